What follows belongs to an exercise in optimizing a design on an open flow for small area, a short achievable clock period and few clock cycles; a production flow would make more cautious choices. In this exercise RTL edits were held to simulation tests only and were not proved equivalent to the original. The runs stand in the order in which they began. Some may have run side by side, so a run need not build on the results above it, and the first need not be the original design. Not every run is shown, and edits may drop behaviour that the tests do not exercise.

File: flow/config.mk
export PLATFORM = sky130hd
export DESIGN_NAME = stack_queue_engine_top
export DESIGN_NICKNAME = stack_queue_engine_top
export VERILOG_FILES = /design/flow/design.v
export SDC_FILE = /design/flow/constraint.sdc
export NUM_CORES = 4
export LEC_CHECK = 0
export CAP_MARGIN = 20
export CORE_MARGIN = 2
export CORE_UTILIZATION = 45
export SLEW_MARGIN = 20
File: flow/constraint.sdc
create_clock -name core_clock -period 6.0 [get_ports {clk}]
set_input_delay 1.2000 -clock core_clock [delete_from_list [all_inputs] [get_ports {clk}]]
set_output_delay 1.2000 -clock core_clock [all_outputs]
set_load 0.01 [all_outputs]
File: flow/design.v
package sqe_pkg;
  localparam int DEPTH = 64;
  localparam int PTR_W = (DEPTH > 1) ? $clog2(DEPTH) : 1;
  localparam int CNT_W = $clog2(DEPTH + 1);
  localparam int FQ_DEPTH = 2;
  localparam int FQ_PTR_W = (FQ_DEPTH > 1) ? $clog2(FQ_DEPTH) : 1;
  localparam int FQ_CNT_W = $clog2(FQ_DEPTH + 1);
  localparam logic [2:0] OP_PUSH = 3'd0;
  localparam logic [2:0] OP_POP  = 3'd1;
  localparam logic [2:0] OP_SWAP = 3'd2;
  localparam logic [2:0] OP_PEEK = 3'd3;
  localparam logic [2:0] OP_DUMP = 3'd4;
  localparam logic [2:0] ST_VALUE      = 3'd0;
  localparam logic [2:0] ST_PEEK_EMPTY = 3'd1;
  localparam logic [2:0] ST_POP_EMPTY  = 3'd2;
  localparam logic [2:0] ST_SWAP_SHORT = 3'd3;
  localparam logic [2:0] ST_PUSH_FULL  = 3'd4;
  typedef struct packed {
    logic [2:0]         operation;
    logic signed [31:0] push_value;
  } in_item_t;
  typedef struct packed {
    logic signed [31:0] result_value;
    logic [2:0]         status;
    logic               last;
  } out_item_t;
  typedef enum logic [2:0] {
    CMD_PUSH,
    CMD_POP,
    CMD_SWAP,
    CMD_PEEK,
    CMD_DUMP,
    CMD_PUSH_Q
  } cmd_kind_t;
  typedef struct packed {
    cmd_kind_t          kind;
    logic signed [31:0] value;
  } cmd_t;
  typedef enum logic [2:0] {
    S_IDLE,
    S_SWAP_WR0,
    S_SWAP_WR1,
    S_PEEK,
    S_DUMP
  } back_state_t;
  typedef struct packed {
    logic [CNT_W-1:0] count;
    logic             busy;
  } back_stat_t;
endpackage
module sqe_front (
  input  logic             clk,
  input  logic             rst_n,
  input  logic             cfg_we,
  input  logic             cfg_wdata,
  input  logic             in_valid,
  output logic             in_ready,
  input  sqe_pkg::in_item_t in_data,
  output logic             cmd_valid,
  input  logic             cmd_ready,
  output sqe_pkg::cmd_t    cmd_data
);
  logic      legal;
  sqe_pkg::cmd_kind_t kind;
  logic      seen_r;
  logic      queue_mode_r;
  always_comb begin
    legal = 1'b1;
    kind  = sqe_pkg::CMD_PUSH;
    case (in_data.operation)
      sqe_pkg::OP_PUSH: kind = queue_mode_r ? sqe_pkg::CMD_PUSH_Q : sqe_pkg::CMD_PUSH;
      sqe_pkg::OP_POP:  kind = sqe_pkg::CMD_POP;
      sqe_pkg::OP_SWAP: kind = sqe_pkg::CMD_SWAP;
      sqe_pkg::OP_PEEK: kind = sqe_pkg::CMD_PEEK;
      sqe_pkg::OP_DUMP: kind = sqe_pkg::CMD_DUMP;
      default: legal = 1'b0;
    endcase
  end
  assign in_ready       = cmd_ready && seen_r;
  assign cmd_valid      = in_valid && legal && seen_r;
  assign cmd_data.kind  = kind;
  assign cmd_data.value = in_data.push_value;
  always_ff @(posedge clk) begin
    if (!rst_n) begin
      seen_r       <= 1'b0;
      queue_mode_r <= 1'b0;
    end else begin
      seen_r <= 1'b1;
      if (cfg_we) begin
        queue_mode_r <= cfg_wdata;
      end
    end
  end
endmodule
module sqe_cmd_fifo (
  input  logic          clk,
  input  logic          rst_n,
  input  logic          wr_valid,
  output logic          wr_ready,
  input  sqe_pkg::cmd_t wr_data,
  output logic          rd_valid,
  input  logic          rd_ready,
  output sqe_pkg::cmd_t rd_data
);
  localparam int FQ_DEPTH = sqe_pkg::FQ_DEPTH;
  localparam int FQ_PTR_W = sqe_pkg::FQ_PTR_W;
  localparam int FQ_CNT_W = sqe_pkg::FQ_CNT_W;
  localparam int CMD_W = 3 + 32;   
  logic [CMD_W-1:0]    mem [FQ_DEPTH];
  logic [FQ_PTR_W-1:0] wr_ptr_r, wr_ptr_nxt;
  logic [FQ_PTR_W-1:0] rd_ptr_r, rd_ptr_nxt;
  logic [FQ_CNT_W-1:0] cnt_r, cnt_nxt;
  logic                do_wr, do_rd;
  assign wr_ready = cnt_r != FQ_CNT_W'(FQ_DEPTH);
  assign rd_valid = cnt_r != '0;
  assign rd_data  = mem[rd_ptr_r];
  assign do_wr    = wr_valid && wr_ready;
  assign do_rd    = rd_valid && rd_ready;
  always_comb begin
    wr_ptr_nxt = wr_ptr_r;
    rd_ptr_nxt = rd_ptr_r;
    cnt_nxt    = cnt_r;
    if (do_wr) begin
      wr_ptr_nxt = (wr_ptr_r == FQ_PTR_W'(FQ_DEPTH - 1)) ? '0 : wr_ptr_r + 1'b1;
    end
    if (do_rd) begin
      rd_ptr_nxt = (rd_ptr_r == FQ_PTR_W'(FQ_DEPTH - 1)) ? '0 : rd_ptr_r + 1'b1;
    end
    case ({do_wr, do_rd})
      2'b10:   cnt_nxt = cnt_r + 1'b1;
      2'b01:   cnt_nxt = cnt_r - 1'b1;
      default: cnt_nxt = cnt_r;
    endcase
  end
  always_ff @(posedge clk) begin
    if (!rst_n) begin
      wr_ptr_r <= '0;
      rd_ptr_r <= '0;
      cnt_r    <= '0;
    end else begin
      wr_ptr_r <= wr_ptr_nxt;
      rd_ptr_r <= rd_ptr_nxt;
      cnt_r    <= cnt_nxt;
    end
  end
  always_ff @(posedge clk) begin
    if (do_wr) begin
      mem[wr_ptr_r] <= wr_data;
    end
  end
endmodule
module sqe_back (
  input  logic                clk,
  input  logic                rst_n,
  input  logic                cmd_valid,
  output logic                cmd_ready,
  input  sqe_pkg::cmd_t       cmd_data,
  output logic                out_valid,
  input  logic                out_ready,
  output sqe_pkg::out_item_t  out_data,
  output sqe_pkg::back_stat_t stat
);
  localparam int DEPTH = sqe_pkg::DEPTH;
  localparam int PTR_W = sqe_pkg::PTR_W;
  localparam int CNT_W = sqe_pkg::CNT_W;
  localparam int SUM_W = CNT_W + 1;
  function automatic logic [PTR_W-1:0] slot_add(input logic [PTR_W-1:0] base,
                                                input logic [CNT_W-1:0] off);
    logic [SUM_W-1:0] sum;
    sum = SUM_W'(base) + SUM_W'(off);
    if (sum >= SUM_W'(DEPTH)) begin
      sum = sum - SUM_W'(DEPTH);
    end
    slot_add = sum[PTR_W-1:0];
  endfunction
  sqe_pkg::back_state_t      state_r, state_nxt;
  logic [PTR_W-1:0] top_r, top_nxt;
  logic [CNT_W-1:0] count_r, count_nxt;
  logic [PTR_W-1:0] idx_r, idx_nxt;
  logic             out_valid_r;
  sqe_pkg::out_item_t        out_data_r, out_data_nxt;
  logic             out_load;
  logic signed [31:0] mem [DEPTH];
  logic signed [31:0] rd0_r, rd1_r;
  logic               rd_en;
  logic [PTR_W-1:0]   raddr0;
  logic               we;
  logic [PTR_W-1:0]   waddr;
  logic signed [31:0] wdata;
  logic             full, empty, too_short, out_free, take, dump_last;
  logic [PTR_W-1:0] slot0, slot1, slot_tail, top_dec, dump_next;
  logic [CNT_W-1:0] idx_ext;
  assign full      = count_r == CNT_W'(DEPTH);
  assign empty     = count_r == '0;
  assign too_short = count_r < CNT_W'(2);
  assign out_free  = !out_valid_r || out_ready;
  assign take      = (state_r == sqe_pkg::S_IDLE) && cmd_valid && out_free;
  assign slot0     = top_r;
  assign slot1     = slot_add(top_r, CNT_W'(1));
  assign slot_tail = slot_add(top_r, count_r);
  assign top_dec   = (top_r == '0) ? PTR_W'(DEPTH - 1) : top_r - 1'b1;
  assign idx_ext   = CNT_W'(idx_r) + CNT_W'(1);
  assign dump_next = slot_add(top_r, idx_ext);
  assign dump_last = idx_ext == count_r;
  assign cmd_ready  = take;
  assign out_valid  = out_valid_r;
  assign out_data   = out_data_r;
  assign stat.count = count_r;
  assign stat.busy  = state_r != sqe_pkg::S_IDLE;
  always_comb begin
    state_nxt = state_r;
    case (state_r)
      sqe_pkg::S_IDLE: begin
        if (take) begin
          case (cmd_data.kind)
            sqe_pkg::CMD_SWAP: if (!too_short) state_nxt = sqe_pkg::S_SWAP_WR0;
            sqe_pkg::CMD_PEEK: if (!empty) state_nxt = sqe_pkg::S_PEEK;
            sqe_pkg::CMD_DUMP: if (!empty) state_nxt = sqe_pkg::S_DUMP;
            default:  state_nxt = sqe_pkg::S_IDLE;
          endcase
        end
      end
      sqe_pkg::S_SWAP_WR0: state_nxt = sqe_pkg::S_SWAP_WR1;
      sqe_pkg::S_SWAP_WR1: state_nxt = sqe_pkg::S_IDLE;
      sqe_pkg::S_PEEK:     if (out_free) state_nxt = sqe_pkg::S_IDLE;
      sqe_pkg::S_DUMP:     if (out_free && dump_last) state_nxt = sqe_pkg::S_IDLE;
      default:    state_nxt = sqe_pkg::S_IDLE;
    endcase
  end
  always_comb begin
    top_nxt      = top_r;
    count_nxt    = count_r;
    idx_nxt      = idx_r;
    rd_en        = 1'b0;
    raddr0       = slot0;
    we           = 1'b0;
    waddr        = slot0;
    wdata        = rd1_r;
    out_load     = 1'b0;
    out_data_nxt = out_data_r;
    case (state_r)
      sqe_pkg::S_IDLE: begin
        if (take) begin
          case (cmd_data.kind)
            sqe_pkg::CMD_PUSH, sqe_pkg::CMD_PUSH_Q: begin
              if (full) begin
                out_load     = 1'b1;
                out_data_nxt = {32'sd0, sqe_pkg::ST_PUSH_FULL, 1'b1};
              end else begin
                we        = 1'b1;
                wdata     = cmd_data.value;
                count_nxt = count_r + 1'b1;
                if (cmd_data.kind == sqe_pkg::CMD_PUSH_Q) begin
                  waddr = slot_tail;
                end else begin
                  waddr   = top_dec;
                  top_nxt = top_dec;
                end
              end
            end
            sqe_pkg::CMD_POP: begin
              if (empty) begin
                out_load     = 1'b1;
                out_data_nxt = {32'sd0, sqe_pkg::ST_POP_EMPTY, 1'b1};
              end else begin
                top_nxt   = slot1;
                count_nxt = count_r - 1'b1;
              end
            end
            sqe_pkg::CMD_SWAP: begin
              if (too_short) begin
                out_load     = 1'b1;
                out_data_nxt = {32'sd0, sqe_pkg::ST_SWAP_SHORT, 1'b1};
              end else begin
                rd_en = 1'b1;
              end
            end
            sqe_pkg::CMD_PEEK: begin
              if (empty) begin
                out_load     = 1'b1;
                out_data_nxt = {32'sd0, sqe_pkg::ST_PEEK_EMPTY, 1'b1};
              end else begin
                rd_en = 1'b1;
              end
            end
            sqe_pkg::CMD_DUMP: begin
              if (!empty) begin
                rd_en   = 1'b1;
                idx_nxt = '0;
              end
            end
            default: ;
          endcase
        end
      end
      sqe_pkg::S_SWAP_WR0: begin
        we    = 1'b1;
        waddr = slot0;
        wdata = rd1_r;
      end
      sqe_pkg::S_SWAP_WR1: begin
        we    = 1'b1;
        waddr = slot1;
        wdata = rd0_r;
      end
      sqe_pkg::S_PEEK: begin
        if (out_free) begin
          out_load     = 1'b1;
          out_data_nxt = {rd0_r, sqe_pkg::ST_VALUE, 1'b1};
        end
      end
      sqe_pkg::S_DUMP: begin
        if (out_free) begin
          out_load     = 1'b1;
          out_data_nxt = {rd0_r, sqe_pkg::ST_VALUE, dump_last};
          if (!dump_last) begin
            idx_nxt = idx_r + 1'b1;
            rd_en   = 1'b1;
            raddr0  = dump_next;
          end
        end
      end
      default: ;
    endcase
  end
  always_ff @(posedge clk) begin
    if (!rst_n) begin
      state_r      <= sqe_pkg::S_IDLE;
      top_r        <= '0;
      count_r      <= '0;
      idx_r        <= '0;
      out_valid_r  <= 1'b0;
    end else begin
      state_r <= state_nxt;
      top_r   <= top_nxt;
      count_r <= count_nxt;
      idx_r   <= idx_nxt;
      if (out_load) begin
        out_valid_r <= 1'b1;
      end else if (out_ready) begin
        out_valid_r <= 1'b0;
      end
    end
  end
  always_ff @(posedge clk) begin
    if (out_load) begin
      out_data_r <= out_data_nxt;
    end
  end
  always_ff @(posedge clk) begin
    if (we) begin
      mem[waddr] <= wdata;
    end
    if (rd_en) begin
      rd0_r <= mem[raddr0];
      rd1_r <= mem[slot1];
    end
  end
endmodule
module stack_queue_engine_top (
  input  logic               clk,
  input  logic               rst_n,
  input  logic               in_valid,
  output logic               in_ready,
  input  sqe_pkg::in_item_t  in_data,
  output logic               out_valid,
  input  logic               out_ready,
  output sqe_pkg::out_item_t out_data,
  input  logic               cfg_we,
  input  logic               cfg_wdata
);
  localparam int DEPTH = sqe_pkg::DEPTH;
  localparam int CNT_W = sqe_pkg::CNT_W;
  logic       fq_wr_valid, fq_wr_ready;
  sqe_pkg::cmd_t       fq_wr_data;
  logic       fq_rd_valid, fq_rd_ready;
  sqe_pkg::cmd_t       fq_rd_data;
  sqe_pkg::back_stat_t back_stat;
  sqe_front u_front (
    .clk       (clk),
    .rst_n     (rst_n),
    .cfg_we    (cfg_we),
    .cfg_wdata (cfg_wdata),
    .in_valid  (in_valid),
    .in_ready  (in_ready),
    .in_data   (in_data),
    .cmd_valid (fq_wr_valid),
    .cmd_ready (fq_wr_ready),
    .cmd_data  (fq_wr_data)
  );
  sqe_cmd_fifo u_cmd_fifo (
    .clk      (clk),
    .rst_n    (rst_n),
    .wr_valid (fq_wr_valid),
    .wr_ready (fq_wr_ready),
    .wr_data  (fq_wr_data),
    .rd_valid (fq_rd_valid),
    .rd_ready (fq_rd_ready),
    .rd_data  (fq_rd_data)
  );
  sqe_back u_back (
    .clk       (clk),
    .rst_n     (rst_n),
    .cmd_valid (fq_rd_valid),
    .cmd_ready (fq_rd_ready),
    .cmd_data  (fq_rd_data),
    .out_valid (out_valid),
    .out_ready (out_ready),
    .out_data  (out_data),
    .stat      (back_stat)
  );
endmodule
File: flow/run.sh
#!/bin/bash
# synth_recipe.tcl (not shown) runs the flow's synth.tcl, then flattens the netlist and writes it again
# the make line also repeats each setting of config.mk as NAME=value (left out here)
make -C /OpenROAD-flow-scripts/flow DESIGN_CONFIG=/design/flow/config.mk WORK_HOME=/design/flow/orfs CLKGATE_MAP_FILE= SYNTH_SCRIPT=/design/flow/synth_recipe.tcl finish
==> summary.txt, run 1 <==
TritonCTS clock tree=built; Tmin final=between 5 and 6 ns; first-pass GRT wire length=517.9 mm; Die Area=between 200000 and 250000 um2; setup TNS=0 ns; H-Tree Depth=4; met3 routed WL=between 40 and 50 mm; Synth top cells by count=edfxtp_1, nand2_1, mux4_2; Yosys top cell by area=edfxtp_1; final count of hold timing violations=0; Worst-Skew Late Latency=0.90 ns; Vias=approximately 71000; drt total wl=367.8 mm; gpl congestion=0.8966; post-synth top area share=0.6320; DRC Markers=0; Worst EP arrival=6.29 ns; routed vias/inst=6.847; Post-CTS Setup Bufs=0; crit-path max FO=37; Setup-failing EPs final=0; Max Used Layer=met5; # nets final=7134; MaxCap Viol Count=0; Synth Flop Type=edfxtp_1; RSZ-0062 raised after global routing=false; Synth Instances=about 7000; post-detail-place hpwl=~220 mm; Setup crit start kind=flip-flop; initial antenna violation count=24; Core ar.=232800 um2; slew margin rel.=0.1867; share of cells above drive strength 1=0.2258; largest net degree at the start of global routing=around 110; period utilization=0.9383; total track usage=0.3055; EDFF count, synth=around 2200; wire per inst=roughly 35 um; Boundary Pins=between 70 and 80; synthesized area per cell=15.16 um2; Pre-antenna DRT Iters=7; Congestion Overflow GR=0; Min-Delay Path Class=flip-flop to flip-flop; Slew @ Worst Pin=approximately 1.2 ns; FP Rows=177; status=no timing/DRC/antenna violations; Die W=between 400 and 500 um; crit end category=flip-flop; Routed Antenna Nets=0; synthesized area=105400 um2; vias in the first global route=roughly 69000; CTS Buf Count=230; fmax=0.1776 GHz; Ys Warns=3; P&R area growth vs syn=14.33%; PostCTS Resize Cnt=0; Slew Viols, Final=0; DR WL met2=165.1 mm; Initial Utilization=0.4527; Die H=~500 um; Synth async-reset ratio=0; met1 wire length=between 100 and 150 mm; Worst Clk Skew=0.04975 ns; register area share after synthesis=0.6377; Synth area leaders=edfxtp_1, mux4_2, nand2_1; critical path type=flip-flop to flip-flop; Yosys reg bits=about 2200; Yosys cell types=81; Worst-path clk slew=0.06 ns; Hold Buf Count CTS=0; Clock Path Buffers=3; Syn Nets=roughly 7000; port buffer count=78; clk root buf=clkbuf_16; Sink Count=approximately 2200; WP data required=approximately 6.7 ns; count leader, synth=edfxtp_1; initial drt markers=approximately 12000
==> state kept, by name (all words and copies together) (netlist names), named ones only <==
register and count:
u_back.rd0_r 32, u_back.rd1_r 32, u_back.top_r 6, u_back.state_r 3, u_cmd_fifo.rd_ptr_r 1, u_cmd_fifo.wr_ptr_r 1
u_back.out_data_r 36, u_back.count_r 7, u_back.mem 2048, u_back.idx_r 6, u_front.queue_mode_r 1, u_back.out_valid_r 1
u_cmd_fifo.cnt_r 2, u_cmd_fifo.mem 70, u_front.seen_r 1
==> layout make-up <==
class                      count  area (um2)
fill                       18870      112300
sequential                  2248       67210
multi-input combinational   4090       36670
clock buffer                 278        6021
timing repair buffer         473        5074
tap                         3132        3919
clock inverter               152        1465
inverter                      27       101.3
antenna                       10       25.02
==> worst paths after layout <==
check | start | end | cells past startpoint | slack (ns)
worst max-delay path | u_back.idx_r[0] | u_back.rd0_r[22] | 13 | 0.37
worst max register to register | u_back.idx_r[0] | u_back.rd0_r[22] | 13 | 0.37
worst min-delay path | u_cmd_fifo.rd_ptr_r | u_cmd_fifo.rd_ptr_r | 2 | 0.52
worst min register to register | u_cmd_fifo.rd_ptr_r | u_cmd_fifo.rd_ptr_r | 2 | 0.52
==> routing by layer <==
metal | global-route usage | vias up
li1 | - | 28500
met1 | 0.4156 | 36800
met2 | 0.4609 | 5130
met3 | 0.09065 | 847
met4 | 0.1234 | 6
met5 | 0 | -
==> placed cells by master, fill, tap and decap left out, types with 24 or more instances in the layout <==
cell type,n
a31oi_1,66
a211oi_1,312
and3_1,251
nor2_4,105
a21oi_1,342
clkbuf_1,44
a311oi_1,161
clkdlybuf4s50_1,78
buf_12,101
mux2i_1,161
nor2_1,110
o41ai_1,24
inv_1,25
buf_4,290
and2_1,38
a22o_1,26
o32ai_1,28
nand3_1,68
nor4_1,36
clkbuf_16,234
dfxtp_1,27
edfxtp_1,2218
mux4_2,694
nor3_1,82
nand2_1,1035
clkinv_2,49
clkinv_1,54
a222oi_1,50
o22ai_1,116
mux2_2,60
o21ai_0,100
==> stage by stage <==
stage                 util  instances  area, um2  hold slack [ns]  worst slack (ns)
finish              0.5176      10410     120500           0.5194            0.3701
global route        0.5176      10410     120500           0.5650            0.1927
CTS                 0.5174      10400     120400           0.5272            0.5707
detailed placement  0.4852       9969     112900           0.5081            0.1046
global placement    0.4848       9965     112800           0.4947           0.02030
floorplan                -       6952     105400           0.4652            0.5427
==> critical path, stage by stage, from the launching register on <==
cell	delay, ns
dfxtp_1	0.51
ha_1	0.34
xor2_1	0.25
a2bb2oi_1	0.22
nand4_1	0.32
o21ai_0	0.70
or2_4	0.44
buf_12	0.27
buf_4	0.33
a211oi_1	0.08
a311oi_1	0.26
nor3_1	0.16
o32ai_1	0.94
and3_1	0.50
==> logic make-up after synthesis <==
family / after synthesis / synth area share
AOI/OAI and AO/OA: 1325 / 0.08679
xor gates and xnor gates: 32 / 0.002802
adders and majority gates: 23 / 0.002945
buffers and inverters: 614 / 0.02429
DFF: 2248 / 0.6377
muxes: 918 / 0.1703
and+or+nand+nor: 1792 / 0.07511
Testbench counts, summed over its fixed seeds: cycles 45,425.
Power of run 1 is not shown: the default activity estimate is doubtful for this run.
==> run 2, diff against run 1 <==
==> flow/design.v (replaced) <==
package sqe_pkg;
  typedef struct packed {
    logic [2:0]         operation;
    logic signed [31:0] push_value;
  } in_item_t;
  typedef struct packed {
    logic signed [31:0] result_value;
    logic [2:0]         status;
    logic               last;
  } out_item_t;
endpackage
module stack_queue_engine_top (
  input  logic               clk,
  input  logic               rst_n,
  input  logic               in_valid,
  output logic               in_ready,
  input  sqe_pkg::in_item_t  in_data,
  output logic               out_valid,
  input  logic               out_ready,
  output sqe_pkg::out_item_t out_data,
  input  logic               cfg_we,
  input  logic               cfg_wdata
);
  localparam int RING = 63;
  logic        mode_r;
  logic        in_ready_r;
  logic        cv;                  
  logic [2:0]  c_op;
  logic        c_q;                 
  logic [31:0] c_val;
  logic [31:0] head_r;              
  logic [31:0] ring [RING];         
  logic [5:0]  rtop;                
  logic [5:0]  rtail;               
  logic [6:0]  count;
  logic        dbusy;               
  logic [5:0]  dptr;
  logic [5:0]  dcnt;                
  logic        ov, sv;
  logic [35:0] od, sd;
  function automatic logic [5:0] inc63(input logic [5:0] p);
    inc63 = (p == 6'd62) ? 6'd0 : p + 6'd1;
  endfunction
  function automatic logic [5:0] dec63(input logic [5:0] p);
    dec63 = (p == 6'd0) ? 6'd62 : p - 6'd1;
  endfunction
  logic empty, full, short;
  assign empty = (count == 7'd0);
  assign full  = count[6];
  assign short = (count[6:1] == 6'd0);
  logic is_push, is_pop, is_swap, is_peek, is_dump;
  assign is_push = (c_op == 3'd0);
  assign is_pop  = (c_op == 3'd1);
  assign is_swap = (c_op == 3'd2);
  assign is_peek = (c_op == 3'd3);
  assign is_dump = (c_op == 3'd4);
  logic c_err, c_res;
  assign c_err = (is_push && full) || (is_pop && empty) || (is_swap && short) ||
                 (is_peek && empty);
  assign c_res = c_err || is_peek || (is_dump && !empty);
  logic room, ex;
  assign room = !sv || out_ready;
  assign ex   = cv && !dbusy && (!c_res || room);
  logic [5:0]  raddr;
  logic [31:0] rdata;
  assign raddr = dbusy ? dptr : rtop;
  assign rdata = ring[raddr];
  logic        we;
  logic [5:0]  waddr;
  logic [31:0] wdata;
  logic        qpush;
  assign qpush = c_q;
  assign we    = ex && !c_err && ((is_push && !empty) || is_swap);
  assign waddr = is_swap ? rtop : (qpush ? rtail : dec63(rtop));
  assign wdata = (is_push && qpush) ? c_val : head_r;
  always_ff @(posedge clk) begin
    for (int i = 0; i < RING; i++) begin
      if (we && waddr == 6'(i)) ring[i] <= wdata;
    end
  end
  always_ff @(posedge clk) begin
    if (ex && !c_err) begin
      if (is_push && (!qpush || empty)) head_r <= c_val;
      else if ((is_pop && !short) || is_swap) head_r <= rdata;
    end
  end
  always_ff @(posedge clk) begin
    if (!rst_n) begin
      rtop  <= 6'd0;
      rtail <= 6'd0;
      count <= 7'd0;
    end else if (ex && !c_err) begin
      if (is_push) begin
        count <= count + 7'd1;
        if (!empty) begin
          if (qpush) rtail <= inc63(rtail);
          else       rtop  <= dec63(rtop);
        end
      end else if (is_pop) begin
        count <= count - 7'd1;
        if (!short) rtop <= inc63(rtop);
      end
    end
  end
  logic emit;
  assign emit = dbusy && room;
  always_ff @(posedge clk) begin
    if (!rst_n) begin
      dbusy <= 1'b0;
    end else if (ex && is_dump && !empty) begin
      dbusy <= !short ? (count != 7'd1) : 1'b0;
      dptr  <= rtop;
      dcnt  <= 6'(count - 7'd1);
    end else if (emit) begin
      dbusy <= (dcnt != 6'd1);
      dptr  <= inc63(dptr);
      dcnt  <= dcnt - 6'd1;
    end
  end
  logic        push_v;
  logic [35:0] push_d;
  logic [2:0]  st;
  always_comb begin
    st = 3'd0;
    if (is_peek && empty)      st = 3'd1;
    else if (is_pop && empty)  st = 3'd2;
    else if (is_swap && short) st = 3'd3;
    else if (is_push && full)  st = 3'd4;
  end
  assign push_v = emit || (ex && c_res);
  always_comb begin
    if (dbusy)      push_d = {rdata, 3'd0, dcnt == 6'd1};
    else if (c_err) push_d = {32'd0, st, 1'b1};
    else            push_d = {head_r, 3'd0, is_peek || (count == 7'd1)};
  end
  logic o_free;
  assign o_free = !ov || out_ready;
  always_ff @(posedge clk) begin
    if (!rst_n) begin
      ov <= 1'b0;
      sv <= 1'b0;
    end else if (o_free) begin
      if (sv) begin
        ov <= 1'b1;
        sv <= push_v;
      end else begin
        ov <= push_v;
      end
    end else if (push_v) begin
      sv <= 1'b1;
    end
  end
  always_ff @(posedge clk) begin
    if (o_free) begin
      if (sv) od <= sd;
      else if (push_v) od <= push_d;
    end
    if (push_v && (sv || !o_free)) sd <= push_d;
  end
  logic acc, cv_nxt, dbusy_nxt, sv_nxt;
  assign acc = in_valid && in_ready_r && (in_data.operation <= 3'd4);
  assign cv_nxt = (cv && !ex) || acc;
  assign dbusy_nxt = (ex && is_dump && !short) ? 1'b1 :
                     (emit ? (dcnt != 6'd1) : dbusy);
  assign sv_nxt = o_free ? (sv && push_v) : (sv || push_v);
  always_ff @(posedge clk) begin
    if (!rst_n) begin
      mode_r     <= 1'b0;
      cv         <= 1'b0;
      in_ready_r <= 1'b1;
    end else begin
      if (cfg_we) mode_r <= cfg_wdata;
      cv         <= cv_nxt;
      in_ready_r <= !cv_nxt || (!dbusy_nxt && !sv_nxt);
    end
  end
  always_ff @(posedge clk) begin
    if (in_ready_r) begin
      c_op  <= in_data.operation;
      c_q   <= mode_r;
      c_val <= in_data.push_value;
    end
  end
  assign in_ready  = in_ready_r;
  assign out_valid = ov;
  assign out_data  = od;
endmodule
==> summary.txt, run 2 <==
Congestion Overflow GR=0; dpl cells=around 7300; MaxCap Viol Count=0; biggest regs=ring (2016), od (36), sd (36); post-route cell area=roughly 95000 um2; Post-CTS Setup Bufs=0; clk root buf=clkbuf_16; post-synthesis compound-gate area fraction=0.1309; commonest non-fill, non-tap cells in the layout=edfxtp_1, a22oi_1, buf_4; worst hold stages=0; Synth Instances=~4800; Yosys top cell by area=edfxtp_1; RSZ-0062 raised after global routing=false; Syn Nets=between 4000 and 5000; Pre-antenna DRT Iters=10; count leader, synth=edfxtp_1; Worst-Skew Late Latency=around 0.9 ns; P&R area growth vs syn=14.97%; final count of hold timing violations=0; flop-to-flop setup slack=0.51 ns; Vias=56180; Routed Antenna Nets=0; Yosys cell types=76; initial antenna violation count=22; adder-cell share of the synthesized area=0.001961; Die W=roughly 430 um; Clock Path Buffers=3; period utilization=0.9144; critical path type=flip-flop to flip-flop; post-synth top area share=0.7849; drt total wl=363.6 mm; setup TNS=0 ns; HP Start=mode_r; Synth async-reset ratio=0; TritonCTS clock tree=built; Worst EP arrival=about 6.1 ns; first-pass GRT wire length=approximately 470 mm; Synth Flop Type=edfxtp_1; max incr delay on CP=between 0.8 and 0.9 ns; Sink Count=approximately 2200; EDFF count, synth=around 2200; number of flip-flops in the largest register=about 2000; Slew @ Worst Pin=between 1 and 1.5 ns; Boundary Pins=between 70 and 80; post-synthesis mux area share=0.006638; Setup crit start kind=flip-flop; Setup-failing EPs final=0; post-synthesis simple-gate area fraction=0.04915; DRC Markers=0; synthesized area=slightly above 80000 um2; crit-path max FO=26; slew margin rel.=0.1409; Finished Layout Cells=7681; fmax=between 0.15 and 0.2 GHz; Core ar.=around 180000 um2; status=no timing/DRC/antenna violations; Synth top cells by count=edfxtp_1, a22oi_1, a22o_1; commonest non-fill, non-tap cell in the layout=edfxtp_1; area post-placement=88430 um2; Yosys reg bits=2193; Die H=between 400 and 500 um; H-Tree Depth=4; RR Startpoint=dbusy; post-detail-place hpwl=between 200 and 250 mm; CTS Buf Count=~210; total track usage=0.3817; PostCTS Resize Cnt=0; synthesized area per cell=around 17 um2; largest net degree at the start of global routing=68; reg2reg path depth=8; Tmin final=roughly 5.5 ns; initial drt markers=~13000; Slew Viols, Final=0; Ys Warns=2; wire per inst=approximately 47 um; FP Rows=around 160; WP data required=between 6 and 7 ns; port buffer count=78; Worst-path clk slew=0.06 ns; share of cells above drive strength 1=0.1433; Synth area leaders=edfxtp_1, a22oi_1, a22o_1; Largest Register=ring; gpl congestion=roughly 0.96; Die Area=between 150000 and 200000 um2; routed vias/inst=~7.3; slowest stage cell, crit path=nand3b_1; reg2reg end=od[21]; # nets final=5080; Hold Buf Count CTS=0; largest family of logic cells by synthesized area=compound AO/OA/AOI/OAI gates; crit end category=flip-flop; register area share after synthesis=0.7910; post-synthesis xor/xnor area fraction=0.002429; Initial Utilization=0.4530; vias in the first global route=a little over 50000; worst path cell trace=nand3b_1 -> a22oi_1 -> and2_2 -> a221o_1 -> a2111oi_0 -> nand4_1 -> nor3_2 -> o31ai_1; Worst Clk Skew=roughly 0.047 ns; hold endpoint=c_q; Min-Delay Path Class=flip-flop to flip-flop
==> run 2: changes by cell type in the layout (fill, tap and decap cells not counted), sizes merged, moves of 119 or more <==
cell / before / now
a21oi: 345 / 63
a22oi: 5 / 511
nand2: 1043 / 222
mux4: 694 / 0
a221oi: 7 / 201
nand4: 1 / 120
a211oi: 313 / 3
and3: 252 / 22
a311oi: 161 / 4
a22o: 26 / 241
mux2i: 163 / 10
==> run 2: metal layers <==
metal,vias to the layer above,wire length (um),global-route usage
li1,20590,-,-
met1,28190,121400,0.4889
met2,6088,152000,0.5422
met3,1293,63460,0.1587
met4,22,26380,0.2260
met5,-,300,0
==> run 2: cell families (layout without fill, tap and decap cells) <==
| kind of cell | count (synthesis) | in the layout |
|---|---|---|
| AO/OA/AOI/OAI | 1380 | 1380 |
| XOR/XNOR | 23 | 23 |
| adder cells (fa/ha/maj) | 13 | 13 |
| buffers and inverters | 345 | 773 |
| flip-flops | 2193 | 2193 |
| multiplexers | 50 | 50 |
| other | 0 | 12 |
| AND/OR/NAND/NOR | 773 | 773 |
==> run 2: worst max-delay path by stage <==
stage / cells after the start / to / from
global route: 8 / od[21] / dbusy
detailed placement: 10 / sd[31] / dbusy
global placement: 9 / sd[9] / dbusy
finish: 8 / od[21] / dbusy
floorplan: 9 / ring[0][0] / count[3]
CTS: 10 / sd[31] / dbusy
==> run 2: area by class of cell <==
cell class,count,area [um2]
Tap cell,2464,3083
Clock inverter,131,1338
Timing Repair Buffer,363,3231
Inverter,18,67.56
Sequential cell,2193,65610
Multi-Input combinational cell,2239,16470
Clock buffer,261,5532
Antenna cell,12,30.03
Fill cell,14680,87730
==> run 2: worst max-delay path, delay by kind of cell, from the launching register on <==
| kind | cells | cell delay, ns |
|---|---|---|
| and+or+nand+nor | 4 | 2.93 |
| AOI/OAI and AO/OA | 4 | 1.68 |
| DFF | 1 | 0.58 |
==> run 2: stage by stage <==
stage / worst slack [ns] / hold slack (ns) / util
finish: 0.5135 / 0.4807 / 0.5208
global route: 0.4784 / 0.4880 / 0.5207
CTS: 0.8054 / 0.4937 / 0.5205
detailed placement: 0.8392 / 0.4726 / 0.4830
global placement: 0.7324 / 0.4680 / 0.4827
floorplan: 1.867 / 0.4076 / -
Testbench counts for the RTL of run 2, summed over its fixed seeds: cycles 37,870.
Power of run 2 is not shown: the default activity estimate is doubtful for this run.
==> run 3, diff against run 2 <==
==> flow/design.v (replaced) <==
package sqe_pkg;
  typedef struct packed {
    logic [2:0]         operation;
    logic signed [31:0] push_value;
  } in_item_t;
  typedef struct packed {
    logic signed [31:0] result_value;
    logic [2:0]         status;
    logic               last;
  } out_item_t;
endpackage
module stack_queue_engine_top (
  input  logic               clk,
  input  logic               rst_n,
  input  logic               in_valid,
  output logic               in_ready,
  input  sqe_pkg::in_item_t  in_data,
  output logic               out_valid,
  input  logic               out_ready,
  output sqe_pkg::out_item_t out_data,
  input  logic               cfg_we,
  input  logic               cfg_wdata
);
  localparam int RING = 63;
  function automatic logic [5:0] inc63(input logic [5:0] p);
    inc63 = (p == 6'd62) ? 6'd0 : p + 6'd1;
  endfunction
  function automatic logic [5:0] dec63(input logic [5:0] p);
    dec63 = (p == 6'd0) ? 6'd62 : p - 6'd1;
  endfunction
  logic        mode_r;
  logic        in_ready_r;
  logic [31:0] head_r;              
  logic [31:0] ring [RING];         
  logic [5:0]  rtop;                
  logic [5:0]  rtopm1;              
  logic [5:0]  rtail;               
  logic [5:0]  rp;                  
  logic [6:0]  count;
  logic        e0, e1, fl;          
  logic        dbusy;               
  logic [5:0]  dcnt;                
  logic        dlast;               
  logic        ov, sv;
  logic [35:0] od, sd;
  logic [2:0]  op;
  logic [31:0] val;
  logic        ex;
  assign op  = in_data.operation;
  assign val = in_data.push_value;
  assign ex  = in_valid && in_ready_r;    
  logic short;
  assign short = e0 || e1;
  logic is_push, is_pop, is_swap, is_peek, is_dump;
  assign is_push = (op == 3'd0);
  assign is_pop  = (op == 3'd1);
  assign is_swap = (op == 3'd2);
  assign is_peek = (op == 3'd3);
  assign is_dump = (op == 3'd4);
  logic push_ok, pop_ok, swap_ok, err;
  assign push_ok = ex && is_push && !fl;
  assign pop_ok  = ex && is_pop && !e0;
  assign swap_ok = ex && is_swap && !short;
  assign err     = (is_push && fl) || (is_pop && e0) || (is_swap && short) ||
                   (is_peek && e0);
  logic [RING-1:0] rsel;
  logic [31:0]     rdata;
  always_comb begin
    for (int i = 0; i < RING; i++) rsel[i] = (rp == 6'(i));
    rdata = 32'd0;
    for (int i = 0; i < RING; i++) rdata = rdata | (ring[i] & {32{rsel[i]}});
  end
  logic        we;
  logic [5:0]  waddr;
  logic [31:0] wdata;
  assign we    = (push_ok && !e0) || swap_ok;
  assign waddr = is_swap ? rtop : (mode_r ? rtail : rtopm1);
  assign wdata = (is_push && mode_r) ? val : head_r;
  always_ff @(posedge clk) begin
    for (int i = 0; i < RING; i++) begin
      if (we && waddr == 6'(i)) ring[i] <= wdata;
    end
  end
  always_ff @(posedge clk) begin
    if (push_ok && (!mode_r || e0)) head_r <= val;
    else if ((pop_ok && !e1) || swap_ok) head_r <= rdata;
  end
  logic       ptop_up, ptop_dn;
  logic [5:0] rtop_nxt;
  assign ptop_up  = pop_ok && !e1;
  assign ptop_dn  = push_ok && !mode_r && !e0;
  assign rtop_nxt = ptop_up ? inc63(rtop) : (ptop_dn ? rtopm1 : rtop);
  logic emit;
  assign emit = dbusy && (!sv || out_ready);
  always_ff @(posedge clk) begin
    if (!rst_n) begin
      rtop   <= 6'd0;
      rtopm1 <= 6'd62;
      rtail  <= 6'd0;
      rp     <= 6'd0;
      count  <= 7'd0;
      e0     <= 1'b1;
      e1     <= 1'b0;
      fl     <= 1'b0;
    end else begin
      rtop <= rtop_nxt;
      if (ptop_up)      rtopm1 <= rtop;
      else if (ptop_dn) rtopm1 <= dec63(rtopm1);
      if (push_ok && mode_r && !e0) rtail <= inc63(rtail);
      if (dbusy && !(emit && dlast)) begin
        if (emit) rp <= inc63(rp);
      end else begin
        rp <= rtop_nxt;
      end
      if (push_ok) begin
        count <= count + 7'd1;
        e0    <= 1'b0;
        e1    <= e0;
        fl    <= (count == 7'd63);
      end else if (pop_ok) begin
        count <= count - 7'd1;
        e0    <= e1;
        e1    <= (count == 7'd2);
        fl    <= 1'b0;
      end
    end
  end
  logic dstart;
  assign dstart = ex && is_dump && !short;
  always_ff @(posedge clk) begin
    if (!rst_n) begin
      dbusy <= 1'b0;
    end else if (dstart) begin
      dbusy <= 1'b1;
      dcnt  <= 6'(count - 7'd1);
      dlast <= e1 ? 1'b0 : (count == 7'd2);
    end else if (emit) begin
      dbusy <= !dlast;
      dcnt  <= dcnt - 6'd1;
      dlast <= (dcnt == 6'd2);
    end
  end
  logic        push_v;
  logic [35:0] push_d;
  logic [2:0]  st;
  always_comb begin
    st = 3'd0;
    if (is_peek)      st = 3'd1;
    else if (is_pop)  st = 3'd2;
    else if (is_swap) st = 3'd3;
    else              st = 3'd4;
  end
  assign push_v = emit || (ex && (err || is_peek || (is_dump && !e0)));
  always_comb begin
    if (dbusy)    push_d = {rdata, 3'd0, dlast};
    else if (err) push_d = {32'd0, st, 1'b1};
    else          push_d = {head_r, 3'd0, is_peek || e1};
  end
  logic o_free, sv_nxt, dbusy_nxt;
  assign o_free = !ov || out_ready;
  always_ff @(posedge clk) begin
    if (!rst_n) begin
      ov <= 1'b0;
      sv <= 1'b0;
    end else if (o_free) begin
      if (sv) begin
        ov <= 1'b1;
        sv <= push_v;
      end else begin
        ov <= push_v;
      end
    end else if (push_v) begin
      sv <= 1'b1;
    end
  end
  always_ff @(posedge clk) begin
    if (o_free) begin
      if (sv) od <= sd;
      else if (push_v) od <= push_d;
    end
    if (push_v && (sv || !o_free)) sd <= push_d;
  end
  assign sv_nxt    = o_free ? (sv && push_v) : (sv || push_v);
  assign dbusy_nxt = dstart || (dbusy && !(emit && dlast));
  always_ff @(posedge clk) begin
    if (!rst_n) begin
      mode_r     <= 1'b0;
      in_ready_r <= 1'b1;
    end else begin
      if (cfg_we) mode_r <= cfg_wdata;
      in_ready_r <= !dbusy_nxt && !sv_nxt;
    end
  end
  assign in_ready  = in_ready_r;
  assign out_valid = ov;
  assign out_data  = od;
endmodule
--- a/flow/config.mk
+++ b/flow/config.mk
@@ -10,2 +10,3 @@
 export CORE_UTILIZATION = 45
+export SETUP_SLACK_MARGIN = 3.0
 export SLEW_MARGIN = 20
==> summary.txt, run 3 <==
Tmin final=around 3.6 ns; MaxCap Viol Count=0; crit end category=flip-flop; register area share after synthesis=0.7956; Worst Clk Skew=around 0.048 ns; status=no timing/DRC/antenna violations; period utilization=0.5996; EDFF count, synth=2127; slowest stage cell, crit path=nand4_1; Synth top cells by count=edfxtp_1, a22oi_1, nor2_1; RSZ-0062 raised after global routing=true; number of flip-flops in the largest register=~2000; post-detail-place hpwl=195.4 mm; Synth async-reset ratio=0; commonest non-fill, non-tap cells in the layout=edfxtp_1, a22oi_1, buf_4; Slew @ Worst Pin=roughly 1.2 ns; Core ar.=179000 um2; Synth area leaders=edfxtp_1, a22oi_1, a22o_1; max incr delay on CP=roughly 0.68 ns; Setup-failing EPs final=0; Yosys reg bits=approximately 2200; Yosys top cell by area=edfxtp_1; wire per inst=42.94 um; count leader, synth=edfxtp_1; most frequent CP cell=buf_4; WP data required=between 6 and 7 ns; post-synth top area share=0.7860; Worst EP arrival=4.17 ns; final core occ=0.5713; DRC Markers=0; Vias=around 56000; share of cells above drive strength 1=0.2849; Yosys cell types=approximately 70; Slew Viols, Final=0; slew margin rel.=0.2154; Congestion Overflow GR=0; TritonCTS clock tree=built; final count of hold timing violations=0; Synth Flop Type=edfxtp_1; first-pass GRT wire length=448.5 mm; critical path type=flip-flop to flip-flop; synthesized area=slightly above 80000 um2; Routed Antenna Nets=0; crit-path max FO=7; Die Area=184000 um2; worst path cell trace=buf_12 -> ha_4 -> nand3b_1 -> buf_4 -> nor2_4 -> buf_4 -> o2bb2ai_1 -> a221oi_4 -> nand4_1 -> nor4_4 -> buf_4 -> o221ai_1; Ys Warns=2; total track usage=0.3607; drt total wl=between 300 and 400 mm; Clock Path Buffers=3; H-Tree Depth=4; clk root buf=clkbuf_16; Syn Nets=roughly 4800; buffer and inverter count on the worst path=4; Pre-antenna DRT Iters=8; vias in the first global route=roughly 51000; synthesized area per cell=17.29 um2; largest net degree at the start of global routing=75; Largest Register=ring; Initial Utilization=0.4540; biggest regs=ring (2016), od (36), sd (36); P&R area growth vs syn=25.84%; commonest non-fill, non-tap cell in the layout=edfxtp_1; port buffer count=between 70 and 80; Boundary Pins=79; Worst-Skew Late Latency=0.90 ns; fmax=between 0.2 and 0.3 GHz; Setup crit start kind=flip-flop; Synth Instances=4700; setup TNS=0 ns; Sink Count=roughly 2200; smallest hold slack=approximately 0.51 ns; CP delay by family, top=simple AND/OR/NAND/NOR gates; Min-Delay Path Class=flip-flop to flip-flop; Worst-path clk slew=0.06 ns; routed vias/inst=between 7 and 8; FP Rows=155; # nets final=approximately 5500; CTS Buf Count=210; Die W=approximately 430 um; gpl congestion=approximately 0.96; initial drt markers=12610; Die H=429.0 um; initial antenna violation count=19
[run 3: cell count changes after synthesis, sizes merged, moves of 41 or more]
cell	delta
o31ai	-92
mux2i	+51
a22o	-59
edfxtp	-41
a221oi	-56
nand2	-51
a222oi	-52
buf	-70
nor2	+58
[run 3: layout make-up]
class                   instances  area (um2)
flip-flops and latches       2166       64680
diodes                         10       25.02
clock buffers                 252        5515
multi-input cells            2252       19290
clock inverters               136        1429
repair buffers                758        8309
well taps                    2355        2947
fillers                     13380       76740
inverters                      16       65.06
[run 3: final timing paths]
| check | end | slack, ns | cells after the start | from |
|---|---|---|---|---|
| worst max-delay path | od[25] | 2.40 | 12 | rp[1] |
| worst min-delay path | rtail[5] | 0.51 | 2 | rtail[5] |
| worst max register to register | od[25] | 2.40 | 12 | rp[1] |
| worst min register to register | rtail[5] | 0.51 | 2 | rtail[5] |
[run 3: cells by family after synthesis]
group,count (synthesis),synth area share
flops,2166,0.7956
compound gates,1206,0.1130
simple gates,884,0.05658
buf+inv,293,0.01487
mux,119,0.01583
xor+xnor,18,0.001940
fa+ha+maj,14,0.002156
[run 3: per-stage QoR]
step / setup slack (ns) / cells / instance area, um2
3_3_place_gp: 0.6078 / 7112 / 87390
3_5_place_dp: 0.6369 / 7112 / 87390
2_1_floorplan: 2.180 / 4700 / 82100
5_1_grt: 2.504 / 7937 / 102200
6_report: 2.402 / 7945 / 102300
4_1_cts: 2.594 / 7859 / 100500
[run 3: worst min-delay path, cell delays in order (launching register included)]
cell	delay [ns]
dfxtp_1	0.33
o21ai_0	0.08
a21oi_1	0.06
[run 3: repair_timing]
item,4_1_cts,5_1_grt
pin swaps,213,130
gates cloned,16,3
setup buffers,343,72
resized for setup,622,217
endpoints found under the setup margin,4258,1675
hold buffers,0,0
[run 3: per-layer routing]
| metal | wire length [um] | up-vias | track usage |
|---|---|---|---|
| li1 | - | 20960 | - |
| met1 | 114300 | 27890 | 0.4571 |
| met2 | 141300 | 5693 | 0.5059 |
| met3 | 57440 | 1368 | 0.1558 |
| met4 | 27380 | 30 | 0.2282 |
| met5 | 751 | - | 0.01275 |
Testbench counts for the RTL of run 3, summed over its fixed seeds: cycles 37,882.
Power of run 3 is not shown: the default activity estimate is doubtful for this run.
==> run 4, diff against run 3 <==
--- a/flow/design.v
+++ b/flow/design.v
@@ -43,4 +43,4 @@
   logic        dlast;               
-  logic        ov, sv;
-  logic [35:0] od, sd;
+  logic        ov;
+  logic [35:0] od;
   logic [2:0]  op;
@@ -68,3 +68,2 @@
   always_comb begin
-    for (int i = 0; i < RING; i++) rsel[i] = (rp == 6'(i));
     rdata = 32'd0;
@@ -72,11 +71,17 @@
   end
-  logic        we;
-  logic [5:0]  waddr;
+  logic        wr_sw, wr_tl, wr_hd;
   logic [31:0] wdata;
-  assign we    = (push_ok && !e0) || swap_ok;
-  assign waddr = is_swap ? rtop : (mode_r ? rtail : rtopm1);
+  assign wr_sw = swap_ok;
+  assign wr_tl = push_ok && !e0 && mode_r;
+  assign wr_hd = push_ok && !e0 && !mode_r;
   assign wdata = (is_push && mode_r) ? val : head_r;
+  logic [RING-1:0] row_we;
+  always_comb begin
+    for (int i = 0; i < RING; i++)
+      row_we[i] = (wr_sw && rsel[i]) || (wr_tl && rtail == 6'(i)) ||
+                  (wr_hd && rtopm1 == 6'(i));
+  end
   always_ff @(posedge clk) begin
     for (int i = 0; i < RING; i++) begin
-      if (we && waddr == 6'(i)) ring[i] <= wdata;
+      if (row_we[i]) ring[i] <= wdata;
     end
@@ -93,3 +98,4 @@
   logic emit;
-  assign emit = dbusy && (!sv || out_ready);
+  logic [5:0] rp_nxt;
+  assign rp_nxt = (dbusy && !(emit && dlast)) ? (emit ? inc63(rp) : rp) : rtop_nxt;
   always_ff @(posedge clk) begin
@@ -100,2 +106,3 @@
       rp     <= 6'd0;
+      rsel   <= RING'(1);
       count  <= 7'd0;
@@ -109,7 +116,4 @@
       if (push_ok && mode_r && !e0) rtail <= inc63(rtail);
-      if (dbusy && !(emit && dlast)) begin
-        if (emit) rp <= inc63(rp);
-      end else begin
-        rp <= rtop_nxt;
-      end
+      rp   <= rp_nxt;
+      for (int i = 0; i < RING; i++) rsel[i] <= (rp_nxt == 6'(i));
       if (push_ok) begin
@@ -142,7 +146,4 @@
   end
-  logic        push_v;
-  logic [35:0] push_d;
-  logic [2:0]  st;
-  always_comb begin
-    st = 3'd0;
+  logic [2:0] st;
+  always_comb begin
     if (is_peek)      st = 3'd1;
@@ -152,33 +153,46 @@
   end
-  assign push_v = emit || (ex && (err || is_peek || (is_dump && !e0)));
-  always_comb begin
-    if (dbusy)    push_d = {rdata, 3'd0, dlast};
-    else if (err) push_d = {32'd0, st, 1'b1};
-    else          push_d = {head_r, 3'd0, is_peek || e1};
-  end
-  logic o_free, sv_nxt, dbusy_nxt;
+  logic       pend;
+  logic [2:0] pend_st;
+  logic       pend_last;
+  logic       o_free, cres;
   assign o_free = !ov || out_ready;
-  always_ff @(posedge clk) begin
-    if (!rst_n) begin
-      ov <= 1'b0;
-      sv <= 1'b0;
+  assign cres   = ex && (err || is_peek || (is_dump && !e0));
+  assign emit   = dbusy && !pend && o_free;
+  logic [2:0] g_st;
+  logic       g_last, g_v;
+  logic [31:0] g_val;
+  always_comb begin
+    if (pend) begin
+      g_st   = pend_st;
+      g_last = pend_last;
+    end else if (dbusy) begin
+      g_st   = 3'd0;
+      g_last = dlast;
+    end else begin
+      g_st   = err ? st : 3'd0;
+      g_last = err || is_peek || e1;
+    end
+    g_v   = pend || dbusy || cres;
+    g_val = (dbusy && !pend) ? rdata : (g_st == 3'd0 ? head_r : 32'd0);
+  end
+  always_ff @(posedge clk) begin
+    if (!rst_n) begin
+      ov   <= 1'b0;
+      pend <= 1'b0;
     end else if (o_free) begin
-      if (sv) begin
-        ov <= 1'b1;
-        sv <= push_v;
-      end else begin
-        ov <= push_v;
-      end
-    end else if (push_v) begin
-      sv <= 1'b1;
-    end
-  end
-  always_ff @(posedge clk) begin
-    if (o_free) begin
-      if (sv) od <= sd;
-      else if (push_v) od <= push_d;
-    end
-    if (push_v && (sv || !o_free)) sd <= push_d;
-  end
-  assign sv_nxt    = o_free ? (sv && push_v) : (sv || push_v);
+      ov   <= g_v;
+      pend <= 1'b0;
+    end else if (cres) begin
+      pend <= 1'b1;
+    end
+  end
+  always_ff @(posedge clk) begin
+    if (o_free && g_v) od <= {g_val, g_st, g_last};
+    if (!o_free && cres) begin
+      pend_st   <= err ? st : 3'd0;
+      pend_last <= err || is_peek || e1;
+    end
+  end
+  logic pend_nxt, dbusy_nxt;
+  assign pend_nxt  = !o_free && (pend || cres);
   assign dbusy_nxt = dstart || (dbusy && !(emit && dlast));
@@ -190,3 +204,3 @@
       if (cfg_we) mode_r <= cfg_wdata;
-      in_ready_r <= !dbusy_nxt && !sv_nxt;
+      in_ready_r <= !dbusy_nxt && !pend_nxt;
     end
==> summary.txt, run 4 <==
Ys Warns=2; fillers=between 10000 and 15000; Sink Count=~2200; H-Tree Depth=4; final count of hold timing violations=0; FP Rows=between 150 and 200; Pre-antenna DRT Iters=9; commonest non-fill, non-tap cell in the layout=edfxtp_1; Synth Instances=roughly 4300; DRC Markers=0; Worst-Skew Late Latency=0.88 ns; Slew @ Worst Pin=1.218 ns; crit-path max FO=13; synthesized area per cell=roughly 19 um2; synthesized area=just over 80000 um2; MaxCap Viol Count=0; initial antenna violation count=22; port buffer count=78; TritonCTS clock tree=built; RSZ-0062 raised after global routing=true; WP data required=around 6.6 ns; Yosys cell types=between 60 and 70; Die W=roughly 430 um; Worst-path clk slew=about 0.070 ns; worst path cell trace=buf_4 -> a22o_1 -> a221oi_1 -> nand4_1 -> or4_4 -> mux2_2; Worst EP arrival=roughly 3.8 ns; slew margin rel.=0.1864; commonest non-fill, non-tap cells in the layout=edfxtp_1, a22o_1, a221oi_1; vias in the first global route=about 49000; routed vias/inst=~7.5; smallest hold slack=0.5132 ns; Vias=53920; CTS Buf Count=208; critical path type=flip-flop to flip-flop; Synth Flop Type=edfxtp_1; share of cells above drive strength 1=0.2085; Min-Delay Path Class=flip-flop to flip-flop; setup TNS=0 ns; Synth area leaders=edfxtp_1, a22o_1, a221oi_1; Synth top cells by count=edfxtp_1, a22o_1, a221oi_1; Congestion Overflow GR=0; Synth async-reset ratio=0; P&R area growth vs syn=19.27%; gpl congestion=0.9450; initial drt markers=12290; status=no timing/DRC/antenna violations; biggest regs=ring (2016), rsel (63), od (36); Syn Nets=between 4000 and 5000; largest net degree at the start of global routing=64; drt total wl=350.1 mm; period utilization=0.5245; Yosys reg bits=about 2200; fmax=about 0.32 GHz; Worst Clk Skew=roughly 0.030 ns; number of flip-flops in the largest register=between 2000 and 2500; Setup-failing EPs final=0; Initial Utilization=0.4521; total track usage=0.3757; post-detail-place hpwl=around 200 mm; Yosys top cell by area=edfxtp_1; post-synth top area share=0.7817; Core ar.=roughly 180000 um2; Setup crit start kind=flip-flop; Boundary Pins=79; Die H=426.9 um; max incr delay on CP=around 0.63 ns; Largest Register=ring; EDFF count, synth=between 2000 and 2500; Die Area=182200 um2; Hold Buf Count CTS=0; # nets final=between 4000 and 5000; crit end category=flip-flop; clk root buf=clkbuf_16; count leader, synth=edfxtp_1; slowest stage cell, crit path=a221oi_1; Slew Viols, Final=0; Clock Path Buffers=3; Routed Antenna Nets=0; register area share after synthesis=0.8071; dpl ws=0.8934 ns; first-pass GRT wire length=about 450 mm; Tmin final=about 3.1 ns; setup ws final=2.853 ns; wire per inst=slightly below 50 um
## run 4: cell count changes after synthesis, moves of 34 or more
| cell | change |
|---|---|
| a21oi_1 | -70 |
| a221oi_1 | +339 |
| a22o_1 | +333 |
| a22oi_1 | -523 |
| and3_1 | -44 |
| buf_2 | -43 |
| clkbuf_1 | +80 |
| dfxtp_1 | +63 |
| mux2i_1 | -56 |
| nand2_1 | -70 |
| nor2_1 | -169 |
| o21ai_0 | -34 |
## run 4: cells by family after synthesis
logic type                 count (synthesis)  synth area share
DFF                                     2197            0.8071
AOI/OAI and AO/OA                       1210            0.1288
and+or+nand+nor                          514           0.03450
buffers and inverters                    318           0.01547
muxes                                     69          0.009577
adders and majority gates                 18          0.002798
xor gates and xnor gates                  17          0.001850
## run 4: timing repair
| action | CTS | global route |
|---|---|---|
| resized for setup | 184 | 61 |
| pin swaps | 51 | 22 |
| setup buffers | 86 | 17 |
| endpoints found under the setup margin | 4167 | 401 |
| gates cloned | 7 | 5 |
## run 4: path summary, 6_finish.rpt
path | startpoint | end | depth (start not counted) | slack [ns]
min | rtail[1] | rtail[1] | 2 | 0.51
max | rsel[38] | head_r[6] | 6 | 2.85
max reg2reg | rsel[38] | head_r[6] | 6 | 2.85
min reg2reg | rtail[1] | rtail[1] | 2 | 0.51
## run 4: per-stage QoR
| stage | instance area [um2] | instances | util |
|---|---|---|---|
| floorplan | 82130 | 4343 | - |
| global placement | 86920 | 6699 | 0.4882 |
| detailed placement | 87060 | 6705 | 0.4890 |
| CTS | 95390 | 7180 | 0.5358 |
| global route | 95970 | 7203 | 0.5390 |
| finish | 95990 | 7213 | 0.5392 |
## run 4: cell type report
cell class | instances | area (um2) | share of cell area
sequential | 2197 | 65110 | 0.6782
clock inverter | 128 | 1146 | 0.01194
antenna | 10 | 25.02 | 0.0002607
clock buffer | 254 | 5441 | 0.05669
inverter | 23 | 86.33 | 0.0008994
timing repair buffer | 416 | 4817 | 0.05018
multi-input combinational | 1830 | 16420 | 0.1711
tap | 2355 | 2947 | 0.03070
## run 4: layer usage
layer	part of all wire	vias up	routed length, um	GRT usage
met2	0.42	5769	147900	0.5400
met1	0.34	27580	117600	0.4896
met3	0.17	1150	60940	0.1495
li1	-	19390	-	-
met4	0.067	20	23410	0.2009
met5	0.00047	-	164	0
## run 4: critical path: cells and delay by family (launching register included)
family | cells | cell delay (ns)
multiplexers | 1 | 0.31
buffers and inverters | 1 | 0.38
AO/OA/AOI/OAI | 2 | 0.89
AND/OR/NAND/NOR | 2 | 0.74
flip-flops | 1 | 0.54
Testbench counts for the RTL of run 4, summed over its fixed seeds: cycles 37,882.
Power of run 4 is not shown: the default activity estimate is doubtful for this run.
==> run 5, diff against run 4 <==
--- a/flow/design.v
+++ b/flow/design.v
@@ -73,5 +73,6 @@
   logic [31:0] wdata;
-  assign wr_sw = swap_ok;
-  assign wr_tl = push_ok && !e0 && mode_r;
-  assign wr_hd = push_ok && !e0 && !mode_r;
+  logic        ok_sw, ok_tl, ok_hd;
+  assign wr_sw = in_valid && ok_sw && is_swap;
+  assign wr_tl = in_valid && ok_tl && is_push;
+  assign wr_hd = in_valid && ok_hd && is_push;
   assign wdata = (is_push && mode_r) ? val : head_r;
@@ -81,3 +82,3 @@
       row_we[i] = (wr_sw && rsel[i]) || (wr_tl && rtail == 6'(i)) ||
-                  (wr_hd && rtopm1 == 6'(i));
+                  (wr_hd && rsel[(i + 1) % RING]);
   end
@@ -97,2 +98,17 @@
   assign rtop_nxt = ptop_up ? inc63(rtop) : (ptop_dn ? rtopm1 : rtop);
+  logic e0_nxt, e1_nxt, fl_nxt;
+  always_comb begin
+    e0_nxt = e0;
+    e1_nxt = e1;
+    fl_nxt = fl;
+    if (push_ok) begin
+      e0_nxt = 1'b0;
+      e1_nxt = e0;
+      fl_nxt = (count == 7'd63);
+    end else if (pop_ok) begin
+      e0_nxt = e1;
+      e1_nxt = (count == 7'd2);
+      fl_nxt = 1'b0;
+    end
+  end
   logic emit;
@@ -118,13 +134,7 @@
       for (int i = 0; i < RING; i++) rsel[i] <= (rp_nxt == 6'(i));
-      if (push_ok) begin
-        count <= count + 7'd1;
-        e0    <= 1'b0;
-        e1    <= e0;
-        fl    <= (count == 7'd63);
-      end else if (pop_ok) begin
-        count <= count - 7'd1;
-        e0    <= e1;
-        e1    <= (count == 7'd2);
-        fl    <= 1'b0;
-      end
+      if (push_ok)     count <= count + 7'd1;
+      else if (pop_ok) count <= count - 7'd1;
+      e0 <= e0_nxt;
+      e1 <= e1_nxt;
+      fl <= fl_nxt;
     end
@@ -198,2 +208,5 @@
   assign dbusy_nxt = dstart || (dbusy && !(emit && dlast));
+  logic in_ready_nxt, mode_nxt;
+  assign in_ready_nxt = !dbusy_nxt && !pend_nxt;
+  assign mode_nxt     = cfg_we ? cfg_wdata : mode_r;
   always_ff @(posedge clk) begin
@@ -202,5 +215,11 @@
       in_ready_r <= 1'b1;
+      ok_sw      <= 1'b0;
+      ok_tl      <= 1'b0;
+      ok_hd      <= 1'b0;
     end else begin
-      if (cfg_we) mode_r <= cfg_wdata;
-      in_ready_r <= !dbusy_nxt && !pend_nxt;
+      mode_r     <= mode_nxt;
+      in_ready_r <= in_ready_nxt;
+      ok_sw      <= in_ready_nxt && !e0_nxt && !e1_nxt;
+      ok_tl      <= in_ready_nxt && !e0_nxt && !fl_nxt && mode_nxt;
+      ok_hd      <= in_ready_nxt && !e0_nxt && !fl_nxt && !mode_nxt;
     end
--- a/flow/config.mk
+++ b/flow/config.mk
@@ -9,4 +9,7 @@
 export CORE_MARGIN = 2
-export CORE_UTILIZATION = 45
-export SETUP_SLACK_MARGIN = 3.0
+export CORE_UTILIZATION = 50
+export CTS_BUF_LIST = sky130_fd_sc_hd__clkbuf_16
+export CTS_CLUSTER_DIAMETER = 100
+export CTS_CLUSTER_SIZE = 20
+export SETUP_SLACK_MARGIN = 3.25
 export SLEW_MARGIN = 20
==> summary.txt, run 5 <==
Die Area=164000 um2; status=no timing/DRC/antenna violations; Congestion Overflow GR=0; commonest non-fill, non-tap cells in the layout=edfxtp_1, a22o_1, a221oi_1; total track usage=0.4196; TritonCTS clock tree=built; # nets final=~4800; Largest Register=ring; initial antenna violation count=11; final core occ=0.5892; CTS Buf Count=120; count leader, synth=edfxtp_1; FP Rows=147; final count of hold timing violations=0; Vias=approximately 53000; Ys Warns=2; worst hold stages=2; P&R area growth vs syn=17.33%; dpl cells=~6400; area post-placement=approximately 86000 um2; H-Tree Depth=3; EDFF count, synth=approximately 2100; number of flip-flops in the largest register=2016; Yosys cell types=67; period utilization=0.4962; Boundary Pins=~80; initial drt markers=between 10000 and 15000; Min-Delay Path Class=flip-flop to flip-flop; Setup crit start kind=flip-flop; Routed Antenna Nets=0; Clock Path Buffers=3; gpl congestion=~0.97; routed vias/inst=a little under 8; drt total wl=353.2 mm; first-pass GRT wire length=451.2 mm; reg2reg path depth=6; Syn Nets=between 4000 and 5000; biggest regs=ring (2016), rsel (63), od (36); clk root buf=clkbuf_16; Slew Viols, Final=0; crit-path max FO=5; MaxCap Viol Count=0; Tmin final=2.977 ns; Sink Count=2200; Yosys top cell by area=edfxtp_1; Synth async-reset ratio=0; Die W=404.9 um; Yosys reg bits=2200; RSZ-0062 raised after global routing=true; WP data required=between 6 and 7 ns; DRC Markers=0; Core ar.=roughly 160000 um2; Setup-failing EPs final=0; largest net degree at the start of global routing=64; Synth area leaders=edfxtp_1, a22o_1, a221oi_1; post-synth top area share=0.7828; crit end category=flip-flop; Worst EP arrival=around 3.5 ns; Synth Flop Type=edfxtp_1; register area share after synthesis=0.8090; Die H=a little over 400 um; post-detail-place hpwl=between 200 and 250 mm; critical path type=flip-flop to flip-flop; commonest non-fill, non-tap cell in the layout=edfxtp_1; Finished Layout Cells=6816; synthesized area per cell=~19 um2; fillers=11740; Initial Utilization=0.5022; port buffer count=78; setup TNS=0 ns; post-route cell area=about 94000 um2; Worst-path clk slew=0.09 ns; wire per inst=~52 um; Pre-antenna DRT Iters=9; Synth top cells by count=edfxtp_1, a22o_1, a221oi_1; fmax=approximately 0.34 GHz; Synth Instances=between 4000 and 5000; Slew @ Worst Pin=between 1 and 1.5 ns; Worst-Skew Late Latency=0.81 ns; share of cells above drive strength 1=0.2221; Worst Clk Skew=roughly 0.045 ns; synthesized area=about 80000 um2; vias in the first global route=about 48000; slew margin rel.=0.2885
## run 5: cell types whose count changed after synthesis, sizes merged, moves of 47 or more
cell,delta
o221ai,-47
o21ai,+55
a22oi,+47
nor2,+56
nor3,-61
nand2,-61
## run 5: layout make-up
| type | count | area (um2) | share of cell area |
|---|---|---|---|
| timing repair buffer | 546 | 6248 | 0.06627 |
| sequential | 2200 | 65220 | 0.6917 |
| antenna | 7 | 17.52 | 0.0001858 |
| clock inverter | 29 | 257.7 | 0.002734 |
| tap | 2086 | 2610 | 0.02768 |
| inverter | 17 | 63.81 | 0.0006768 |
| multi-input combinational | 1810 | 16840 | 0.1786 |
| clock buffer | 121 | 3028 | 0.03211 |
## run 5: timing repair
action	CTS	global route
gates cloned	11	12
hold buffers	0	0
pin swaps	58	61
endpoints found under the setup margin	4290	2426
setup buffers	131	66
resized for setup	456	170
## run 5: critical path: stages (launching register included)
cell and delay [ns]:
dfxtp_4 0.47, buf_4 0.24, a22o_1 0.25, a221oi_2 0.27, nand4_1 0.54, or4_4 0.68
mux2_2 0.29
## run 5: kinds of logic (layout without fill, tap and decap cells)
family                   Yosys count  after routing  share of synthesized area
other                              0              7                          0
XOR/XNOR                          16             16                   0.001744
flip-flops                      2200           2200                     0.8090
buffers and inverters            327            713                    0.01562
adder cells (fa/ha/maj)           15             15                   0.002335
AND/OR/NAND/NOR                  440            447                    0.03062
AO/OA/AOI/OAI                   1263           1263                     0.1310
multiplexers                      69             69                   0.009668
## run 5: path summary, 6_finish.rpt
path | start | endpoint | slack [ns]
max | rsel[36] | head_r[4] | 3.02
min | rtopm1[0] | rtopm1[0] | 0.55
max reg2reg | rsel[36] | head_r[4] | 3.02
min reg2reg | rtopm1[0] | rtopm1[0] | 0.55
## run 5: routing by layer
layer / global-route usage / routed length [um] / vias to the layer above
met3: 0.1768 / 66090 / 1154
met1: 0.5477 / 115200 / 26960
met5: 0.002379 / 574 / -
met2: 0.5823 / 144500 / 6066
li1: - / - / 19130
met4: 0.2552 / 26770 / 16
## run 5: per-stage QoR
stage          setup slack, ns  hold slack, ns
6_report                 3.023          0.5499
5_1_grt                  3.096          0.5818
4_1_cts                  3.133          0.5536
3_5_place_dp             1.038          0.5273
3_3_place_gp             1.063          0.5137
2_1_floorplan            2.518          0.4914
Testbench counts for the RTL of run 5, summed over its fixed seeds: cycles 37,882.
Power of run 5 is not shown: the default activity estimate is doubtful for this run.
==> run 6, diff against run 5 <==
--- a/flow/design.v
+++ b/flow/design.v
@@ -65,2 +65,5 @@
                    (is_peek && e0);
+  logic            wv, byp;
+  logic [5:0]      wrow;
+  logic [31:0]     wdat;
   logic [RING-1:0] rsel;
@@ -68,3 +71,3 @@
   always_comb begin
-    rdata = 32'd0;
+    rdata = wdat & {32{byp}};
     for (int i = 0; i < RING; i++) rdata = rdata | (ring[i] & {32{rsel[i]}});
@@ -81,4 +84,3 @@
     for (int i = 0; i < RING; i++)
-      row_we[i] = (wr_sw && rsel[i]) || (wr_tl && rtail == 6'(i)) ||
-                  (wr_hd && rsel[(i + 1) % RING]);
+          row_we[i] = wv && (wrow == 6'(i));
   end
@@ -86,4 +88,20 @@
     for (int i = 0; i < RING; i++) begin
-      if (row_we[i]) ring[i] <= wdata;
-    end
+      if (row_we[i]) ring[i] <= wdat;
+    end
+  end
+  logic wv_nxt, byp_nxt;
+  assign wv_nxt  = wr_sw || wr_tl || wr_hd;
+  assign byp_nxt = wr_sw || wr_hd || (wr_tl && e1);
+  always_ff @(posedge clk) begin
+    if (!rst_n) begin
+      wv  <= 1'b0;
+      byp <= 1'b0;
+    end else begin
+      wv  <= wv_nxt;
+      byp <= byp_nxt;
+    end
+  end
+  always_ff @(posedge clk) begin
+    wrow <= wr_sw ? rtop : (wr_tl ? rtail : rtopm1);
+    wdat <= wdata;
   end
@@ -133,3 +151,3 @@
       rp   <= rp_nxt;
-      for (int i = 0; i < RING; i++) rsel[i] <= (rp_nxt == 6'(i));
+      for (int i = 0; i < RING; i++) rsel[i] <= (rp_nxt == 6'(i)) && !byp_nxt;
       if (push_ok)     count <= count + 7'd1;
--- a/flow/config.mk
+++ b/flow/config.mk
@@ -13,3 +13,3 @@
 export CTS_CLUSTER_SIZE = 20
-export SETUP_SLACK_MARGIN = 3.25
+export SETUP_SLACK_MARGIN = 3.5
 export SLEW_MARGIN = 20
==> summary.txt, run 6 <==
status=no timing/DRC/antenna violations; H-Tree Depth=3; Synth Instances=between 4000 and 5000; number of flip-flops in the largest register=roughly 2000; setup TNS=0 ns; Die W=between 400 and 500 um; cell depth of the worst setup path=1; Largest Register=ring; port buffer count=78; Yosys reg bits=2240; area of the multi-input gates=15490 um2; EDFF count, synth=around 2100; total track usage=0.4032; Slew @ Worst Pin=~1.2 ns; synthesized area=between 80000 and 90000 um2; # nets final=roughly 4800; Clock Path Buffers=3; worst hold stages=1; CP delay by family, top=flip-flops; register area share after synthesis=0.8160; share of cells above drive strength 1=0.1701; clk root buf=clkbuf_16; slowest stage cell, crit path=edfxtp_1; reg2reg path depth=4; post-synth top area share=0.7801; post-detail-place hpwl=between 150 and 200 mm; Hold Buf Count CTS=0; drt total wl=about 340 mm; FP Rows=147; Routed Antenna Nets=0; commonest non-fill, non-tap cells in the layout=edfxtp_1, a22oi_1, a22o_1; crit end category=primary output; Synth Flop Type=edfxtp_1; area post-placement=85380 um2; Ys Warns=2; largest net degree at the start of global routing=65; routed vias/inst=about 7.5; DRC Markers=0; RSZ-0062 raised after global routing=true; critical path type=flip-flop to primary output; Core ar.=about 160000 um2; Pre-antenna DRT Iters=6; commonest non-fill, non-tap cell in the layout=edfxtp_1; Synth area leaders=edfxtp_1, a22oi_1, dfxtp_1; Tmin final=2.815 ns; period utilization=0.4692; Die H=between 400 and 500 um; Setup crit start kind=flip-flop; Syn Nets=approximately 4500; MaxCap Viol Count=0; WP data required=around 4.8 ns; Worst-Skew Late Latency=roughly 0.8 ns; Vias=between 50000 and 60000; buffer and inverter count on the worst path=1; Worst-path clk slew=approximately 0.09 ns; Boundary Pins=79; CTS Buf Count=about 120; smallest hold slack=0.5126 ns; dpl ws=between 1.5 and 2 ns; final count of hold timing violations=0; gpl congestion=roughly 0.86; register area=about 66000 um2; fmax=0.3552 GHz; count leader, synth=edfxtp_1; Worst EP arrival=roughly 1.6 ns; setup ws final=3.185 ns; Min-Delay Path Class=flip-flop to flip-flop; synthesized area per cell=about 18 um2; P&R area growth vs syn=13.78%; Setup-failing EPs final=0; wire per inst=~48 um; post-route cell area=just over 90000 um2; initial drt markers=about 12000; Slew Viols, Final=0; Congestion Overflow GR=0; Initial Utilization=0.5028; crit-path max FO=1; first-pass GRT wire length=about 440 mm; initial antenna violation count=14; biggest regs=ring (2016), rsel (63), od (36); vias in the first global route=between 40000 and 50000; Die Area=about 160000 um2; TritonCTS clock tree=built; Sink Count=between 2000 and 2500; fillers=~12000; Yosys cell types=66; Worst Clk Skew=0.05618 ns; max incr delay on CP=0.60 ns; worst path cell trace=buf_6; Synth top cells by count=edfxtp_1, a22oi_1, a22o_1; Synth async-reset ratio=0; slew margin rel.=0.2198; Yosys top cell by area=edfxtp_1
run 6: cell types whose count changed in the layout (fill, tap and decap cells not counted), moves of 33 or more:
cell / delta
a22oi_1: +513
a22o_1: -249
a221oi_1: -135
nand3_1: +102
a221oi_2: -97
inv_1: +79
nor2_4: +63
buf_12: -61
o21ai_4: -59
buf_4: -42
dlygate4sd2_1: -37
a222oi_1: -33
run 6: cells by family after synthesis:
| kind of cell | share of synthesized area |
|---|---|
| flops | 0.8160 |
| xor+xnor | 0.002172 |
| fa+ha+maj | 0.002017 |
| buf+inv | 0.01230 |
| compound gates | 0.1178 |
| mux | 0.005771 |
| simple gates | 0.04391 |
run 6: area by class of cell:
class | instances | area share
antenna | 15 | 0.0004091
clock buffer | 124 | 0.03382
clock inverter | 106 | 0.004868
inverter | 13 | 0.0005318
multi-input combinational | 1974 | 0.1688
sequential | 2240 | 0.7197
tap | 2160 | 0.02945
timing repair buffer | 400 | 0.04242
run 6: final timing paths:
path	end	slack (ns)	startpoint
max	out_data[21]	3.19	od[21]
min	wdat[29]	0.51	head_r[29]
max reg2reg	ring[11][20]	3.41	wrow[3]
min reg2reg	wdat[29]	0.51	head_r[29]
run 6: metal layers:
| layer | routed length [um] | vias to the layer above | global-route usage |
|---|---|---|---|
| met5 | 53 | - | 0 |
| li1 | - | 19270 | - |
| met4 | 23860 | 10 | 0.2365 |
| met3 | 56960 | 1155 | 0.1315 |
| met1 | 112800 | 27050 | 0.5418 |
| met2 | 141900 | 5506 | 0.5759 |
run 6: repair_timing:
action	CTS	global route
hold endpoints to repair	0	0
endpoints found under the setup margin	1714	460
gates cloned	3	0
setup buffers	94	50
pin swaps	75	36
resized for setup	472	112
run 6: per-stage QoR:
| stage | std cells | utilization |
|---|---|---|
| after global routing | 7017 | 0.5719 |
| after CTS | 6967 | 0.5665 |
| after global placement | 6637 | 0.5319 |
| final | 7032 | 0.5721 |
| after floorplan | 4469 | - |
| after detailed placement | 6640 | 0.5323 |
Testbench counts for the RTL of run 6, summed over its fixed seeds: cycles 37,882.
Power of run 6 is not shown: the default activity estimate is doubtful for this run.
==> run 7, diff against run 6 <==
--- a/flow/config.mk
+++ b/flow/config.mk
@@ -13,3 +13,3 @@
 export CTS_CLUSTER_SIZE = 20
-export SETUP_SLACK_MARGIN = 3.5
+export SETUP_SLACK_MARGIN = 3.3
 export SLEW_MARGIN = 20
==> summary.txt, run 7 <==
Min-Delay Path Class=flip-flop to flip-flop; register area share after synthesis=0.8160; Die Area=164500 um2; post-synth top area share=0.7801; post-synthesis xor/xnor area fraction=0.002172; total track usage=0.3959; drt total wl=330.0 mm; largest net degree at the start of global routing=65; Synth area leaders=edfxtp_1, a22oi_1, dfxtp_1; Slew @ Worst Pin=between 1 and 1.5 ns; Tmin final=2.811 ns; Core ar.=160400 um2; Slew Viols, Final=0; Yosys top cell by area=edfxtp_1; Clock Path Buffers=3; vias in the first global route=around 47000; EDFF count, synth=~2100; port buffer count=between 70 and 80; Syn Nets=between 4000 and 5000; Worst-Skew Late Latency=roughly 0.83 ns; grt peak-use layer=met2; Largest Register=ring; first-pass GRT wire length=around 430 mm; reg2reg path depth=3; share of cells above drive strength 1=0.1468; largest family of logic cells by synthesized area=compound AO/OA/AOI/OAI gates; number of flip-flops in the largest register=around 2000; post-synthesis simple-gate area fraction=0.04391; post-synthesis mux area share=0.005771; gpl congestion=~0.86; synthesized area=80650 um2; count leader, synth=edfxtp_1; Setup crit start kind=flip-flop; routed vias/inst=7.516; Synth top cells by count=edfxtp_1, a22oi_1, a22o_1; adder-cell share of the synthesized area=0.002017; initial antenna violation count=16; Setup-failing EPs final=0; Initial Utilization=0.5028; crit end category=flip-flop; HP Start=head_r[24]; Yosys cell types=66; Synth async-reset ratio=0; fmax=~0.36 GHz; reg2reg end=ring[47][18]; Congestion Overflow GR=0; clk root buf=clkbuf_16; initial drt markers=approximately 12000; H-Tree Depth=3; fillers=~12000; status=no timing/DRC/antenna violations; Pre-antenna DRT Iters=8; Boundary Pins=about 80; Worst EP arrival=~3.2 ns; Vias=between 50000 and 60000; Sink Count=2240; DRC Markers=0; MaxCap Viol Count=0; # nets final=about 4800; Yosys reg bits=~2200; setup ws final=~3.2 ns; hold endpoint=wdat[24]; period utilization=0.4685; GR Util met1=0.5373; FP Rows=around 150; final count of hold timing violations=0; Synth Instances=between 4000 and 5000; crit-path max FO=24; flop-to-flop setup slack=roughly 3.2 ns; met3 Use GR=0.1228; dpl ws=roughly 1.5 ns; Synth Flop Type=edfxtp_1; wire per inst=roughly 47 um; met2 Track Usage GR=0.5794; RR Startpoint=wrow[1]; setup TNS=0 ns; Die H=a little over 400 um; commonest non-fill, non-tap cell in the layout=edfxtp_1; post-synthesis compound-gate area fraction=0.1178; Routed Antenna Nets=0; critical path type=flip-flop to flip-flop; post-detail-place hpwl=between 150 and 200 mm; CTS Buf Count=approximately 120; biggest regs=ring (2016), rsel (63), od (36); RSZ-0062 raised after global routing=true; Worst Clk Skew=0.05208 ns; P&R area growth vs syn=12.30%; Die W=405.6 um; TritonCTS clock tree=built; slew margin rel.=0.1763; Ys Warns=2; commonest non-fill, non-tap cells in the layout=edfxtp_1, a22oi_1, a22o_1; worst hold stages=1; WP data required=around 6.4 ns; Worst-path clk slew=~0.09 ns; synthesized area per cell=between 15 and 20 um2
-- run 7: per-stage QoR --
stage               cell area (um2)    util  std cells  hold slack (ns)
floorplan                     81020       -       4469           0.4612
global placement              85380  0.5323       6648           0.4786
detailed placement            85550  0.5334       6655           0.4901
CTS                           90110  0.5618       6929           0.5100
global route                  90550  0.5646       6957           0.5218
finish                        90570  0.5647       6964           0.5054
-- run 7: critical path: stages (launching register included) --
cell	delay, ns
dfxtp_1	0.54
nand4_1	0.41
nor2_4	0.64
buf_4	0.80
-- run 7: worst max path at each step --
stage,cells after the start,to,slack [ns],start
floorplan,10,rsel[11],2.80,in_data[33]
global placement,7,rsel[31],1.56,in_data[34]
detailed placement,7,rsel[31],1.47,in_data[33]
CTS,3,ring[52][26],3.29,wrow[4]
global route,7,od[6],3.26,rsel[45]
finish,3,ring[47][18],3.19,wrow[1]
-- run 7: what timing repair did --
action,4_1_cts,5_1_grt
setup buffers,60,25
cloned,1,1
pin swaps,53,16
endpoints found under the setup margin,1433,431
endpoints found under the hold margin,0,0
gates resized for setup,234,69
hold buffers,0,0
-- run 7: layout make-up --
class / count / area [um2] / share of cell area
tap: 2160 / 2703 / 0.02984
clock inverter: 90 / 391.6 / 0.004324
inverter: 13 / 48.80 / 0.0005388
antenna: 9 / 22.52 / 0.0002487
timing repair buffer: 355 / 3281 / 0.03622
multi-input combinational: 1974 / 15070 / 0.1664
sequential: 2240 / 65980 / 0.7285
clock buffer: 123 / 3078 / 0.03398
-- run 7: logic make-up (layout without fill, tap and decap cells) --
family                   count (synthesis)  after routing
AND/OR/NAND/NOR                        697            699
adder cells (fa/ha/maj)                 13             13
other                                    0              9
multiplexers                            42             42
XOR/XNOR                                20             20
AO/OA/AOI/OAI                         1200           1200
buffers and inverters                  257            581
flip-flops                            2240           2240
-- run 7: per-layer routing --
layer | share of wire | vias up
li1 | - | 19170
met5 | 0.00046 | -
met2 | 0.43 | 5165
met4 | 0.064 | 26
met1 | 0.34 | 26890
met3 | 0.16 | 1087
Power of run 7 is not shown: the default activity estimate is doubtful for this run.
==> run 8, diff against run 7 <==
--- a/flow/config.mk
+++ b/flow/config.mk
@@ -9,3 +9,3 @@
 export CORE_MARGIN = 2
-export CORE_UTILIZATION = 50
+export CORE_UTILIZATION = 60
 export CTS_BUF_LIST = sky130_fd_sc_hd__clkbuf_16
@@ -13,3 +13,3 @@
 export CTS_CLUSTER_SIZE = 20
-export SETUP_SLACK_MARGIN = 3.3
+export SETUP_SLACK_MARGIN = 3.5
 export SLEW_MARGIN = 20
==> summary.txt, run 8 <==
status=no timing/DRC/antenna violations; Die H=370.6 um; area of the multi-input gates=15480 um2; max incr delay on CP=~0.67 ns; Tmin final=roughly 2.9 ns; fillers=about 8700; Worst EP arrival=~1.7 ns; Die Area=~140000 um2; Setup crit start=od[12]; RR Startpoint=wrow[3]; gpl congestion=between 0.8 and 0.9; Yosys top cell by area=edfxtp_1; routed vias/inst=8.108; commonest non-fill, non-tap cell in the layout=edfxtp_1; clk root buf=clkbuf_16; register area share after synthesis=0.8160; Min-Delay Path Class=flip-flop to flip-flop; Pre-antenna DRT Iters=8; Routed Antenna Nets=0; count leader, synth=edfxtp_1; RSZ-0062 raised after global routing=true; period utilization=0.4856; slowest stage cell, crit path=edfxtp_1; Synth area leaders=edfxtp_1, a22oi_1, dfxtp_1; setup TNS=0 ns; Synth async-reset ratio=0; Sink Count=2240; fmax=0.3432 GHz; Core ar.=roughly 130000 um2; FP Rows=~130; DRC Markers=0; synthesized area per cell=about 18 um2; # nets final=~4800; critical path type=flip-flop to primary output; Congestion Overflow GR=0; post-detail-place hpwl=approximately 180 mm; CTS Buf Count=121; Worst Clk Skew=0.02530 ns; biggest regs=ring (2016), rsel (63), od (36); buffer and inverter count on the worst path=1; first-pass GRT wire length=about 440 mm; H-Tree Depth=3; WP data required=4.80 ns; register area=between 60000 and 70000 um2; Largest Register=ring; post-synth top area share=0.7801; commonest non-fill, non-tap cells in the layout=edfxtp_1, a22oi_1, a22o_1; crit-path max FO=2; Yosys reg bits=between 2000 and 2500; drt total wl=~340 mm; Initial Utilization=0.6043; slew margin rel.=0.1601; largest net degree at the start of global routing=65; Worst-Skew Late Latency=0.80 ns; Slew @ Worst Pin=between 1 and 1.5 ns; number of flip-flops in the largest register=2016; Hold Buf Count CTS=0; Setup crit start kind=flip-flop; Syn Nets=4523; P&R area growth vs syn=13.19%; vias in the first global route=around 48000; initial drt markers=approximately 13000; EDFF count, synth=around 2100; Synth Instances=4469; Setup-failing EPs final=0; share of cells above drive strength 1=0.1702; CP delay by family, top=flip-flops; initial antenna violation count=23; Slew Viols, Final=0; Clock Path Buffers=3; Synth top cells by count=edfxtp_1, a22oi_1, a22o_1; HP Start=head_r[31]; worst path cell trace=buf_2; Vias=around 54000; final count of hold timing violations=0; Worst-path clk slew=about 0.090 ns; total track usage=0.4941; TritonCTS clock tree=built; Die W=about 370 um; Ys Warns=2; Yosys cell types=between 60 and 70; Synth Flop Type=edfxtp_1; Boundary Pins=just under 80; crit end category=primary output; port buffer count=between 70 and 80; wire per inst=a little over 50 um; MaxCap Viol Count=0; synthesized area=a little over 80000 um2
==> run 8: cell counts after synthesis <==
No cell type changed its count.
==> run 8: cell type report <==
class,instances,area share
clock inverters,102,0.004468
inverters,13,0.0005346
diodes,10,0.0002741
multi-input cells,1977,0.1696
repair buffers,397,0.04392
well taps,1768,0.02423
flip-flops and latches,2240,0.7233
clock buffers,123,0.03372
==> run 8: cells by family after synthesis <==
| family | Yosys count | share of synthesized area |
|---|---|---|
| AO/OA/AOI/OAI | 1200 | 0.1178 |
| XOR/XNOR | 20 | 0.002172 |
| adder cells (fa/ha/maj) | 13 | 0.002017 |
| buffers and inverters | 257 | 0.01230 |
| flip-flops | 2240 | 0.8160 |
| multiplexers | 42 | 0.005771 |
| AND/OR/NAND/NOR | 697 | 0.04391 |
==> run 8: routing by layer <==
layer / wire length [um] / track usage / vias up
met5: 651 / 0.0003497 / -
met4: 25980 / 0.2813 / 24
met3: 66120 / 0.2020 / 1355
met2: 139100 / 0.6804 / 6103
met1: 110100 / 0.6683 / 27010
li1: - / - / 19270
==> run 8: worst paths after layout <==
check	slack, ns	to	cells after the start
worst min-delay path	0.51	wdat[31]	1
worst max register to register	3.40	ring[27][5]	4
worst max-delay path	3.09	out_data[12]	1
worst min register to register	0.51	wdat[31]	1
==> run 8: per-stage QoR <==
stage            util  cells  cell area, um2  worst slack, ns  hold WS [ns]
2_1_floorplan       -   4469           81230            2.802        0.4612
3_3_place_gp   0.6364   6261           84930            1.479        0.4812
3_5_place_dp   0.6376   6268           85100            1.426        0.4880
4_1_cts        0.6757   6580           90180            3.145        0.5058
5_1_grt        0.6838   6621           91260            3.161        0.5218
6_report       0.6840   6630           91280            3.087        0.5097
==> run 8: timing repair <==
item	in CTS	in global routing
setup buffers	82	38
cloned	5	1
resized for setup	422	167
pin swaps	75	46
endpoints found under the setup margin	1687	586
==> run 8: worst register-to-register path: cells and delay by family (launching register included) <==
family / cells / cell delay, ns
DFF: 1 / 0.58
and+or+nand+nor: 3 / 0.97
buffers and inverters: 1 / 0.63
Power of run 8 is not shown: the default activity estimate is doubtful for this run.
==> run 9, diff against run 8 <==
--- a/flow/config.mk
+++ b/flow/config.mk
@@ -7,9 +7,9 @@
 export LEC_CHECK = 0
-export CAP_MARGIN = 20
+export CAP_MARGIN = 10
 export CORE_MARGIN = 2
-export CORE_UTILIZATION = 60
+export CORE_UTILIZATION = 50
 export CTS_BUF_LIST = sky130_fd_sc_hd__clkbuf_16
 export CTS_CLUSTER_DIAMETER = 100
-export CTS_CLUSTER_SIZE = 20
+export CTS_CLUSTER_SIZE = 24
 export SETUP_SLACK_MARGIN = 3.5
-export SLEW_MARGIN = 20
+export SLEW_MARGIN = 10
==> summary.txt, run 9 <==
commonest non-fill, non-tap cell in the layout=edfxtp_1; Synth area leaders=edfxtp_1, a22oi_1, dfxtp_1; total track usage=0.4031; biggest regs=ring (2016), rsel (63), od (36); period utilization=0.4704; Largest Register=ring; vias in the first global route=between 40000 and 50000; clk root buf=clkbuf_16; Setup-failing EPs final=0; setup TNS=0 ns; P&R area growth vs syn=12.98%; Die H=405.6 um; gpl congestion=0.8637; status=no timing/DRC/antenna violations; Worst Clk Skew=between 0.04 and 0.05 ns; Synth Instances=between 4000 and 5000; first-pass GRT wire length=between 400 and 500 mm; WP data required=roughly 4.8 ns; Tmin final=2.822 ns; wire per inst=48.10 um; Congestion Overflow GR=0; buffer and inverter count on the worst path=1; Worst-path clk slew=~0.10 ns; Yosys reg bits=approximately 2200; setup ws final=about 3.2 ns; drt total wl=roughly 340 mm; Synth top cells by count=edfxtp_1, a22oi_1, a22o_1; largest net degree at the start of global routing=between 60 and 70; Slew Viols, Final=0; final count of hold timing violations=0; MaxCap Viol Count=0; Pre-antenna DRT Iters=7; worst hold stages=1; H-Tree Depth=3; port buffer count=78; CTS Buf Count=just over 100; Routed Antenna Nets=0; Vias=approximately 53000; initial drt markers=12410; CP delay by family, top=flip-flops; Core ar.=about 160000 um2; number of flip-flops in the largest register=2016; Syn Nets=about 4500; Synth Flop Type=edfxtp_1; RSZ-0062 raised after global routing=true; area post-placement=around 85000 um2; Setup crit start kind=flip-flop; FP Rows=between 100 and 150; Yosys cell types=between 60 and 70; post-route cell area=~90000 um2; Clock Path Buffers=3; routed vias/inst=around 7.6; reg2reg path depth=4; synthesized area=just over 80000 um2; Sink Count=about 2200; TritonCTS clock tree=built; synthesized area per cell=around 18 um2; Boundary Pins=79; critical path type=flip-flop to primary output; Initial Utilization=0.5028; max incr delay on CP=0.61 ns; Worst-Skew Late Latency=~0.80 ns; # nets final=roughly 4800; DRC Markers=0; fmax=roughly 0.35 GHz; share of cells above drive strength 1=0.1654; EDFF count, synth=2095; Ys Warns=2; slowest stage cell, crit path=edfxtp_1; count leader, synth=edfxtp_1; worst path cell trace=buf_6; register area share after synthesis=0.8160; Die W=a little over 400 um; Worst EP arrival=1.62 ns; post-synth top area share=0.7801; Slew @ Worst Pin=1.225 ns; dpl ws=~1.5 ns; Die Area=approximately 160000 um2; cell depth of the worst setup path=1; Hold Buf Count CTS=0; Min-Delay Path Class=flip-flop to flip-flop; commonest non-fill, non-tap cells in the layout=edfxtp_1, a22oi_1, a22o_1; slew margin rel.=0.1834; Synth async-reset ratio=0; crit end category=primary output; initial antenna violation count=19; Yosys top cell by area=edfxtp_1; crit-path max FO=1; post-detail-place hpwl=around 170 mm
[run 9: cell counts after synthesis]
Identical to the previous run, type by type.
[run 9: cell families (layout without fill, tap and decap cells)]
logic type,Yosys count,after routing,synth area share
buffers and inverters,257,586,0.01230
other,0,12,0
AOI/OAI and AO/OA,1200,1201,0.1178
xor gates and xnor gates,20,20,0.002172
DFF,2240,2240,0.8160
and+or+nand+nor,697,699,0.04391
muxes,42,42,0.005771
adders and majority gates,13,13,0.002017
[run 9: cell type report]
class | instances | area, um2
fillers | 12120 | 69270
flip-flops and latches | 2240 | 66040
multi-input cells | 1975 | 15550
repair buffers | 377 | 3716
well taps | 2160 | 2703
clock buffers | 104 | 2603
clock inverters | 92 | 420.4
inverters | 13 | 48.80
diodes | 12 | 30.03
[run 9: layer usage]
metal | global-route usage | routed length (um)
met1 | 0.5413 | 111500
met2 | 0.5781 | 142300
met3 | 0.1293 | 57780
met4 | 0.2360 | 23650
met5 | 0 | 137
[run 9: final timing paths]
| check | end | from | slack [ns] |
|---|---|---|---|
| setup / recovery | out_data[21] | od[21] | 3.18 |
| hold / removal | wdat[29] | head_r[29] | 0.51 |
| setup reg to reg | ring[62][26] | wrow[1] | 3.39 |
| hold reg to reg | wdat[29] | head_r[29] | 0.51 |
[run 9: stage by stage]
step                      hold WS (ns)    util  instances
final                           0.5124  0.5681       6973
after global routing            0.5362  0.5679       6961
after CTS                       0.5110  0.5629       6928
after detailed placement        0.4908  0.5319       6637
after global placement          0.4793  0.5319       6637
after floorplan                 0.4612       -       4469
[run 9: what timing repair did]
item	in CTS	in global routing
pin swaps	73	35
cloned	4	1
setup buffers	91	32
setup endpoints to repair	1828	322
resized for setup	470	138
Power of run 9 is not shown: the default activity estimate is doubtful for this run.
==> run 10, diff against run 9 <==
--- a/flow/config.mk
+++ b/flow/config.mk
@@ -7,3 +7,3 @@
 export LEC_CHECK = 0
-export CAP_MARGIN = 10
+export CAP_MARGIN = 20
 export CORE_MARGIN = 2
@@ -12,4 +12,4 @@
 export CTS_CLUSTER_DIAMETER = 100
-export CTS_CLUSTER_SIZE = 24
-export SETUP_SLACK_MARGIN = 3.5
-export SLEW_MARGIN = 10
+export CTS_CLUSTER_SIZE = 20
+export SETUP_SLACK_MARGIN = 3.7
+export SLEW_MARGIN = 20
==> summary.txt, run 10 <==
biggest regs=ring (2016), rsel (63), od (36); Largest Register=ring; Worst-Skew Late Latency=between 0.8 and 0.9 ns; Tmin final=2.789 ns; max incr delay on CP=0.57 ns; commonest non-fill, non-tap cell in the layout=edfxtp_1; Yosys reg bits=about 2200; critical path type=flip-flop to primary output; port buffer count=78; status=no timing/DRC/antenna violations; Sink Count=roughly 2200; number of flip-flops in the largest register=just over 2000; Setup crit start kind=flip-flop; first-pass GRT wire length=448.8 mm; Slew @ Worst Pin=around 1.2 ns; vias in the first global route=between 40000 and 50000; Setup-failing EPs final=0; Worst-path clk slew=roughly 0.09 ns; Pre-antenna DRT Iters=9; HP Start=head_r[6]; DRC Markers=0; Hold Buf Count CTS=0; period utilization=0.4649; Die Area=164500 um2; Synth top cells by count=edfxtp_1, a22oi_1, a22o_1; TritonCTS clock tree=built; WP data required=4.80 ns; largest net degree at the start of global routing=65; synthesized area per cell=18.05 um2; post-detail-place hpwl=roughly 170 mm; # nets final=~4900; EDFF count, synth=about 2100; Yosys top cell by area=edfxtp_1; Congestion Overflow GR=0; crit end category=primary output; setup TNS=0 ns; worst path cell trace=buf_6; buffer and inverter count on the worst path=1; fmax=0.3585 GHz; Die W=just over 400 um; Initial Utilization=0.5028; initial drt markers=12560; fillers=11670; share of cells above drive strength 1=0.2186; initial antenna violation count=24; RSZ-0062 raised after global routing=true; Synth async-reset ratio=0; Yosys cell types=66; register area share after synthesis=0.8160; RR Startpoint=rtop[1]; Clock Path Buffers=3; MaxCap Viol Count=0; Worst Clk Skew=about 0.048 ns; slowest stage cell, crit path=edfxtp_1; Routed Antenna Nets=0; Setup crit start=od[9]; Slew Viols, Final=0; Min-Delay Path Class=flip-flop to flip-flop; Die H=about 400 um; Vias=54510; slew margin rel.=0.2090; Synth Instances=approximately 4500; routed vias/inst=around 7.6; Ys Warns=2; CP delay by family, top=flip-flops; wire per inst=49.43 um; Syn Nets=4523; drt total wl=353.5 mm; synthesized area=80650 um2; Worst EP arrival=~1.6 ns; Synth area leaders=edfxtp_1, a22oi_1, dfxtp_1; final count of hold timing violations=0; H-Tree Depth=3; commonest non-fill, non-tap cells in the layout=edfxtp_1, a22oi_1, a22o_1; P&R area growth vs syn=18.34%; total track usage=0.4163; clk root buf=clkbuf_16; crit-path max FO=1; CTS Buf Count=121; Synth Flop Type=edfxtp_1; gpl congestion=approximately 0.87; post-synth top area share=0.7801; Boundary Pins=~80; Core ar.=about 160000 um2; count leader, synth=edfxtp_1; FP Rows=~150
-- run 10: cell counts after synthesis --
Identical to the previous run, type by type.
-- run 10: final cells by class --
| class | instances | area [um2] | share of cell area |
|---|---|---|---|
| Multi-Input combinational cell | 1979 | 16370 | 0.1715 |
| Clock buffer | 123 | 3078 | 0.03225 |
| Tap cell | 2160 | 2703 | 0.02832 |
| Clock inverter | 91 | 395.4 | 0.004143 |
| Sequential cell | 2240 | 66080 | 0.6924 |
| Inverter | 13 | 51.30 | 0.0005375 |
| Antenna cell | 15 | 37.54 | 0.0003933 |
| Timing Repair Buffer | 531 | 6723 | 0.07044 |
-- run 10: metrics by stage --
step                      hold slack [ns]  setup WS, ns  utilization  cell area (um2)  instances
after floorplan                    0.4612         2.802            -            81320       4469
after global placement             0.4833         1.470       0.5322            85350       6639
after detailed placement           0.4943         1.411       0.5324            85390       6641
after CTS                          0.5165         3.222       0.5821            93350       7068
after global routing               0.5300         3.266       0.5949            95410       7140
final                              0.5129         3.211       0.5951            95440       7152
-- run 10: cell families (layout without fill, tap and decap cells) --
| family | count (synthesis) | after routing | synth area share |
|---|---|---|---|
| flops | 2240 | 2240 | 0.8160 |
| compound gates | 1200 | 1201 | 0.1178 |
| simple gates | 697 | 703 | 0.04391 |
| buf+inv | 257 | 758 | 0.01230 |
| mux | 42 | 42 | 0.005771 |
| xor+xnor | 20 | 20 | 0.002172 |
| fa+ha+maj | 13 | 13 | 0.002017 |
| other cells | 0 | 15 | 0 |
-- run 10: final timing paths --
kind,endpoint,slack [ns],cells after the start
worst max-delay path,out_data[9],3.21,1
worst min register to register,wdat[6],0.51,1
worst max register to register,rsel[2],3.56,8
worst min-delay path,wdat[6],0.51,1
-- run 10: routing by layer --
layer	up-vias	wire, um	track usage
li1	19580	-	-
met2	5809	145500	0.5843
met5	-	382	0
met1	27750	115800	0.5477
met4	28	29100	0.2621
met3	1339	62760	0.1552
-- run 10: what timing repair did --
item / CTS / global route
cloned: 21 / 13
gates resized for setup: 736 / 288
pin swaps: 131 / 138
setup buffers: 192 / 56
endpoints found under the hold margin: 0 / 0
setup endpoints to repair: 2078 / 1227
Power of run 10 is not shown: the default activity estimate is doubtful for this run.
==> run 11, diff against run 10 <==
--- a/flow/config.mk
+++ b/flow/config.mk
@@ -7,3 +7,3 @@
 export LEC_CHECK = 0
-export CAP_MARGIN = 20
+export CAP_MARGIN = 10
 export CORE_MARGIN = 2
@@ -12,4 +12,5 @@
 export CTS_CLUSTER_DIAMETER = 100
-export CTS_CLUSTER_SIZE = 20
-export SETUP_SLACK_MARGIN = 3.7
-export SLEW_MARGIN = 20
+export CTS_CLUSTER_SIZE = 24
+export SETUP_SLACK_MARGIN = 3.5
+export SLEW_MARGIN = 10
+export TNS_END_PERCENT = 10
==> summary.txt, run 11 <==
fmax=0.3063 GHz; first-pass GRT wire length=438.3 mm; post-synthesis xor/xnor area fraction=0.002172; max incr delay on CP=roughly 1.1 ns; Hold Buf Count CTS=0; Synth area leaders=edfxtp_1, a22oi_1, dfxtp_1; final count of hold timing violations=0; Worst Clk Skew=~0.043 ns; Yosys top cell by area=edfxtp_1; Core ar.=160400 um2; register area share after synthesis=0.8160; Vias=52880; post-synthesis mux area share=0.005771; setup TNS=0 ns; clk root buf=clkbuf_16; post-synthesis compound-gate area fraction=0.1178; Tmin final=approximately 3.3 ns; Die W=slightly above 400 um; Setup crit start kind=flip-flop; Boundary Pins=79; area post-placement=approximately 85000 um2; Largest Register=ring; dpl ws=1.359 ns; post-detail-place hpwl=roughly 170 mm; Yosys reg bits=around 2200; gpl congestion=0.8837; count leader, synth=edfxtp_1; worst path cell trace=nor2b_1 -> nand2_1 -> nor2_4 -> buf_4; P&R area growth vs syn=11.97%; Die Area=about 160000 um2; smallest hold slack=0.4792 ns; total track usage=0.4064; H-Tree Depth=3; crit-path max FO=18; Clock Path Buffers=3; number of flip-flops in the largest register=between 2000 and 2500; Worst EP arrival=3.67 ns; Worst-Skew Late Latency=slightly below 0.8 ns; vias in the first global route=around 47000; share of cells above drive strength 1=0.1405; crit end category=flip-flop; DRC Markers=0; slew margin rel.=0.08608; post-route cell area=about 90000 um2; slowest stage cell, crit path=nor2_4; Die H=a little over 400 um; TritonCTS clock tree=built; # nets final=around 4700; setup ws final=2.736 ns; initial drt markers=roughly 12000; status=no timing/DRC/antenna violations; Yosys cell types=66; MaxCap Viol Count=0; routed vias/inst=approximately 7.6; critical path type=flip-flop to flip-flop; Synth Instances=about 4500; Congestion Overflow GR=0; fillers=roughly 12000; biggest regs=ring (2016), rsel (63), od (36); Worst-path clk slew=approximately 0.10 ns; period utilization=0.5441; Slew Viols, Final=0; Initial Utilization=0.5028; WP data required=6.40 ns; post-synth top area share=0.7801; Syn Nets=4523; worst hold stages=1; FP Rows=~150; reg2reg path depth=4; Ys Warns=2; port buffer count=78; drt total wl=338.5 mm; Routed Antenna Nets=0; adder-cell share of the synthesized area=0.002017; CTS Buf Count=approximately 100; flop-to-flop setup slack=2.74 ns; synthesized area per cell=approximately 18 um2; post-synthesis simple-gate area fraction=0.04391; Sink Count=~2200; Min-Delay Path Class=flip-flop to flip-flop; RSZ-0062 raised after global routing=true; initial antenna violation count=9; wire per inst=48.82 um; largest family of logic cells by synthesized area=compound AO/OA/AOI/OAI gates; Pre-antenna DRT Iters=8; Setup-failing EPs final=0; commonest non-fill, non-tap cell in the layout=edfxtp_1; Slew @ Worst Pin=about 1.4 ns; EDFF count, synth=between 2000 and 2500; largest net degree at the start of global routing=65; synthesized area=just over 80000 um2; commonest non-fill, non-tap cells in the layout=edfxtp_1, a22oi_1, a22o_1; Synth Flop Type=edfxtp_1; Synth top cells by count=edfxtp_1, a22oi_1, a22o_1; Synth async-reset ratio=0
-- run 11: cell counts after synthesis --
Identical to the previous run, type by type.
-- run 11: per-stage QoR --
stage / cells / util
finish: 6933 / 0.5630
CTS: 6895 / 0.5614
global placement: 6646 / 0.5322
detailed placement: 6647 / 0.5323
global route: 6922 / 0.5629
floorplan: 4469 / -
-- run 11: kinds of logic after synthesis --
group / count (synthesis)
compound gates: 1200
xor+xnor: 20
mux: 42
buf+inv: 257
simple gates: 697
fa+ha+maj: 13
flops: 2240
-- run 11: area by class of cell --
cell class                      instances  area (um2)  share of cell area
Sequential cell                      2240       65990              0.7308
Multi-Input combinational cell       1980       15220              0.1686
Inverter                               13       48.80           0.0005404
Clock inverter                         85       361.6            0.004004
Timing Repair Buffer                  338        3294             0.03648
Antenna cell                           11       27.53           0.0003048
Clock buffer                          106        2653             0.02937
Tap cell                             2160        2703             0.02993
-- run 11: timing repair --
item	4_1_cts	5_1_grt
endpoints found under the setup margin	1841	1731
setup buffers	48	26
gates resized for setup	266	8
cloned	9	0
pin swaps	35	12
-- run 11: path summary, 6_finish.rpt --
path	start	end
max	wrow[2]	ring[20][12]
min	head_r[11]	wdat[11]
max reg2reg	wrow[2]	ring[20][12]
min reg2reg	head_r[11]	wdat[11]
-- run 11: metal layers --
| metal | up-vias | GRT usage | part of all wire |
|---|---|---|---|
| met4 | 8 | 0.2439 | 0.077 |
| met3 | 1260 | 0.1266 | 0.17 |
| li1 | 19100 | - | - |
| met5 | - | 0 | 0.00016 |
| met1 | 27010 | 0.5394 | 0.33 |
| met2 | 5509 | 0.5899 | 0.42 |
-- run 11: critical path, delay by kind of cell, from the launching register on --
kind	cells	cell delay, ns
DFF	1	0.47
buffers and inverters	1	0.63
and+or+nand+nor	3	1.77
Power of run 11 is not shown: the default activity estimate is doubtful for this run.
==> run 12, diff against run 11 <==
--- a/flow/config.mk
+++ b/flow/config.mk
@@ -15,2 +15,2 @@
 export SLEW_MARGIN = 10
-export TNS_END_PERCENT = 10
+export TNS_END_PERCENT = 30
==> summary.txt, run 12 <==
DRC Markers=0; port buffer count=between 70 and 80; Synth Flop Type=edfxtp_1; clk root buf=clkbuf_16; Synth async-reset ratio=0; met2 Track Usage GR=0.5832; Synth Instances=about 4500; fillers=between 10000 and 15000; slew margin rel.=0.1487; first-pass GRT wire length=429.0 mm; Clock Path Buffers=3; status=no timing/DRC/antenna violations; GR Util met1=0.5313; drt total wl=approximately 330 mm; final core occ=0.5618; Die Area=164500 um2; crit end category=flip-flop; FP Rows=147; number of flip-flops in the largest register=2016; Slew @ Worst Pin=roughly 1.3 ns; max incr delay on CP=0.78 ns; Worst EP arrival=between 3 and 4 ns; biggest regs=ring (2016), rsel (63), od (36); routed vias/inst=approximately 7.5; initial drt markers=around 11000; gpl congestion=0.8897; post-detail-place hpwl=between 150 and 200 mm; fmax=roughly 0.32 GHz; total track usage=0.3949; Worst Clk Skew=between 0.04 and 0.05 ns; Vias=52010; initial antenna violation count=11; Setup-failing EPs final=0; Synth top cells by count=edfxtp_1, a22oi_1, a22o_1; met3 Use GR=0.1154; final count of hold timing violations=0; Yosys top cell by area=edfxtp_1; synthesized area per cell=~18 um2; Ys Warns=2; crit-path max FO=22; RSZ-0062 raised after global routing=true; Routed Antenna Nets=0; buffer and inverter count on the worst path=1; # nets final=approximately 4700; MaxCap Viol Count=0; Pre-antenna DRT Iters=8; Largest Register=ring; H-Tree Depth=3; CTS Buf Count=103; slowest stage cell, crit path=nor2_4; critical path type=flip-flop to flip-flop; WP data required=between 6 and 7 ns; register area share after synthesis=0.8160; Die W=between 400 and 500 um; Syn Nets=~4500; commonest non-fill, non-tap cells in the layout=edfxtp_1, a22oi_1, a22o_1; period utilization=0.5180; TritonCTS clock tree=built; Sink Count=2240; Worst-Skew Late Latency=just under 0.8 ns; wire per inst=between 40 and 50 um; synthesized area=~80000 um2; Synth area leaders=edfxtp_1, a22oi_1, dfxtp_1; Hold Buf Count CTS=0; setup TNS=0 ns; count leader, synth=edfxtp_1; Yosys cell types=between 60 and 70; Yosys reg bits=approximately 2200; Worst-path clk slew=0.11 ns; Congestion Overflow GR=0; Tmin final=3.108 ns; Core ar.=between 150000 and 200000 um2; Die H=405.6 um; EDFF count, synth=around 2100; Slew Viols, Final=0; P&R area growth vs syn=11.72%; post-synth top area share=0.7801; share of cells above drive strength 1=0.1439; vias in the first global route=~46000; commonest non-fill, non-tap cell in the layout=edfxtp_1; Min-Delay Path Class=flip-flop to flip-flop; CP delay by family, top=simple AND/OR/NAND/NOR gates; Setup crit start kind=flip-flop; worst path cell trace=nor2b_1 -> nand2_1 -> nor2_4 -> buf_4; grt peak-use layer=met2; Initial Utilization=0.5028; Boundary Pins=roughly 80; largest net degree at the start of global routing=65
run 12: timing repair:
item | 4_1_cts | 5_1_grt
gates resized for setup | 245 | 48
cloned | 2 | 0
pin swaps | 51 | 15
endpoints found under the setup margin | 1701 | 1085
setup buffers | 54 | 36
run 12: worst paths after layout:
path             start      endpoint  slack, ns  cells past startpoint
min          head_r[6]       wdat[6]       0.51                      1
max reg2reg    wrow[2]  ring[37][22]       2.89                      4
max            wrow[2]  ring[37][22]       2.89                      4
min reg2reg  head_r[6]       wdat[6]       0.51                      1
run 12: kinds of logic (layout without fill, tap and decap cells):
family,count (synthesis),after routing,share of synthesized area
DFF,2240,2240,0.8160
AOI/OAI and AO/OA,1200,1200,0.1178
and+or+nand+nor,697,699,0.04391
buffers and inverters,257,545,0.01230
muxes,42,42,0.005771
xor gates and xnor gates,20,20,0.002172
adders and majority gates,13,13,0.002017
other,0,9,0
run 12: metal layers:
layer	up-vias	routed length (um)
met5	-	104
met4	16	22180
met3	1092	51810
met2	5056	142600
met1	26760	112200
li1	19090	-
run 12: layout make-up:
| cell class | count | area [um2] | share of cell area |
|---|---|---|---|
| flip-flops and latches | 2240 | 66010 | 0.7326 |
| repair buffers | 345 | 3162 | 0.03509 |
| inverters | 13 | 48.80 | 0.0005416 |
| clock inverters | 80 | 337.8 | 0.003749 |
| well taps | 2160 | 2703 | 0.02999 |
| diodes | 9 | 22.52 | 0.0002500 |
| multi-input cells | 1974 | 15140 | 0.1681 |
| clock buffers | 107 | 2678 | 0.02972 |
run 12: metrics by stage:
stage	instance area (um2)	std cells	hold WS [ns]	setup slack [ns]
2_1_floorplan	81120	4469	0.4612	2.802
3_3_place_gp	85340	6640	0.4820	1.537
3_5_place_dp	85340	6640	0.4904	1.496
4_1_cts	89780	6883	0.5121	2.885
5_1_grt	90080	6919	0.5119	2.963
6_report	90100	6928	0.5121	2.892
Power of run 12 is not shown: the default activity estimate is doubtful for this run.

[separate check: timing with driven ports]
In the flow no input, the clock included, has a driving cell. The finished layouts below were timed again as built, in two steps.
Step 1: set_driving_cell puts a clkbuf_16 on clk and a buf_2 on each other input, an assumption about the parent block.
Step 2 moves the port delays by t, midway between the first and last clock arrival at a register: inputs arrive t later, outputs are due t later. That takes back most of the time a late clock gives input paths.
Slacks: ideal / step 1 / step 2; pairs: ideal / step 1.
run	t, ns	slack for setup (ns)	worst setup path at the end	worst register clock-pin slew, ns
run 1	0.968	0.370 / 0.370 / -0.007	input to register	0.07 / 0.07
run 2	0.956	0.513 / 0.513 / 0.513	register to register	0.07 / 0.07
run 3	0.959	2.402 / 2.402 / 2.065	input to register	0.07 / 0.07
run 4	0.959	2.853 / 2.853 / 2.110	input to register	0.07 / 0.07
run 5	0.889	3.023 / 3.023 / 2.337	input to register	0.10 / 0.10
run 6	0.863	3.185 / 3.104 / 2.629	input to register	0.09 / 0.09
run 7	0.879	3.189 / 3.189 / 2.509	input to register	0.09 / 0.09
run 8	0.863	3.087 / 3.006 / 2.653	input to register	0.09 / 0.09
run 9	0.859	3.178 / 3.096 / 2.645	input to register	0.11 / 0.11
run 10	0.881	3.211 / 3.126 / 2.638	input to register	0.09 / 0.09
run 11	0.845	2.736 / 2.736 / 2.457	input to register	0.11 / 0.11
run 12	0.857	2.892 / 2.892 / 2.569	input to register	0.11 / 0.11
With both steps, setup timing fails in run 1, where it was met with ideal ports. The setup slack of run 4, which loses most, moves by 0.000 ns with the drivers and by -0.743 ns with both steps.
